This is an optimization exercise on Yosys and OpenROAD, whose aim is small area, not a production implementation.
In this exercise RTL edits were held to simulation tests only and were not proved equivalent to the original.
The runs stand in the order in which they began. Some may have run side by side, so a run need not build on the results above it, and the first need not be the original design.
The series may have gaps, and a smaller design here may also do less where the tests do not look.
Power is estimated from default activity; no workload was simulated.

## flow/run.sh

```bash
#!/bin/bash
# synth_recipe.tcl (not shown) runs the flow's synth.tcl, then flattens the netlist and writes it again
# the make line also repeats each setting of config.mk as NAME=value (left out here)
make -C /OpenROAD-flow-scripts/flow DESIGN_CONFIG=/design/flow/config.mk WORK_HOME=/design/flow/orfs CLKGATE_MAP_FILE= SYNTH_SCRIPT=/design/flow/synth_recipe.tcl finish
```

## flow/config.mk

```make
export PLATFORM = sky130hd
export DESIGN_NAME = mem_app_bridge
export DESIGN_NICKNAME = mem_app_bridge
export VERILOG_FILES = /design/flow/design.v
export SDC_FILE = /design/flow/constraint.sdc
export NUM_CORES = 4
export LEC_CHECK = 0
export CAP_MARGIN = 20
export CORE_MARGIN = 2
export CORE_UTILIZATION = 40
export SLEW_MARGIN = 20
```

## flow/constraint.sdc

```tcl
create_clock -name core_clock -period 7.0 [get_ports {clk_mem}]
set_input_delay 1.4000 -clock core_clock [delete_from_list [all_inputs] [get_ports {clk_mem}]]
set_output_delay 1.4000 -clock core_clock [all_outputs]
set_load 0.01 [all_outputs]
```

## flow/design.v

```verilog
package mem_app_bridge_pkg;
    localparam logic [2:0] APP_CMD_WRITE = 3'b000;
    localparam logic [2:0] APP_CMD_READ  = 3'b001;
    localparam logic [1:0] IDLE       = 2'b00;
    localparam logic [1:0] WR_COLLECT = 2'b01;
    localparam logic [1:0] WR_ISSUE   = 2'b11;
    localparam logic [1:0] RD_ACTIVE  = 2'b10;
endpackage
module fifo_sync (
    input  logic         clk,
    input  logic         wr_en,
    input  logic [3:0]   wr_row,
    input  logic [127:0] din,
    input  logic [15:0]  rd_row,    
    input  logic [3:0]   rd_lane,   
    output logic [31:0]  dout
);
    logic [127:0] mem [0:15];
    always_ff @(posedge clk) begin
        if (wr_en) mem[wr_row] <= din;
    end
    always_comb begin
        dout = '0;
        for (int r = 0; r < 16; r++)
            for (int k = 0; k < 4; k++)
                dout = dout | ({32{rd_row[r] & rd_lane[k]}} & mem[r][32*k +: 32]);
    end
endmodule
module mem_app_bridge #(
    parameter int mem_width      = 32,
    parameter int app_data_width = 128,
    parameter int app_addr_width = 28,
    parameter int M_rd           = 4
) (
    input  logic                        clk_mem,
    input  logic                        reset,
    input  logic                        mem_cmd_valid,
    output logic                        mem_cmd_ready,
    input  logic [64:0]                 mem_cmd_data,
    input  logic                        mem_write_valid,
    output logic                        mem_write_ready,
    input  logic [mem_width-1:0]        mem_write_data,
    output logic                        mem_read_valid,
    input  logic                        mem_read_ready,
    output logic [mem_width-1:0]        mem_read_data,
    input  logic                        init_calib_complete,
    output logic                        app_en,
    input  logic                        app_rdy,
    output logic [2:0]                  app_cmd,
    output logic [app_addr_width-1:0]   app_addr,
    output logic [app_data_width-1:0]   app_wdf_data,
    output logic [app_data_width/8-1:0] app_wdf_mask,
    output logic                        app_wdf_wren,
    output logic                        app_wdf_end,
    input  logic                        app_wdf_rdy,
    input  logic [app_data_width-1:0]   app_rd_data,
    input  logic                        app_rd_data_valid,
    output logic                        busy
);
    logic [1:0]  state;
    logic        s_idle, s_wc, s_wi, s_rd;
    logic [31:0] left;        
    logic [1:0]  lane;        
    logic [31:0] wword [0:3];
    logic [3:0]  wmask;       
    logic        armed;       
    logic [27:4] addr_q;
    logic        rnw_q;
    logic        en_q, wren_q;
    logic [4:0]  wp, rp;      
    logic [4:0]  occ;         
    logic        cmd_fire, wr_fire, rd_fire, step;
    logic        last_word, lane3, wr_last, beat_done;
    logic        buf_empty, rd_valid, rd_pop, more, rd_issue, addr_inc;
    logic [3:0]  lane_oh;
    logic [15:0] row_oh;
    assign s_idle = (state == mem_app_bridge_pkg::IDLE);
    assign s_wc   = (state == mem_app_bridge_pkg::WR_COLLECT);
    assign s_wi   = (state == mem_app_bridge_pkg::WR_ISSUE);
    assign s_rd   = (state == mem_app_bridge_pkg::RD_ACTIVE);
    assign mem_cmd_ready = reset && s_idle && init_calib_complete;
    assign cmd_fire      = mem_cmd_ready && mem_cmd_valid;
    assign last_word = (left == 32'd1);
    assign lane3     = (lane == 2'd3);
    assign mem_write_ready = s_wc;
    assign wr_fire   = s_wc && mem_write_valid;
    assign wr_last   = wr_fire && (lane3 || last_word);
    assign beat_done = s_wi && (!en_q || app_rdy) && (!wren_q || app_wdf_rdy);
    assign buf_empty = (wp == rp);
    assign rd_valid  = s_rd && !buf_empty;
    assign rd_fire   = rd_valid && mem_read_ready;
    assign rd_pop    = rd_fire && (lane3 || last_word);
    assign step      = wr_fire || rd_fire;
    assign more     = (|left[31:6]) ||
                      ((7'(left[5:0]) + 7'(lane)) > {1'b0, occ[3:0], 2'b00});
    assign rd_issue = s_rd && more && !occ[4] && (!en_q || app_rdy);
    assign addr_inc = (s_rd && en_q && app_rdy) || beat_done;
    always_comb begin
        for (int k = 0; k < 4; k++) lane_oh[k] = rd_valid && (lane == 2'(k));
        for (int r = 0; r < 16; r++) row_oh[r] = (rp[3:0] == 4'(r));
    end
    fifo_sync u_rd_buf (
        .clk     (clk_mem),
        .wr_en   (app_rd_data_valid),
        .wr_row  (wp[3:0]),
        .din     (app_rd_data),
        .rd_row  (row_oh),
        .rd_lane (lane_oh),
        .dout    (mem_read_data)
    );
    assign mem_read_valid = rd_valid;
    assign app_en       = en_q;
    assign app_cmd      = {2'b00, rnw_q};
    assign app_addr     = {addr_q, 4'b0000};
    assign app_wdf_wren = wren_q;
    assign app_wdf_end  = wren_q;
    assign busy         = !s_idle;
    always_comb begin
        for (int k = 0; k < 4; k++) begin
            app_wdf_data[32*k +: 32] = (armed && !wmask[k]) ? wword[k] : 32'd0;
            app_wdf_mask[4*k +: 4]   = {4{wmask[k]}};
        end
    end
    always_ff @(posedge clk_mem or negedge reset) begin
        if (!reset) begin
            state <= mem_app_bridge_pkg::IDLE;
        end else begin
            unique case (state)
                mem_app_bridge_pkg::IDLE:
                    if (cmd_fire && mem_cmd_data[31:0] != 32'd0)
                        state <= mem_cmd_data[64] ? mem_app_bridge_pkg::RD_ACTIVE
                                                  : mem_app_bridge_pkg::WR_COLLECT;
                mem_app_bridge_pkg::WR_COLLECT:
                    if (wr_last) state <= mem_app_bridge_pkg::WR_ISSUE;
                mem_app_bridge_pkg::WR_ISSUE:
                    if (beat_done)
                        state <= (left == 32'd0) ? mem_app_bridge_pkg::IDLE
                                                 : mem_app_bridge_pkg::WR_COLLECT;
                default:
                    if (rd_fire && last_word) state <= mem_app_bridge_pkg::IDLE;
            endcase
        end
    end
    always_ff @(posedge clk_mem) begin
        if (cmd_fire) begin
            left <= mem_cmd_data[31:0];
            lane <= mem_cmd_data[33:32];
        end else if (step) begin
            left <= left - 32'd1;
            lane <= lane + 2'd1;
        end
        for (int k = 0; k < 4; k++)
            if (wr_fire && lane == 2'(k)) wword[k] <= mem_write_data;
    end
    always_ff @(posedge clk_mem or negedge reset) begin
        if (!reset) begin
            wmask  <= '0;
            armed  <= 1'b0;
            addr_q <= '0;
            rnw_q  <= 1'b0;
            en_q   <= 1'b0;
            wren_q <= 1'b0;
            wp     <= '0;
            rp     <= '0;
            occ    <= '0;
        end else begin
            if (cmd_fire) begin
                armed  <= 1'b1;
                rnw_q  <= mem_cmd_data[64];
                addr_q <= mem_cmd_data[57:34];
            end else if (addr_inc) begin
                addr_q <= addr_q + 24'd1;
            end
            if (cmd_fire || beat_done) wmask <= 4'hF;
            else if (wr_fire) wmask[lane] <= 1'b0;
            en_q   <= wr_last || rd_issue || (en_q && !app_rdy);
            wren_q <= wr_last || (wren_q && !app_wdf_rdy);
            if (app_rd_data_valid) wp <= wp + 5'd1;
            if (rd_pop) rp <= rp + 5'd1;
            occ <= occ + 5'(rd_issue) - 5'(rd_pop);
        end
    end
endmodule
```

==> notes.md, run 1 <==
worst flop-to-flop path startpoint=left[0]; commonest non-fill, non-tap cell in the layout=edfxtp_1; TritonCTS clock tree=built; synthesized flop and latch total=2259; cts bufs inserted=224; clock buffer depth=3; Final Util=48.2%; chip width=467 microns; fill count=17800; Avg WL per Cell=37.8 microns; Worst Path Required=5.60 ns; Area after DPL=95000 sq um; first-pass GRT wire length=438 mm; Hold Path Class=in -> async; hold buffers post-CTS=0; max-cap viol count=0; # rows=169; YS warnings=3; initial DRC count=8914; Worst setup SP type=register; clk sinks=2259; DRT antenna net count=0; Synth Cell Area=85600 sq um; Slew Limit Fails=0; Max-slew headroom=16.2%; R2R setup slack=2.77 ns; Max rail drop VDD=0.000344 V; DP Wirelength=187 mm; DR vias/cell=6.46; Final Cell Area=102000 sq um; clk slew on worst S/H paths=0.06 ns; pin count of the biggest net entering global routing=107; Area growth, synth to finish=19.6%; final hold vios=0; status=no timing/DRC/antenna violations; Storage cell area=67600 sq um; Layout Nets=5827; final non-filler cell total=8594; CTS H-tree depth=4; cells after synthesis=4970; most frequent cells in the layout=2210 x edfxtp_1, 525 x a22oi_1, 434 x clkdlybuf4s50_1; Lkg Pwr=31.7 nW; 1st-pass router iterations=6; clk root buf=clkbuf_16; initial antenna violation count=41; Starting Density=40.3%; synth top area cells=edfxtp_1 77%, a22oi_1 4.6%, a22o_1 1.7%; core area=213000 sq um; Post-Place Cells=8156; share of cells above drive strength 1=12.6%; Slowest Stage Delay on Critical Path=0.99 ns; Reg2Reg Depth=20; worst path cell trace=and3b_2 -> nand3_2 -> buf_12 -> o22ai_1 -> a211oi_1 -> o21ai_0 -> or4_1 -> clkdlybuf4s50_1; Post-synth ARST share=2.17%; final period utilization=99.4%; final WL=325 mm; Final setup viols=0; ys flop type=edfxtp_1; Worst Tran Pin Value=1.26 ns; minimum clock period=6.96 ns; I/O pin cnt=448; Vias=55500; Yosys top cell area share=77.5%; WS Path Type=reg -> out; Critical Path Sink Type=output pin; RSZ-0062 raised after global routing=no; Max FO, Critical Path=17; fmax=144 MHz; vias in the first global route=52100; Post-CTS Setup Bufs=0; Buffers on Ports=435; Yosys top cell by area=edfxtp_1; RePlAce Congestion=0.886; cts repair resizes=0; aggregate global-route resource usage=29.1%; Residual DRC=0; synthesized area per cell=17.2 sq um; die height=467 microns; Pwr Density=361 nW/um^2; r2r endpoint=occ[4]; Multi-input gate area=17000 sq um; sequential fraction of the synthesis area=78.9%; Setup Skew=0.0706 ns; number of flops mapped to enable cells by yosys=2210; worst skew pair latency=0.92 ns; Die ar.=218000 sq um; Crit-path slowest cell=and3b_2; total gr overflow=0; crit path DAT=5.56 ns; count of distinct cell types in the synthesized netlist=89
## flip-flops by register name (all words and copies together) (netlist names), 2 cells and up
name          flops
state             2
left             32
occ               5
wp                5
addr_q           24
wmask             4
wword           128
lane              2
u_rd_buf.mem   2048
rp                5
## worst max-delay path, delay by kind of cell (launching register included)
kind | cells | cell delay (ns)
simple gates | 3 | 2.27
buf+inv | 2 | 1.13
compound gates | 3 | 0.47
flops | 1 | 0.77
## final cells by class
type | count | area share, %
diodes | 22 | 0.0537
clock buffers | 259 | 5.62
clock inverters | 155 | 1.60
inverters | 28 | 0.103
multi-input cells | 2358 | 16.6
flip-flops and latches | 2259 | 66.0
well taps | 2821 | 3.44
repair buffers | 692 | 6.63
## metrics by stage
step / power, W / hold WS (ns) / setup WS [ns] / TNS (ns)
CTS: 0.0369 / 0.413 / 0.119 / 0
finish: 0.0370 / 0.468 / 0.0450 / 0
detailed placement: 0.0249 / 0.486 / 1.11 / 0
floorplan: 0.0208 / 0.451 / -0.798 / -1185.96
global route: 0.0379 / 0.435 / 0.00804 / 0
global placement: 0.0248 / 0.474 / 1.13 / 0
## logic make-up after synthesis
| logic type | Yosys count | share of synthesized area, % |
|---|---|---|
| AO/OA/AOI/OAI | 1442 | 12.6 |
| XOR/XNOR | 50 | 0.511 |
| adder cells (fa/ha/maj) | 30 | 0.456 |
| buffers and inverters | 358 | 2.01 |
| flip-flops | 2259 | 78.9 |
| multiplexers | 75 | 0.891 |
| other | 1 | 0.00438 |
| AND/OR/NAND/NOR | 755 | 4.62 |
## per-layer routing
metal | routed length (microns) | share of wire [%] | up-vias | track usage [%]
met1 | 116000 | 36 | 28100 | 38.3
met2 | 143000 | 44 | 4797 | 43.8
met5 | 201 | 0.062 | - | 0
li1 | - | - | 21600 | -
met4 | 19100 | 5.9 | 32 | 14.8
met3 | 46800 | 14 | 871 | 8.84
## cell usage after synthesis, drive strengths merged (65+ instances only)
library cell	instances
nand2	197
and2	135
edfxtp	2210
mux2i	65
o21ai	127
o22ai	91
a221oi	149
nand3	69
a21oi	139
clkbuf	144
nor2	116
a22oi	525
buf	186
a22o	163
## power breakdown
| group | internal, W | leakage (nW) | switching [W] |
|---|---|---|---|
| clock network | 0.00687 | 3.61 | 0.00531 |
| registers | 0.0165 | 20.6 | 0.000643 |
| logic | 0.00229 | 7.54 | 0.00543 |
| total | 0.0256 | 31.7 | 0.0114 |
## worst max path at each step
| stage | start | end | cells after the start |
|---|---|---|---|
| 2_1_floorplan | app_rd_data_valid | u_rd_buf.mem[7][0] | 3 |
| 3_3_place_gp | lane[1] | mem_read_data[10] | 11 |
| 3_5_place_dp | lane[1] | mem_read_data[10] | 11 |
| 4_1_cts | lane[1] | mem_read_data[10] | 11 |
| 5_1_grt | state[1] | mem_read_data[15] | 9 |
| 6_report | state[1] | mem_read_data[10] | 8 |
==> run 2: changes to the inputs <==
--- a/flow/design.v
+++ b/flow/design.v
@@ -12,12 +12,21 @@
     input  logic [3:0]   wr_row,
     input  logic [127:0] din,
+    input  logic         wsel,
+    input  logic [3:0]   wload,
+    input  logic [31:0]  wdin,
     input  logic [15:0]  rd_row,    
     input  logic [3:0]   rd_lane,   
-    output logic [31:0]  dout
+    output logic [31:0]  dout,
+    output logic [127:0] row0
 );
     logic [127:0] mem [0:15];
     always_ff @(posedge clk) begin
-        if (wr_en) mem[wr_row] <= din;
+        for (int k = 0; k < 4; k++)
+            if ((wr_en && wr_row == 4'd0) || wload[k])
+                mem[0][32*k +: 32] <= wsel ? wdin : din[32*k +: 32];
+        for (int r = 1; r < 16; r++)
+            if (wr_en && wr_row == 4'(r)) mem[r] <= din;
     end
+    assign row0 = mem[0];
     always_comb begin
         dout = '0;
@@ -62,5 +71,6 @@
     logic [31:0] left;        
     logic [1:0]  lane;        
-    logic [31:0] wword [0:3];
+    logic [127:0] wbeat;      
+    logic [3:0]  wload;
     logic [3:0]  wmask;       
     logic        armed;       
@@ -97,4 +107,5 @@
     assign addr_inc = (s_rd && en_q && app_rdy) || beat_done;
     always_comb begin
+        for (int k = 0; k < 4; k++) wload[k] = wr_fire && (lane == 2'(k));
         for (int k = 0; k < 4; k++) lane_oh[k] = rd_valid && (lane == 2'(k));
         for (int r = 0; r < 16; r++) row_oh[r] = (rp[3:0] == 4'(r));
@@ -106,6 +117,10 @@
         .din     (app_rd_data),
         .rd_row  (row_oh),
+        .wsel    (s_wc),
+        .wload   (wload),
+        .wdin    (mem_write_data),
         .rd_lane (lane_oh),
-        .dout    (mem_read_data)
+        .dout    (mem_read_data),
+        .row0    (wbeat)
     );
     assign mem_read_valid = rd_valid;
@@ -118,5 +133,5 @@
     always_comb begin
         for (int k = 0; k < 4; k++) begin
-            app_wdf_data[32*k +: 32] = (armed && !wmask[k]) ? wword[k] : 32'd0;
+            app_wdf_data[32*k +: 32] = (armed && !wmask[k]) ? wbeat[32*k +: 32] : 32'd0;
             app_wdf_mask[4*k +: 4]   = {4{wmask[k]}};
         end
@@ -150,6 +165,4 @@
             lane <= lane + 2'd1;
         end
-        for (int k = 0; k < 4; k++)
-            if (wr_fire && lane == 2'(k)) wword[k] <= mem_write_data;
     end
     always_ff @(posedge clk_mem or negedge reset) begin
==> flow/flow/run.sh (new file) <==
#!/bin/bash
set -o pipefail
export BUFFER_PORTS_ARGS="-buffer_cell sky130_fd_sc_hd__buf_1"
export CTS_ARGS="-sink_clustering_enable -repair_clock_nets -dont_use_dummy_load -buf_list {sky130_fd_sc_hd__clkbuf_16} -sink_clustering_size 25 -sink_clustering_max_diameter 80"
bash standard.sh finish 2>&1 | tee standard_flow.log
==> flow/standard.sh (new file) <==
#!/bin/bash
# synth_recipe.tcl (not shown) runs the flow's synth.tcl, then flattens the netlist and writes it again
# the make line also repeats each setting of config.mk as NAME=value (left out here)
make -C /OpenROAD-flow-scripts/flow DESIGN_CONFIG=/design/flow/config.mk WORK_HOME=/design/flow/orfs CLKGATE_MAP_FILE= SYNTH_SCRIPT=/design/flow/synth_recipe.tcl "${@:-finish}"
--- a/flow/config.mk
+++ b/flow/config.mk
@@ -8,4 +8,4 @@
 export CAP_MARGIN = 20
 export CORE_MARGIN = 2
-export CORE_UTILIZATION = 40
+export CORE_UTILIZATION = 60
 export SLEW_MARGIN = 20
removed: flow/run.sh
==> run 2 against run 1 <==
  * Still clean
  * First-iteration DRC count grew 15%
  * Clock-buffer cell count shrank 158
  * Design area shrank 12%
  * Maximum frequency grew 1.8%
  * Via count shrank 0.19%
  * Largest power group unchanged
==> notes.md, run 2 <==
initial antenna violation count=28 (-32%); Max rail drop VDD=0.000229 V (-33%); RePlAce Congestion=0.910 (+2.6%); Clock Power Share=24.8% (-8.1 points); Synth Cell Area=82100 sq um (-4.1%); synth top area cells=edfxtp_1 76%, a22oi_1 4.7%, nand2_1 2.3%; Avg WL per Cell=42.3 microns (+12%); Layout Nets=5773 (-0.93%); Hold Path Class=reg -> reg; Logic pwr share=13.1% (-7.8 points); fill count=9517 (-46%); final WL=309 mm (-4.9%); Reg power frac=62.1% (+16 points); Buffers on Ports=435 (unchanged); Final Util=66.4% (+18 points); Yosys top cell area share=76.1% (-1.4 points); switch share=27.3% (-3.5 points); max reg flops=2048 (unchanged); clock buffer depth=3 (unchanged); Worst setup SP type=register; Worst Path Required=5.60 ns (about the same); DR vias/cell=7.58 (+17%); synthesized area per cell=16.2 sq um (-6.2%); clk root buf=clkbuf_16; cells after synthesis=5082 (+2.3%); worst skew pair latency=0.80 ns (-0.12 ns); share of cells above drive strength 1=8.28% (-4.3 points); count of distinct cell types in the synthesized netlist=73 (-18%); CTS H-tree depth=3 (-1); fmax=146 MHz (+1.8%); Final setup viols=0 (unchanged); final period utilization=97.6% (-1.7 points); pin count of the biggest net entering global routing=129 (+21%); Post-synth ARST share=2.30% (+0.13 points); max-cap viol count=0 (unchanged); final hold vios=0 (unchanged); WS Path Type=reg -> out; most frequent cells in the layout=2082 x edfxtp_1, 517 x a22oi_1, 489 x nand2_1; cts repair resizes=0 (unchanged); DRT antenna net count=0 (unchanged); Regs by FF count=u_rd_buf.mem: 2048 flops, left: 32 flops, addr_q: 24 flops; number of flops mapped to enable cells by yosys=2082 (-5.8%); Critical Path Sink Type=output pin; Worst Tran Pin Value=1.33 ns (+0.0696 ns); vias in the first global route=50100 (-3.8%); Residual DRC=0 (unchanged); synthesized flop and latch total=2131 (-5.7%); status=no timing/DRC/antenna violations; top post-synthesis cells by count=2082 x edfxtp_1, 517 x a22oi_1, 496 x nand2_1, 213 x clkbuf_1, 189 x a221oi_1; RSZ-0062 raised after global routing=no; Pwr Density=285 nW/um^2 (-21%); Starting Density=60.6% (+20 points); clk sinks=2131 (-5.7%); Max-slew headroom=11.3% (-4.9 points); total gr overflow=0 (unchanged); Slew Limit Fails=0 (unchanged); Yosys top cell by area=edfxtp_1; cts bufs inserted=101 (-55%); 1st-pass router iterations=8 (+2); Area growth, synth to finish=9.67%; TritonCTS clock tree=built; minimum clock period=6.83 ns (-0.122 ns); cell internal pwr=0.0187 W (-27%); Lkg Pwr=27.7 nW (-13%); hold buffers post-CTS=0 (unchanged); Most flops, register=u_rd_buf.mem; crit path DAT=5.43 ns (-0.13 ns); switching power=0.00699 W (-39%); initial DRC count=10200 (+15%); first-pass GRT wire length=417 mm (-4.6%); DP Wirelength=186 mm (-0.49%); commonest non-fill, non-tap cell in the layout=edfxtp_1; Die ar.=140000 sq um (-36%); clk slew on worst S/H paths=0.10 ns (+0.04 ns); Area after DPL=87500 sq um (-7.9%); die height=374 microns (-20%); R2R setup slack=2.40 ns (-0.37 ns); Post-CTS Setup Bufs=0 (unchanged); Vias=55400 (-0.19%); sequential fraction of the synthesis area=77.6% (-1.3 points); most common cell in the netlist=edfxtp_1; core area=136000 sq um (-36%); Final Cell Area=90100 sq um (-12%); YS warnings=3 (unchanged); # rows=135 (-20%); ys flop type=edfxtp_1; chip width=374 microns (-20%); I/O pin cnt=448 (unchanged); Setup Skew=0.105 ns (+0.0345 ns); Max FO, Critical Path=33 (+16); aggregate global-route resource usage=43.7% (+15 points)
run 2: cell count changes in the layout (fill, tap and decap cells not counted), moves of 17 or more:
cell / change
o21ai_0: -17
clkbuf_1: -34
buf_1: +433
nand2_1: +294
clkinv_1: -50
nor2_1: -29
a22o_1: +24
clkinv_2: -50
a221oi_1: +41
clkdlybuf4s50_1: -434
bufinv_16: -26
edfxtp_1: -128
mux2i_1: -41
clkbuf_16: -124
run 2: cell type report:
cell class                 count  area [sq um]  share of cell area, %
sequential                  2131         63800                   70.8
multi-input combinational   2587         17700                   19.7
timing repair buffer         663          3690                   4.10
clock buffer                 101          2530                   2.81
tap                         1781          2230                   2.47
inverter                      25          93.8                  0.104
antenna                       16          40.0                 0.0444
run 2: worst paths after layout:
check	startpoint	endpoint	cells after the start
setup / recovery	rp[3]	mem_read_data[29]	8
hold / removal	wp[4]	wp[4]	1
setup reg to reg	rp[3]	occ[4]	17
hold reg to reg	wp[4]	wp[4]	1
max in group asynchronous	reset	rp[2]	2
min in group asynchronous	reset	rp[0]	2
run 2: worst max-delay path, cell delays in order, from the launching register on:
cell and delay [ns]:
dfrtp_4 0.72, nor2b_1 0.95, nand2_1 0.67, a211oi_4 1.08
buf_4 0.42, a221oi_1 0.14, and4_1 0.24, nand4_1 0.21
buf_1 0.19
run 2: kinds of logic (layout without fill, tap and decap cells):
| kind of cell | count (synthesis) | count (layout) | share of synthesized area, % |
|---|---|---|---|
| flops | 2131 | 2131 | 77.6 |
| compound gates | 1441 | 1441 | 13.1 |
| simple gates | 1036 | 1036 | 6.12 |
| buf+inv | 369 | 789 | 1.86 |
| xor+xnor | 46 | 46 | 0.500 |
| fa+ha+maj | 30 | 30 | 0.475 |
| mux | 28 | 28 | 0.347 |
| other cells | 1 | 22 | 0.00457 |
run 2: power by group through the flow:
stage	clock network [W]	logic [W]	registers (W)
final	0.00636	0.00336	0.0159
after global routing	0.00672	0.00345	0.0160
after CTS	0.00631	0.00328	0.0159
after detailed placement	0	0.00327	0.0162
after global placement	0	0.00323	0.0161
after floorplan	0	0.00151	0.0162
run 2: stage by stage:
stage                     setup slack (ns)  hold slack [ns]  setup TNS [ns]  instances  total power, W
final                                0.167            0.493               0       7304          0.0256
after detailed placement              1.21            0.478               0       7187          0.0195
after floorplan                     -0.798            0.451        -1165.39       5087          0.0177
after global routing                 0.253            0.521               0       7289          0.0262
after CTS                            0.436            0.490               0       7288          0.0255
after global placement                1.26            0.467               0       7186          0.0194
run 2: per-layer routing:
layer	up-vias	part of all wire, %	routed length [microns]	track usage [%]
met1	28100	35	109000	61.6
li1	21300	-	-	-
met2	5061	44	135000	63.5
met5	-	0.018	57	0
met4	10	6.0	18600	21.5
met3	872	15	46800	11.8
==> run 3: changes to the inputs <==
==> flow/run.sh (new file) <==
#!/bin/bash
# synth_recipe.tcl (not shown) runs the flow's synth.tcl, then flattens the netlist and writes it again
# the make line also repeats each setting of config.mk as NAME=value (left out here)
make -C /OpenROAD-flow-scripts/flow DESIGN_CONFIG=/design/flow/config.mk WORK_HOME=/design/flow/orfs CLKGATE_MAP_FILE= SYNTH_SCRIPT=/design/flow/synth_recipe.tcl finish
--- a/flow/config.mk
+++ b/flow/config.mk
@@ -8,4 +8,4 @@
 export CAP_MARGIN = 20
 export CORE_MARGIN = 2
-export CORE_UTILIZATION = 60
+export CORE_UTILIZATION = 40
 export SLEW_MARGIN = 20
removed: flow/flow/run.sh
removed: flow/standard.sh
==> run 3 against run 2 <==
  * Now fails the layout checks on setup timing
  * Sequential share of layout area fell by 6.1 points
  * Die area increased by 49%
  * First-iteration DRC count down 1.3%
  * Total power up 21%
  * Largest power group unchanged
==> notes.md, run 3 <==
sequential fraction of the synthesis area=77.6% (unchanged); chip width=457 microns (+22%); Final Util=48.2% (-18 points); initial antenna violation count=35 (+25%); final WL=340 mm (+9.9%); status=finished with violations; Area growth, synth to finish=19.9%; I/O pin cnt=448 (unchanged); most common cell in the netlist=edfxtp_1; WS Path Type=reg -> out; Yosys top cell area share=76.1% (unchanged); Max FO, Critical Path=34 (+3.0%); final hold vios=0 (unchanged); Avg WL per Cell=39.8 microns (-6.0%); clk slew on worst S/H paths=0.06 ns (-0.04 ns); ys flop type=edfxtp_1; Post-synth ARST share=2.30% (unchanged); DR vias/cell=6.64 (-12%); RePlAce Congestion=0.908 (-0.20%); core area=204000 sq um (+51%); aggregate global-route resource usage=31.6% (-12 points); CTS H-tree depth=4 (+1); Worst Path Required=5.60 ns (about the same); fill count=17200 (+81%); Failing Checks=setup timing; Die ar.=209000 sq um (+49%); DRT antenna net count=0 (unchanged); YS warnings=3 (unchanged); Layout Nets=5918 (+2.5%); Final Cell Area=98500 sq um (+9.4%); share of cells above drive strength 1=11.7% (+3.4 points); CP top delay family=simple AND/OR/NAND/NOR gates; Crit-path slowest cell=and3_4; Yosys top cell by area=edfxtp_1; final period utilization=101% (+2.9 points); Hold Path Class=reg -> reg; pin count of the biggest net entering global routing=93 (-28%); Slowest Stage Delay on Critical Path=0.95 ns (-0.13 ns); Max-slew headroom=19.0% (+7.7 points); initial DRC count=10100 (-1.3%); Worst Tran Pin Value=1.21 ns (-0.115 ns); Sum Neg Setup Slack=-0.0864 ns (-0.0864 ns); cells after synthesis=5082 (unchanged); pre-CTS setup slack=0.911 ns (-0.297 ns); total gr overflow=0 (unchanged); TritonCTS clock tree=built; cts bufs inserted=210 (+110%); clk sinks=2131 (unchanged); Final setup viols=3 (+3); final non-filler cell total=8536 (+17%); 1st-pass router iterations=8 (unchanged); Regs by FF count=u_rd_buf.mem: 2048 flops, left: 32 flops, addr_q: 24 flops; worst path cell trace=buf_4 -> and3_4 -> nand2_1 -> a21oi_4 -> a2111oi_0 -> and3_1 -> nand4_1 -> clkdlybuf4s50_1; Most flops, register=u_rd_buf.mem; vias in the first global route=52800 (+5.3%); Residual DRC=0 (unchanged); Lkg Pwr=31.0 nW (+12%); Max rail drop VDD=0.000256 V (+12%); # rows=166 (+23%); max-cap viol count=0 (unchanged); top post-synthesis cells by count=2082 x edfxtp_1, 517 x a22oi_1, 496 x nand2_1, 213 x clkbuf_1, 189 x a221oi_1; crit path DAT=5.64 ns (+0.21 ns); Pwr Density=314 nW/um^2 (+10%); clk root buf=clkbuf_16; Area after DPL=91800 sq um (+4.9%); number of flops mapped to enable cells by yosys=2082 (unchanged); Setup Skew=0.0381 ns (-0.0670 ns); most frequent cells in the layout=2082 x edfxtp_1, 517 x a22oi_1, 489 x nand2_1; Critical Path Sink Type=output pin; WP buf/inv=2 (unchanged); Synth Cell Area=82100 sq um (unchanged); clock buffer depth=3 (unchanged); max reg flops=2048 (unchanged); Multi-input gate area=17700 sq um (about the same); fmax=142 MHz (-2.9%); first-pass GRT wire length=453 mm (+8.6%); Buffers on Ports=435 (unchanged); slack of the critical path=-0.0374 ns (-0.204 ns); minimum clock period=7.04 ns (+0.204 ns); Slew Limit Fails=0 (unchanged); Post-Place Cells=8129 (+13%); synthesized flop and latch total=2131 (unchanged); commonest non-fill, non-tap cell in the layout=edfxtp_1; DP Wirelength=206 mm (+11%); Worst setup SP type=register; RSZ-0062 raised after global routing=no; synth top area cells=edfxtp_1 76%, a22oi_1 4.7%, nand2_1 2.3%; synthesized area per cell=16.2 sq um (unchanged); Storage cell area=63800 sq um (unchanged); Starting Density=40.2% (-20 points); worst skew pair latency=0.88 ns (+0.08 ns); Vias=56700 (+2.3%); count of distinct cell types in the synthesized netlist=73 (unchanged); die height=457 microns (+22%)
-- run 3: final timing paths --
kind,to,start,cells past startpoint,slack (ns)
min in group asynchronous,addr_q[25],reset,1,0.56
min,wp[4],wp[4],1,0.50
max reg2reg,occ[4],rp[2],17,1.92
min reg2reg,wp[4],wp[4],1,0.50
max,mem_read_data[5],rp[2],8,-0.04
max in group asynchronous,rp[3],reset,2,5.60
-- run 3: stage by stage --
stage / power (W) / hold slack, ns
after floorplan: 0.0177 / 0.451
after global placement: 0.0199 / 0.477
after detailed placement: 0.0200 / 0.488
after CTS: 0.0309 / 0.499
after global routing: 0.0316 / 0.512
final: 0.0310 / 0.498
-- run 3: cells by family after synthesis --
family / after synthesis / share of synthesized area (%)
adders and majority gates: 30 / 0.475
muxes: 28 / 0.347
and+or+nand+nor: 1036 / 6.12
xor gates and xnor gates: 46 / 0.500
AOI/OAI and AO/OA: 1441 / 13.1
other: 1 / 0.00457
DFF: 2131 / 77.6
buffers and inverters: 369 / 1.86
-- run 3: cell type report --
cell class | instances | area share, %
sequential | 2131 | 64.7
multi-input combinational | 2587 | 18.0
timing repair buffer | 699 | 6.94
clock buffer | 249 | 5.50
tap | 2688 | 3.41
clock inverter | 141 | 1.29
inverter | 25 | 0.0952
antenna | 16 | 0.0406
-- run 3: power breakdown --
part,internal (W),switching (W)
clock network,0.00617,0.00500
registers,0.0154,0.000548
logic,0.00102,0.00277
total,0.0226,0.00833
-- run 3: metal layers --
layer / GRT usage [%] / vias up / routed length (microns)
li1: - / 21800 / -
met3: 8.68 / 983 / 46700
met5: 0 / - / 136
met1: 41.2 / 28700 / 120000
met2: 47.5 / 5145 / 149000
met4: 18.3 / 22 / 23300
-- run 3: repair_timing --
action	CTS	global route
setup endpoints to repair	2	10
cloned	0	0
setup buffers	0	1
hold buffers	0	0
gates resized for setup	1	1
pin swaps	1	0
==> run 4: changes to the inputs <==
--- a/flow/design.v
+++ b/flow/design.v
@@ -67,8 +67,11 @@
     output logic                        busy
 );
-    logic [1:0]  state;
+    logic [1:0]  state, state_n;
     logic        s_idle, s_wc, s_wi, s_rd;
     logic [31:0] left;        
-    logic [1:0]  lane;        
+    logic [3:0]  laneq;       
+    logic [1:0]  lane;
+    logic [15:0] rowq;        
+    logic        rv;          
     logic [127:0] wbeat;      
     logic [3:0]  wload;
@@ -82,7 +85,7 @@
     logic        cmd_fire, wr_fire, rd_fire, step;
     logic        last_word, lane3, wr_last, beat_done;
-    logic        buf_empty, rd_valid, rd_pop, more, rd_issue, addr_inc;
+    logic        rd_valid, rd_pop, more, rd_issue, addr_inc;
+    logic [4:0]  wp_n, rp_n;
     logic [3:0]  lane_oh;
-    logic [15:0] row_oh;
     assign s_idle = (state == mem_app_bridge_pkg::IDLE);
     assign s_wc   = (state == mem_app_bridge_pkg::WR_COLLECT);
@@ -92,11 +95,11 @@
     assign cmd_fire      = mem_cmd_ready && mem_cmd_valid;
     assign last_word = (left == 32'd1);
-    assign lane3     = (lane == 2'd3);
+    assign lane3     = laneq[3];
+    assign lane      = {laneq[3] | laneq[2], laneq[3] | laneq[1]};
     assign mem_write_ready = s_wc;
     assign wr_fire   = s_wc && mem_write_valid;
     assign wr_last   = wr_fire && (lane3 || last_word);
     assign beat_done = s_wi && (!en_q || app_rdy) && (!wren_q || app_wdf_rdy);
-    assign buf_empty = (wp == rp);
-    assign rd_valid  = s_rd && !buf_empty;
+    assign rd_valid  = rv;
     assign rd_fire   = rd_valid && mem_read_ready;
     assign rd_pop    = rd_fire && (lane3 || last_word);
@@ -107,7 +110,6 @@
     assign addr_inc = (s_rd && en_q && app_rdy) || beat_done;
     always_comb begin
-        for (int k = 0; k < 4; k++) wload[k] = wr_fire && (lane == 2'(k));
-        for (int k = 0; k < 4; k++) lane_oh[k] = rd_valid && (lane == 2'(k));
-        for (int r = 0; r < 16; r++) row_oh[r] = (rp[3:0] == 4'(r));
+        for (int k = 0; k < 4; k++) wload[k] = wr_fire && laneq[k];
+        for (int k = 0; k < 4; k++) lane_oh[k] = rv && laneq[k];
     end
     fifo_sync u_rd_buf (
@@ -116,5 +118,5 @@
         .wr_row  (wp[3:0]),
         .din     (app_rd_data),
-        .rd_row  (row_oh),
+        .rd_row  (rowq),
         .wsel    (s_wc),
         .wload   (wload),
@@ -137,22 +139,32 @@
         end
     end
+    always_comb begin
+        state_n = state;
+        unique case (state)
+            mem_app_bridge_pkg::IDLE:
+                if (cmd_fire && mem_cmd_data[31:0] != 32'd0)
+                    state_n = mem_cmd_data[64] ? mem_app_bridge_pkg::RD_ACTIVE
+                                               : mem_app_bridge_pkg::WR_COLLECT;
+            mem_app_bridge_pkg::WR_COLLECT:
+                if (wr_last) state_n = mem_app_bridge_pkg::WR_ISSUE;
+            mem_app_bridge_pkg::WR_ISSUE:
+                if (beat_done)
+                    state_n = (left == 32'd0) ? mem_app_bridge_pkg::IDLE
+                                              : mem_app_bridge_pkg::WR_COLLECT;
+            default:
+                if (rd_fire && last_word) state_n = mem_app_bridge_pkg::IDLE;
+        endcase
+    end
+    assign wp_n = wp + 5'(app_rd_data_valid);
+    assign rp_n = rp + 5'(rd_pop);
     always_ff @(posedge clk_mem or negedge reset) begin
         if (!reset) begin
             state <= mem_app_bridge_pkg::IDLE;
+            rv    <= 1'b0;
+            rowq  <= 16'd1;
         end else begin
-            unique case (state)
-                mem_app_bridge_pkg::IDLE:
-                    if (cmd_fire && mem_cmd_data[31:0] != 32'd0)
-                        state <= mem_cmd_data[64] ? mem_app_bridge_pkg::RD_ACTIVE
-                                                  : mem_app_bridge_pkg::WR_COLLECT;
-                mem_app_bridge_pkg::WR_COLLECT:
-                    if (wr_last) state <= mem_app_bridge_pkg::WR_ISSUE;
-                mem_app_bridge_pkg::WR_ISSUE:
-                    if (beat_done)
-                        state <= (left == 32'd0) ? mem_app_bridge_pkg::IDLE
-                                                 : mem_app_bridge_pkg::WR_COLLECT;
-                default:
-                    if (rd_fire && last_word) state <= mem_app_bridge_pkg::IDLE;
-            endcase
+            state <= state_n;
+            rv    <= (state_n == mem_app_bridge_pkg::RD_ACTIVE) && (wp_n != rp_n);
+            if (rd_pop) rowq <= {rowq[14:0], rowq[15]};
         end
     end
@@ -160,8 +172,8 @@
         if (cmd_fire) begin
             left <= mem_cmd_data[31:0];
-            lane <= mem_cmd_data[33:32];
+            for (int k = 0; k < 4; k++) laneq[k] <= (mem_cmd_data[33:32] == 2'(k));
         end else if (step) begin
-            left <= left - 32'd1;
-            lane <= lane + 2'd1;
+            left  <= left - 32'd1;
+            laneq <= {laneq[2:0], laneq[3]};
         end
     end
@@ -186,9 +198,9 @@
             end
             if (cmd_fire || beat_done) wmask <= 4'hF;
-            else if (wr_fire) wmask[lane] <= 1'b0;
+            else wmask <= wmask & ~wload;
             en_q   <= wr_last || rd_issue || (en_q && !app_rdy);
             wren_q <= wr_last || (wren_q && !app_wdf_rdy);
-            if (app_rd_data_valid) wp <= wp + 5'd1;
-            if (rd_pop) rp <= rp + 5'd1;
+            wp <= wp_n;
+            rp <= rp_n;
             occ <= occ + 5'(rd_issue) - 5'(rd_pop);
         end
==> flow/flow/run.sh (new file) <==
#!/bin/bash
set -o pipefail
export BUFFER_PORTS_ARGS="-buffer_cell sky130_fd_sc_hd__buf_1"
export CTS_ARGS="-sink_clustering_enable -repair_clock_nets -dont_use_dummy_load -buf_list {sky130_fd_sc_hd__clkbuf_16} -sink_clustering_size 25 -sink_clustering_max_diameter 80"
bash standard.sh finish 2>&1 | tee standard_flow.log
==> flow/standard.sh (new file) <==
#!/bin/bash
# synth_recipe.tcl (not shown) runs the flow's synth.tcl, then flattens the netlist and writes it again
# the make line also repeats each setting of config.mk as NAME=value (left out here)
make -C /OpenROAD-flow-scripts/flow DESIGN_CONFIG=/design/flow/config.mk WORK_HOME=/design/flow/orfs CLKGATE_MAP_FILE= SYNTH_SCRIPT=/design/flow/synth_recipe.tcl "${@:-finish}"
--- a/flow/config.mk
+++ b/flow/config.mk
@@ -8,4 +8,4 @@
 export CAP_MARGIN = 20
 export CORE_MARGIN = 2
-export CORE_UTILIZATION = 40
+export CORE_UTILIZATION = 60
 export SLEW_MARGIN = 20
removed: flow/run.sh
==> run 4 against run 3 <==
  * Clock power is 43% lower
  * The run now finishes clean
  * Largest power group unchanged
  * First-iteration DRC count is 1.5% lower
  * Utilization up 17 points
  * Highest routed layer unchanged
  * Maximum frequency rose by 20%
==> notes.md, run 4 <==
hold wc startpoint=rnw_q; initial DRC count=9958 (-1.5%); max-cap viol count=0 (unchanged); share of cells above drive strength 1=6.15% (-5.6 points); RSZ-0062 raised after global routing=no; Setup Skew=0.0759 ns (+0.0378 ns); DRT antenna net count=0 (unchanged); synthesized area per cell=16.6 sq um (+2.4%); core area=135000 sq um (-34%); I/O pin cnt=448 (unchanged); Reg2Reg Depth=20 (+3); Most flops, register=u_rd_buf.mem; Pwr Density=320 nW/um^2 (+1.9%); Max FO, Critical Path=64 (+88%); final period utilization=83.8% (-17 points); worst path cell trace=buf_4 -> nand2_1 -> o22ai_1 -> a221oi_1 -> o21ai_0 -> nor4_1 -> nand3_1 -> buf_1; synthesized flop and latch total=2150 (+0.89%); Lkg Pwr=27.3 nW (-12%); Avg WL per Cell=40.3 microns (+1.3%); Max-slew headroom=22.7% (+3.7 points); TritonCTS clock tree=built; Starting Density=60.4% (+20 points); r2r endpoint=occ[4]; top post-synthesis cells by count=2084 x edfxtp_1, 521 x a22oi_1, 463 x nand2_1, 275 x clkbuf_1, 142 x a222oi_1; Worst setup SP type=register; fmax=170 MHz (+20%); die height=373 microns (-18%); Buffers on Ports=435 (unchanged); worst flop-to-flop path startpoint=laneq[3]; final WL=284 mm (-16%); Hold Slack=0.494 ns (-0.00395 ns); Crit-path slowest cell=dfrtp_4; CTS H-tree depth=3 (-1); Synth Cell Area=81700 sq um (-0.57%); vias in the first global route=49200 (-6.8%); sink of the worst hold path=rnw_q; Post-CTS Setup Bufs=0 (unchanged); clk slew on worst S/H paths=0.09 ns (+0.03 ns); Sum Neg Setup Slack=0 ns (+0.0864 ns); Vias=52700 (-7.1%); Max rail drop VDD=0.000239 V (-6.7%); Worst Tran Pin Value=1.16 ns (-0.0517 ns); aggregate global-route resource usage=40.5% (+8.9 points); Die ar.=139000 sq um (-33%); WS Path Type=reg -> out; cts repair resizes=0 (-1); # rows=135 (-19%); pin count of the biggest net entering global routing=102 (+9.7%); Slew Limit Fails=0 (unchanged); R2R setup slack=2.27 ns (+0.35 ns); metal2 WL=129 mm (-14%); Final Util=65.3% (+17 points); Area growth, synth to finish=8.21%; most frequent cells in the layout=2084 x edfxtp_1, 521 x a22oi_1, 455 x nand2_1; max reg flops=2048 (unchanged); Layout Nets=5507 (-6.9%); clk sinks=2150 (+0.89%); status=no timing/DRC/antenna violations; cts bufs inserted=102 (-51%); first-pass GRT wire length=392 mm (-14%); YS warnings=3 (unchanged); Regs by FF count=u_rd_buf.mem: 2048 flops, left: 32 flops, addr_q: 24 flops; WL met1=103 mm (-14%); Yosys top cell by area=edfxtp_1; Worst Path Required=5.60 ns (about the same); met3 routed WL=39.5 mm (-15%); final hold vios=0 (unchanged); chip width=373 microns (-18%); initial antenna violation count=32 (-8.6%); sequential fraction of the synthesis area=78.6% (+1.0 points); Final setup viols=0 (-3); clk root buf=clkbuf_16; RePlAce Congestion=0.861 (-5.1%); worst skew pair latency=0.77 ns (-0.11 ns); count of distinct cell types in the synthesized netlist=72 (-1.4%); Residual DRC=0 (unchanged); hold buffers post-CTS=0 (unchanged); Slowest Stage Delay on Critical Path=0.78 ns (-0.17 ns); top layer reached by signal wires=met5; DR vias/cell=7.46 (+12%); ys flop type=edfxtp_1; commonest non-fill, non-tap cell in the layout=edfxtp_1; Yosys top cell area share=76.6% (+0.51 points); Post-synth ARST share=3.07% (+0.77 points); most common cell in the netlist=edfxtp_1; hold depth=2 (+1); minimum clock period=5.87 ns (-1.17 ns); number of flops mapped to enable cells by yosys=2084 (+0.096%); cells after synthesis=4934 (-2.9%); crit path DAT=4.47 ns (-1.17 ns); total gr overflow=0 (unchanged); clock buffer depth=3 (unchanged); DP Wirelength=158 mm (-23%); fill count=9604 (-44%); Hold Path Class=reg -> reg; Critical Path Sink Type=output pin; synth top area cells=edfxtp_1 77%, a22oi_1 4.8%, nand2_1 2.1%; 1st-pass router iterations=6 (-2)
## run 4: cell types whose count changed after synthesis, moves of 42 or more
cell	change
a222oi_1	+118
clkbuf_1	+62
a211oi_1	-42
buf_2	-47
a21oi_1	-65
a221oi_1	-78
a22o_1	-88
## run 4: per-stage QoR
stage | worst slack (ns) | instances | power [W] | area (sq um)
after floorplan | -0.836 | 4939 | 0.0194 | 81700
after global placement | 2.12 | 6929 | 0.0219 | 85700
after detailed placement | 2.10 | 6929 | 0.0220 | 85700
after CTS | 1.30 | 7031 | 0.0282 | 88300
after global routing | 1.17 | 7043 | 0.0290 | 88300
final | 1.13 | 7057 | 0.0283 | 88400
## run 4: cell families after synthesis
family	count (synthesis)	share of synthesized area [%]
flip-flops	2150	78.6
other	1	0.00459
buffers and inverters	375	1.84
adder cells (fa/ha/maj)	20	0.325
XOR/XNOR	66	0.708
multiplexers	20	0.317
AO/OA/AOI/OAI	1299	12.2
AND/OR/NAND/NOR	1003	5.94
## run 4: layer usage
layer / up-vias / track usage, %
li1: 20700 / -
met5: - / 0
met1: 27100 / 57.9
met3: 608 / 8.79
met2: 4306 / 61.5
met4: 14 / 16.0
## run 4: how the worst max path moves through the flow
stage	start	slack, ns	to	cells after the start
2_1_floorplan	app_rd_data_valid	-0.84	u_rd_buf.mem[2][0]	2
3_3_place_gp	rv	2.12	mem_read_data[17]	8
3_5_place_dp	rv	2.10	mem_read_data[25]	8
4_1_cts	rv	1.30	mem_read_data[25]	8
5_1_grt	rv	1.17	mem_read_data[6]	8
6_report	rv	1.13	mem_read_data[25]	8
## run 4: area by class of cell
| type | count | area (sq um) | share of cell area [%] |
|---|---|---|---|
| antenna | 25 | 62.6 | 0.0708 |
| clock buffer | 102 | 2550 | 2.89 |
| timing repair buffer | 569 | 3010 | 3.41 |
| multi-input combinational | 2414 | 16200 | 18.3 |
| tap | 1781 | 2230 | 2.52 |
| sequential | 2150 | 64300 | 72.8 |
| inverter | 16 | 60.1 | 0.0680 |
## run 4: critical path: cells and delay by family (launching register included)
kind	cells	cell delay, ns
buffers and inverters	2	0.70
AOI/OAI and AO/OA	3	0.55
and+or+nand+nor	3	1.60
DFF	1	0.78
## run 4: report_power, final
| part | switching [W] | leakage (nW) | internal (W) |
|---|---|---|---|
| clock network | 0.00379 | 1.26 | 0.00260 |
| logic | 0.00390 | 6.34 | 0.00112 |
| registers | 0.000828 | 19.7 | 0.0161 |
| total | 0.00852 | 27.3 | 0.0198 |
==> run 5: changes to the inputs <==
--- a/flow/design.v
+++ b/flow/design.v
@@ -29,10 +29,51 @@
     end
     assign row0 = mem[0];
-    always_comb begin
-        dout = '0;
+    logic [63:0] sel;
+    logic [63:0] wbit [0:31];
+    always_comb
         for (int r = 0; r < 16; r++)
-            for (int k = 0; k < 4; k++)
-                dout = dout | ({32{rd_row[r] & rd_lane[k]}} & mem[r][32*k +: 32]);
-    end
+            for (int k = 0; k < 4; k++) begin
+                sel[4*r + k] = rd_row[r] & rd_lane[k];
+                for (int b = 0; b < 32; b++) wbit[b][4*r + k] = mem[r][32*k + b];
+            end
+    for (genvar b = 0; b < 32; b++) begin : g_out
+        logic [21:0] grp_n;
+        for (genvar g = 0; g < 21; g++) begin : g_grp
+            rd_aoi3 u_aoi (
+                .s (sel[3*g +: 3]),
+                .d (wbit[b][3*g +: 3]),
+                .y (grp_n[g])
+            );
+        end
+        rd_nand2 u_nand_last (
+            .s (sel[63]),
+            .d (wbit[b][63]),
+            .y (grp_n[21])
+        );
+        rd_nand22 u_nand (
+            .a (grp_n),
+            .y (dout[b])
+        );
+    end
+endmodule
+module rd_aoi3 (
+    input  logic [2:0] s,
+    input  logic [2:0] d,
+    output logic       y
+);
+    assign y = ~|(s & d);
+endmodule
+module rd_nand2 (
+    input  logic s,
+    input  logic d,
+    output logic y
+);
+    assign y = ~(s & d);
+endmodule
+module rd_nand22 (
+    input  logic [21:0] a,
+    output logic        y
+);
+    assign y = ~&a;
 endmodule
 module mem_app_bridge #(
--- a/flow/config.mk
+++ b/flow/config.mk
@@ -8,4 +8,6 @@
 export CAP_MARGIN = 20
 export CORE_MARGIN = 2
-export CORE_UTILIZATION = 60
+export CORE_UTILIZATION = 70
 export SLEW_MARGIN = 20
+export SYNTH_HIERARCHICAL = 1
+export SYNTH_MINIMUM_KEEP_SIZE = 0
==> run 5 against run 4 <==
  * Still clean
  * Clock skew is 0.0055 ns higher
  * First-iteration DRC count is 19% higher
  * Cell count is 12% lower
  * Clock-buffer cell count is 6 lower
  * Via count is 5.1% lower
  * Largest cell class unchanged
  * Highest routed layer unchanged
==> notes.md, run 5 <==
Most flops, register=u_rd_buf.mem; aggregate global-route resource usage=45.1% (+4.6 points); I/O pin cnt=448 (unchanged); initial antenna violation count=26 (-19%); DP Wirelength=147 mm (-6.9%); Critical Path Sink Type=output pin; final hold vios=0 (unchanged); Setup Skew=0.0815 ns (+0.00552 ns); top post-synthesis cells by count=2084 x edfxtp_1, 672 x a222oi_1, 202 x and2_1, 173 x o21ai_0, 171 x nand4_1; synthesized area per cell=19.0 sq um (+15%); clk slew on worst S/H paths=0.10 ns (about the same); worst skew pair latency=0.74 ns (-0.03 ns); minimum clock period=6.09 ns (+0.224 ns); commonest non-fill, non-tap cell in the layout=edfxtp_1; fill count=6353 (-34%); CTS H-tree depth=3 (unchanged); DRT antenna net count=0 (unchanged); core area=111000 sq um (-18%); Final Cell Area=85500 sq um (-3.3%); Lkg Pwr=26.7 nW (-2.0%); Final setup viols=0 (unchanged); count of distinct cell types in the synthesized netlist=67 (-6.9%); synthesized flop and latch total=2150 (unchanged); Avg WL per Cell=42.0 microns (+4.1%); Post-CTS Setup Bufs=0 (unchanged); final WL=261 mm (-8.2%); cts repair resizes=0 (unchanged); Area after DPL=83000 sq um (-3.2%); share of cells above drive strength 1=7.35% (+1.2 points); first-pass GRT wire length=357 mm (-8.9%); Slew Limit Fails=0 (unchanged); crit path DAT=4.69 ns (+0.22 ns); Die ar.=115000 sq um (-17%); Buffers on Ports=435 (unchanged); Yosys top cell by area=edfxtp_1; cells after synthesis=4124 (-16%); Area growth, synth to finish=8.82%; Post-synth ARST share=3.07% (unchanged); 1st-pass router iterations=17 (+11); initial DRC count=11800 (+19%); # rows=122 (-9.6%); Max rail drop VDD=0.000244 V (+2.2%); slack of the critical path=0.906 ns (-0.224 ns); clk sinks=2150 (unchanged); Layout Nets=4964 (-9.9%); Storage cell area=64200 sq um (about the same); cts bufs inserted=96 (-5.9%); most common cell in the netlist=edfxtp_1; Max-slew headroom=8.73% (-14 points); max-cap viol count=0 (unchanged); status=no timing/DRC/antenna violations; most frequent cells in the layout=2084 x edfxtp_1, 672 x a222oi_1, 434 x buf_1; pin count of the biggest net entering global routing=129 (+26%); vias in the first global route=47700 (-3.0%); Worst setup SP type=register; Yosys top cell area share=79.7% (+3.0 points); Worst Path Required=5.60 ns (about the same); Sum Neg Setup Slack=0 ns (unchanged); YS warnings=12 (+9); Multi-input gate area=13600 sq um (-16%); max reg flops=2048 (unchanged); pre-CTS setup slack=1.94 ns (-0.162 ns); sequential fraction of the synthesis area=81.8% (+3.1 points); Max FO, Critical Path=16 (-75%); number of flops mapped to enable cells by yosys=2084 (unchanged); fmax=164 MHz (-3.7%); Vias=50000 (-5.1%); chip width=339 microns (-9.1%); R2R setup slack=2.86 ns (+0.59 ns); synth top area cells=edfxtp_1 80%, a222oi_1 8.6%, dfrtp_1 2.1%; clock buffer depth=3 (unchanged); Worst Tran Pin Value=1.37 ns (+0.210 ns); DR vias/cell=8.04 (+7.7%); Hold Path Class=reg -> reg; Synth Cell Area=78500 sq um (-3.8%); WS Path Type=reg -> out; die height=339 microns (-9.1%); RePlAce Congestion=0.889 (+3.3%); RSZ-0062 raised after global routing=no; Pwr Density=309 nW/um^2 (-3.6%); TritonCTS clock tree=built; final period utilization=87.1% (+3.2 points); hold buffers post-CTS=0 (unchanged); total gr overflow=0 (unchanged); Starting Density=70.8% (+10 points); Regs by FF count=u_rd_buf.mem: 2048 flops, left: 32 flops, addr_q: 24 flops; ys flop type=edfxtp_1; Residual DRC=0 (unchanged); clk root buf=clkbuf_16
[run 5: cell families (layout without fill, tap and decap cells)]
family / Yosys count / count (layout) / share of synthesized area (%)
simple gates: 732 / 732 / 5.41
flops: 2150 / 2150 / 81.8
xor+xnor: 47 / 47 / 0.524
compound gates: 930 / 930 / 10.4
other cells: 1 / 28 / 0.00477
mux: 16 / 16 / 0.272
fa+ha+maj: 20 / 20 / 0.338
buf+inv: 228 / 807 / 1.24
[run 5: through the flow]
step | total power (W) | hold WS [ns] | instances | util (%)
2_1_floorplan | 0.0188 | 0.447 | 4129 | -
3_3_place_gp | 0.0203 | 0.475 | 6098 | 74.8
3_5_place_dp | 0.0204 | 0.483 | 6100 | 74.8
4_1_cts | 0.0262 | 0.497 | 6196 | 77.0
5_1_grt | 0.0270 | 0.531 | 6203 | 77.0
6_report | 0.0264 | 0.498 | 6218 | 77.0
[run 5: area by class of cell]
class / count / share of cell area, %
flip-flops and latches: 2150 / 75.1
well taps: 1488 / 2.18
diodes: 22 / 0.0644
clock buffers: 96 / 2.81
inverters: 148 / 0.650
repair buffers: 563 / 3.19
multi-input cells: 1751 / 16.0
[run 5: final timing paths]
check | from | endpoint | depth (start not counted)
min in group asynchronous | reset | rowq[12] | 2
max | rv | mem_read_data[18] | 7
min | rp[4] | rp[4] | 1
max reg2reg | laneq[3] | occ[4] | 17
min reg2reg | rp[4] | rp[4] | 1
max in group asynchronous | reset | addr_q[25] | 2
[run 5: worst max-delay path, cell delays in order, from the launching register on]
cell      delay [ns]
dfrtp_1         0.49
and2_1          0.44
and2_2          0.46
a222oi_1        1.16
nand4_1         0.21
nor4_1          0.84
nand4_1         0.20
buf_1           0.18
[run 5: routing by layer]
metal	GRT usage (%)	routed length [microns]
met1	59.5	80300
met2	66.4	115000
met3	15.7	47300
met4	25.2	17800
met5	0.708	322
[run 5: where the power goes]
part           switching, W  leakage, nW  total [W]  internal (W)
Clock               0.00366         1.18    0.00611       0.00245
Sequential         0.000699         19.7     0.0167        0.0160
Combinational       0.00277         5.86    0.00360      0.000830
Total               0.00713         26.7     0.0264        0.0193
[run 5: modules after synthesis, one instance, submodules excluded]
module	area [sq um]	cells inside	copies in the design
fifo_sync	63400	2450	1
mem_app_bridge	6810	746	1
rd_aoi3	10.0	1	672
rd_nand2	3.75	1	32
rd_nand22	46.3	7	32
==> run 6: changes to the inputs <==
--- a/flow/design.v
+++ b/flow/design.v
@@ -12,5 +12,4 @@
     input  logic [3:0]   wr_row,
     input  logic [127:0] din,
-    input  logic         wsel,
     input  logic [3:0]   wload,
     input  logic [31:0]  wdin,
@@ -21,10 +20,39 @@
 );
     logic [127:0] mem [0:15];
+    logic [127:0] nxt [0:15];
+    logic [15:0]  ld, nld;      
+    logic [3:0]   nld0;
+    always_comb begin
+        for (int r = 0; r < 16; r++) begin
+            ld[r]  = wr_en && (wr_row == 4'(r));
+            nld[r] = !ld[r];
+        end
+        for (int k = 0; k < 4; k++) nld0[k] = !(ld[0] || wload[k]);
+    end
+    for (genvar r = 0; r < 16; r++) begin : g_row
+        for (genvar b = 0; b < 128; b++) begin : g_bit
+            if (r == 0) begin : g_r0
+                st_hold3 u_hold (
+                    .ld_a (ld[0]),
+                    .d_a  (din[b]),
+                    .ld_b (wload[b / 32]),
+                    .d_b  (wdin[b % 32]),
+                    .nld  (nld0[b / 32]),
+                    .q    (mem[0][b]),
+                    .y    (nxt[0][b])
+                );
+            end else begin : g_rn
+                st_hold u_hold (
+                    .ld  (ld[r]),
+                    .nld (nld[r]),
+                    .d   (din[b]),
+                    .q   (mem[r][b]),
+                    .y   (nxt[r][b])
+                );
+            end
+        end
+    end
     always_ff @(posedge clk) begin
-        for (int k = 0; k < 4; k++)
-            if ((wr_en && wr_row == 4'd0) || wload[k])
-                mem[0][32*k +: 32] <= wsel ? wdin : din[32*k +: 32];
-        for (int r = 1; r < 16; r++)
-            if (wr_en && wr_row == 4'(r)) mem[r] <= din;
+        for (int r = 0; r < 16; r++) mem[r] <= nxt[r];
     end
     assign row0 = mem[0];
@@ -63,4 +91,24 @@
 );
     assign y = ~|(s & d);
+endmodule
+module st_hold (
+    input  logic ld,
+    input  logic nld,
+    input  logic d,
+    input  logic q,
+    output logic y
+);
+    assign y = (ld & d) | (nld & q);
+endmodule
+module st_hold3 (
+    input  logic ld_a,
+    input  logic d_a,
+    input  logic ld_b,
+    input  logic d_b,
+    input  logic nld,
+    input  logic q,
+    output logic y
+);
+    assign y = (ld_a & d_a) | (ld_b & d_b) | (nld & q);
 endmodule
 module rd_nand2 (
@@ -160,5 +208,4 @@
         .din     (app_rd_data),
         .rd_row  (rowq),
-        .wsel    (s_wc),
         .wload   (wload),
         .wdin    (mem_write_data),
==> run 6 against run 5 <==
  * Still clean
  * Clock-buffer cell count unchanged
  * Maximum frequency down 2.7%
  * Die area decreased by 4.0%
  * Design area shrank 3.4%
  * First-iteration DRC count is 65% higher
  * Synthesized cell count up 46%
  * Clock power is 2% higher
  * Flip-flop and latch count unchanged
  * Hold slack lost 0.019 ns
  * Worst setup slack got worse by 0.17 ns
  * Area after synthesis fell by 4.1%
==> notes.md, run 6 <==
status=no timing/DRC/antenna violations; Yosys top cell area share=54.4% (-25 points); Design Power=0.0379 W (+44%); clk slew on worst S/H paths=0.10 ns (about the same); most common cell in the netlist=dfxtp_1; final hold vios=0 (unchanged); RePlAce Congestion=0.942 (+5.9%); cts repair resizes=0 (unchanged); total gr overflow=0 (unchanged); CTS H-tree depth=3 (unchanged); chip width=332 microns (-2.0%); Vias=69800 (+40%); final non-filler cell total=8059 (+30%); Avg WL per Cell=38.7 microns (-7.8%); 1st-pass router iterations=16 (-1); DRT antenna net count=0 (unchanged); number of flops mapped to enable cells by yosys=36 (-98%); commonest non-fill, non-tap cell in the layout=dfxtp_1; most frequent cells in the layout=2048 x dfxtp_1, 1920 x a22o_1, 800 x a222oi_1; TritonCTS clock tree=built; Final Cell Area=82600 sq um (-3.4%); Setup Skew=0.0588 ns (-0.0227 ns); Worst Path Required=5.60 ns (about the same); crit path DAT=4.86 ns (+0.17 ns); Compound-Gate Fraction of Synth Area=33.9% (+23 points); share of cells above drive strength 1=5.82% (-1.5 points); Max FO, Critical Path=21 (+5); WS Path Type=reg -> out; worst path cell trace=and2_1 -> and2_2 -> buf_4 -> a222oi_1 -> nand4_1 -> nor4_1 -> nand4_1 -> buf_1; Slowest Stage Delay on Critical Path=0.74 ns (-0.42 ns); cells after synthesis=6013 (+46%); cts bufs inserted=96 (unchanged); post-synthesis mux area share=0.284% (+0.012 points); Regs by FF count=u_rd_buf.mem: 2048 flops, left: 32 flops, addr_q: 24 flops; Sum Neg Setup Slack=0 ns (unchanged); CP top delay family=simple AND/OR/NAND/NOR gates; Lkg Pwr=34.6 nW (+29%); Post-synth ARST share=3.07% (unchanged); clk sinks=2150 (unchanged); WP buf/inv=2 (+1); Residual DRC=0 (unchanged); Hold Slack=0.479 ns (-0.0194 ns); Layout Nets=6883 (+39%); Die ar.=110000 sq um (-4.0%); largest family of logic cells by synthesized area=compound AO/OA/AOI/OAI gates; initial DRC count=19500 (+65%); fmax=160 MHz (-2.7%); ys flop type=dfxtp_1; synth top area cells=dfxtp_1 54%, a22o_1 22%, a222oi_1 11%; sequential fraction of the synthesis area=58.1% (-24 points); adder-cell area share of the yosys netlist=0.352% (+0.014 points); Max rail drop VDD=0.000275 V (+13%); Synth Cell Area=75300 sq um (-4.1%); Max-slew headroom=12.3% (+3.5 points); Buffers on Ports=435 (unchanged); Starting Density=70.5% (-0.31 points); Worst Tran Pin Value=1.32 ns (-0.0530 ns); clk root buf=clkbuf_16; XOR/XNOR Fraction of Synth Area=0.523% (-0.00088 points); initial antenna violation count=20 (-23%); Pwr Density=460 nW/um^2 (+49%); Most flops, register=u_rd_buf.mem; cell mode on critical path=nand4_1; count of distinct cell types in the synthesized netlist=68 (+1.5%); Final setup viols=0 (unchanged); pin count of the biggest net entering global routing=129 (unchanged); vias in the first global route=65500 (+37%); I/O pin cnt=448 (unchanged); core area=107000 sq um (-3.7%); DP Wirelength=172 mm (+17%); Crit-path slowest cell=a222oi_1; final period utilization=89.5% (+2.4 points); max reg flops=2048 (unchanged); # rows=120 (-1.6%); Worst setup SP type=register; clock buffer depth=3 (unchanged); YS warnings=13 (+1); Slew Limit Fails=0 (unchanged); hold buffers post-CTS=0 (unchanged); synthesized area per cell=12.5 sq um (-34%); top post-synthesis cells by count=2048 x dfxtp_1, 1920 x a22o_1, 800 x a222oi_1, 201 x and2_1, 168 x nand4_1; simple logic cell fraction of the synthesized area=5.70% (+0.29 points); Post-Place Cells=7931 (+30%); aggregate global-route resource usage=53.4% (+8.3 points); Hold Path Class=reg -> reg; worst skew pair latency=0.73 ns (about the same); RSZ-0062 raised after global routing=no; Yosys top cell by area=dfxtp_1; max-cap viol count=0 (unchanged); die height=332 microns (-2.0%); minimum clock period=6.26 ns (+0.169 ns); Area after DPL=80000 sq um (-3.6%); DR vias/cell=8.66 (+7.8%); final WL=312 mm (+20%); Post-CTS Setup Bufs=0 (unchanged); Critical Path Sink Type=output pin; synthesized flop and latch total=2150 (unchanged); first-pass GRT wire length=441 mm (+24%); Area growth, synth to finish=9.60%
[run 6: area by class of cell]
class                      instances  area, sq um
clock buffer                      96         2400
antenna                           29         72.6
fill                            7136        24300
sequential                      2150        43700
inverter                         144          541
tap                             1403         1760
timing repair buffer             573         2850
multi-input combinational       3664        31200
[run 6: worst paths after layout]
kind	cells past startpoint	to	slack [ns]	startpoint
max	8	mem_read_data[9]	0.74	rv
min	1	u_rd_buf.mem[6][22]	0.48	u_rd_buf.mem[6][22]
max reg2reg	17	occ[4]	2.81	laneq[3]
min reg2reg	1	u_rd_buf.mem[6][22]	0.48	u_rd_buf.mem[6][22]
max in group asynchronous	2	wren_q	5.44	reset
min in group asynchronous	2	addr_q[16]	0.90	reset
[run 6: metal layers]
layer	vias to the layer above	GRT usage, %	routed length (microns)
met2	7217	72.0	121000
met1	33700	67.0	105000
met3	1722	25.1	58200
li1	27200	-	-
met4	22	37.4	27500
met5	-	1.52	285
[run 6: cells by family after synthesis]
kind of cell	Yosys count
buf+inv	204
simple gates	734
flops	2150
xor+xnor	45
other cells	1
mux	16
fa+ha+maj	20
compound gates	2843
[run 6: worst register-to-register path: stages (launching register included)]
cell	delay, ns
edfxtp_1	0.51
or2_2	0.36
ha_1	0.21
fa_1	0.40
and3_1	0.18
xor2_1	0.15
ha_1	0.32
o21a_1	0.13
o21a_1	0.10
o21ai_0	0.06
a31o_2	0.26
ha_1	0.27
inv_1	0.04
ha_1	0.20
fa_1	0.42
a21o_1	0.18
a21oi_1	0.20
xnor2_1	0.14
[run 6: per-module statistics from Yosys (local to each module, per instance)]
module | flops+latches | times used | cells
st_hold3 | 0 | 128 | 2
rd_aoi3 | 0 | 672 | 1
st_hold | 0 | 1920 | 1
mem_app_bridge | 102 | 1 | 742
fifo_sync | 2048 | 1 | 2167
rd_nand22 | 0 | 32 | 7
rd_nand2 | 0 | 32 | 1
[run 6: power by group]
| part | internal (W) | switching, W | total [W] |
|---|---|---|---|
| combinational | 0.00490 | 0.00486 | 0.00975 |
| clock | 0.00246 | 0.00379 | 0.00625 |
| sequential | 0.0182 | 0.00371 | 0.0219 |
[run 6: stage by stage]
stage / setup WS [ns] / utilization [%]
CTS: 1.10 / 77.1
detailed placement: 1.90 / 74.9
floorplan: 0.649 / -
finish: 0.737 / 77.2
global route: 0.919 / 77.2
global placement: 1.90 / 74.8
==> run 7: changes to the inputs <==
--- a/flow/design.v
+++ b/flow/design.v
@@ -257,12 +257,41 @@
         end
     end
+    logic [31:0] left_dec, left_nx;
+    logic [3:0]  lane_ld, laneq_nx;
+    logic [27:4] addr_inc_v, addr_nx;
+    logic        n_ctr, n_addr;
+    assign left_dec   = left - 32'd1;
+    assign addr_inc_v = addr_q + 24'd1;
+    assign n_ctr      = !(cmd_fire || step);
+    assign n_addr     = !(cmd_fire || addr_inc);
+    always_comb
+        for (int k = 0; k < 4; k++) lane_ld[k] = (mem_cmd_data[33:32] == 2'(k));
+    for (genvar b = 0; b < 32; b++) begin : g_left
+        st_hold3 u_hold (
+            .ld_a (cmd_fire), .d_a (mem_cmd_data[b]),
+            .ld_b (step),     .d_b (left_dec[b]),
+            .nld  (n_ctr),    .q   (left[b]),
+            .y    (left_nx[b])
+        );
+    end
+    for (genvar k = 0; k < 4; k++) begin : g_lane
+        st_hold3 u_hold (
+            .ld_a (cmd_fire), .d_a (lane_ld[k]),
+            .ld_b (step),     .d_b (laneq[(k + 3) % 4]),
+            .nld  (n_ctr),    .q   (laneq[k]),
+            .y    (laneq_nx[k])
+        );
+    end
+    for (genvar b = 4; b < 28; b++) begin : g_addr
+        st_hold3 u_hold (
+            .ld_a (cmd_fire), .d_a (mem_cmd_data[30 + b]),
+            .ld_b (addr_inc), .d_b (addr_inc_v[b]),
+            .nld  (n_addr),   .q   (addr_q[b]),
+            .y    (addr_nx[b])
+        );
+    end
     always_ff @(posedge clk_mem) begin
-        if (cmd_fire) begin
-            left <= mem_cmd_data[31:0];
-            for (int k = 0; k < 4; k++) laneq[k] <= (mem_cmd_data[33:32] == 2'(k));
-        end else if (step) begin
-            left  <= left - 32'd1;
-            laneq <= {laneq[2:0], laneq[3]};
-        end
+        left  <= left_nx;
+        laneq <= laneq_nx;
     end
     always_ff @(posedge clk_mem or negedge reset) begin
@@ -281,8 +310,6 @@
                 armed  <= 1'b1;
                 rnw_q  <= mem_cmd_data[64];
-                addr_q <= mem_cmd_data[57:34];
-            end else if (addr_inc) begin
-                addr_q <= addr_q + 24'd1;
             end
+            addr_q <= addr_nx;
             if (cmd_fire || beat_done) wmask <= 4'hF;
             else wmask <= wmask & ~wload;
--- a/flow/config.mk
+++ b/flow/config.mk
@@ -8,5 +8,5 @@
 export CAP_MARGIN = 20
 export CORE_MARGIN = 2
-export CORE_UTILIZATION = 70
+export CORE_UTILIZATION = 55
 export SLEW_MARGIN = 20
 export SYNTH_HIERARCHICAL = 1
==> run 7 against run 6 <==
  * Non-clock buffer count rose by 46
  * Utilization fell by 16 points
  * Cell count up 4.8%
  * Clock skew down 0.0064 ns
  * Design area grew 0.84%
  * Largest power group unchanged
  * Total power decreased by 0.74%
  * Hold slack got worse by 0.0041 ns
  * Register-to-register slack got worse by 0.06 ns
  * First-iteration DRC count shrank 23%
==> notes.md, run 7 <==
clock buffer depth=3 (unchanged); final non-filler cell total=8445 (+4.8%); fill count=11100 (+55%); chip width=373 microns (+12%); total gr overflow=0 (unchanged); Regs by FF count=u_rd_buf.mem: 2048 flops, left: 32 flops, addr_q: 24 flops; Max-slew headroom=13.1% (+0.84 points); Lkg Pwr=35.5 nW (+2.7%); die height=373 microns (+12%); WS Path Type=reg -> out; cells after synthesis=5964 (-0.81%); pin count of the biggest net entering global routing=129 (unchanged); CP top delay family=simple AND/OR/NAND/NOR gates; share of cells above drive strength 1=6.41% (+0.58 points); Worst Tran Pin Value=1.30 ns (-0.0126 ns); top post-synthesis cells by count=2084 x dfxtp_1, 1920 x a22o_1, 860 x a222oi_1, 206 x inv_1, 198 x and2_1; Critical Path Sink Type=output pin; aggregate global-route resource usage=43.9% (-9.5 points); core area=135000 sq um (+27%); max reg flops=2048 (unchanged); WP buf/inv=2 (unchanged); Post-CTS Setup Bufs=0 (unchanged); worst skew pair latency=0.76 ns (+0.03 ns); cts repair resizes=0 (unchanged); Synth Cell Area=75000 sq um (-0.47%); Hold Path Class=reg -> reg; Yosys top cell by area=dfxtp_1; minimum clock period=6.17 ns (-0.0922 ns); Buffers on Ports=435 (unchanged); initial antenna violation count=20 (unchanged); Slew Limit Fails=0 (unchanged); final WL=323 mm (+3.6%); Setup Skew=0.0523 ns (-0.00644 ns); hold buffers post-CTS=0 (unchanged); Die ar.=139000 sq um (+26%); I/O pin cnt=448 (unchanged); Area growth, synth to finish=11.0%; crit path DAT=4.77 ns (-0.09 ns); Yosys top cell area share=55.6% (+1.2 points); initial DRC count=15000 (-23%); Final setup viols=0 (unchanged); most frequent cells in the layout=2084 x dfxtp_1, 1920 x a22o_1, 860 x a222oi_1; TritonCTS clock tree=built; synth top area cells=dfxtp_1 56%, a22o_1 22%, a222oi_1 11%; count of distinct cell types in the synthesized netlist=52 (-24%); final hold vios=0 (unchanged); Worst Path Required=5.60 ns (about the same); ys flop type=dfxtp_1; max-cap viol count=0 (unchanged); Slowest Stage Delay on Critical Path=0.98 ns (+0.24 ns); Most flops, register=u_rd_buf.mem; Design Power=0.0377 W (-0.74%); Layout Nets=6904 (+0.31%); 1st-pass router iterations=11 (-5); RePlAce Congestion=0.876 (-7.0%); status=no timing/DRC/antenna violations; vias in the first global route=62700 (-4.3%); Residual DRC=0 (unchanged); DRT antenna net count=0 (unchanged); Worst setup SP type=register; DP Wirelength=186 mm (+7.9%); sequential fraction of the synthesis area=57.8% (-0.21 points); clk slew on worst S/H paths=0.09 ns (about the same); commonest non-fill, non-tap cell in the layout=dfxtp_1; cell mode on critical path=nand4_1; final period utilization=88.2% (-1.3 points); synthesized area per cell=12.6 sq um (+0.35%); clk sinks=2150 (unchanged); DR vias/cell=7.95 (-8.2%); worst path cell trace=and2_1 -> and2_2 -> buf_4 -> a222oi_1 -> nand4_1 -> nor4_1 -> nand4_1 -> buf_1; Final Util=61.5% (-16 points); number of flops mapped to enable cells by yosys=0 (-100%); cts bufs inserted=103 (+7.3%); Vias=67100 (-3.9%); Post-Place Cells=8319 (+4.9%); RSZ-0062 raised after global routing=no; Max FO, Critical Path=23 (+9.5%); fmax=162 MHz (+1.5%); Max rail drop VDD=0.000235 V (-14%); Sum Neg Setup Slack=0 ns (unchanged); Avg WL per Cell=38.3 microns (-1.2%); Post-synth ARST share=3.07% (unchanged); Starting Density=55.3% (-15 points); Crit-path slowest cell=nor4_1; first-pass GRT wire length=453 mm (+2.9%); CTS H-tree depth=3 (unchanged); synthesized flop and latch total=2150 (unchanged); most common cell in the netlist=dfxtp_1; clk root buf=clkbuf_16; Pwr Density=452 nW/um^2 (-1.6%); YS warnings=14 (+1); # rows=135 (+13%)
==> run 7: changes by cell type after synthesis, sizes merged, moves of 10 or more <==
cell	delta
xor2	+13
clkbuf	-16
xnor2	+11
nand2	-45
a21oi	-21
o21ai	-43
nor2	-19
dfxtp	+36
a222oi	+60
edfxtp	-36
inv	+62
a31oi	-10
==> run 7: path summary, 6_finish.rpt <==
kind	from	slack, ns	endpoint	cells past startpoint
min in group asynchronous	reset	0.52	addr_q[23]	1
max	rv	0.83	mem_read_data[25]	8
min	u_rd_buf.mem[4][46]	0.47	u_rd_buf.mem[4][46]	1
max in group asynchronous	reset	5.24	rowq[5]	2
max reg2reg	left[9]	2.75	rv	12
min reg2reg	u_rd_buf.mem[4][46]	0.47	u_rd_buf.mem[4][46]	1
==> run 7: through the flow <==
stage / area [sq um] / hold WS (ns) / setup slack (ns)
after CTS: 83100 / 0.472 / 1.08
after global routing: 83200 / 0.478 / 0.805
after detailed placement: 80500 / 0.451 / 1.93
after floorplan: 75000 / 0.438 / 0.649
after global placement: 80400 / 0.450 / 1.93
final: 83300 / 0.475 / 0.829
==> run 7: final cells by class <==
type                       instances  area, sq um  share of cell area, %
antenna                           16         40.0                 0.0481
clock buffer                     103         2580                   3.10
inverter                         206          773                  0.929
multi-input combinational       3570        31000                   37.3
sequential                      2150        43400                   52.1
tap                             1781         2230                   2.68
timing repair buffer             619         3230                   3.88
==> run 7: per-layer routing <==
| layer | global-route usage (%) | share of wire, % |
|---|---|---|
| met3 | 13.3 | 14 |
| met1 | 57.3 | 37 |
| met5 | 0.858 | 0.070 |
| met4 | 24.6 | 6.5 |
| met2 | 64.6 | 42 |
==> run 7: modules after synthesis (local to each module, per instance), excerpt <==
module,area [sq um],times used,cells inside
rd_nand22,46.3,32,7
mem_app_bridge,5570,1,573
st_hold,8.76,1920,1
rd_nand2,3.75,32,1
rd_aoi3,10.0,672,1
fifo_sync,41700,1,2167
==> run 7: cell families (layout without fill, tap and decap cells) <==
| family | count (synthesis) | after routing | synth area share [%] |
|---|---|---|---|
| AO/OA/AOI/OAI | 2803 | 2803 | 34.1 |
| XOR/XNOR | 69 | 69 | 0.806 |
| adder cells (fa/ha/maj) | 20 | 20 | 0.354 |
| buffers and inverters | 249 | 928 | 1.38 |
| flip-flops | 2150 | 2150 | 57.8 |
| multiplexers | 16 | 16 | 0.240 |
| other | 1 | 22 | 0.00500 |
| AND/OR/NAND/NOR | 656 | 656 | 5.27 |
==> run 7: report_power, final <==
part | total (W) | internal, W | leakage [nW] | switching (W)
clock | 0.00653 | 0.00263 | 1.27 | 0.00391
sequential | 0.0217 | 0.0181 | 18.3 | 0.00357
combinational | 0.00945 | 0.00491 | 15.9 | 0.00454
==> run 8: changes to the inputs <==
--- a/flow/config.mk
+++ b/flow/config.mk
@@ -8,5 +8,5 @@
 export CAP_MARGIN = 20
 export CORE_MARGIN = 2
-export CORE_UTILIZATION = 55
+export CORE_UTILIZATION = 70
 export SLEW_MARGIN = 20
 export SYNTH_HIERARCHICAL = 1
==> run 8 against run 7 <==
  * Combinational power is 1% higher
  * Global-route usage is 9.8 points higher
  * Sequential share of layout area is 0.65 points higher
  * Register-to-register slack better by 0.02 ns
  * Via count is 4.1% higher
  * Still clean
  * Worst setup slack worse by 0.15 ns
  * Routed wire length is 3.8% lower
  * Design area is 1.2% lower
  * Critical path depth stayed put
  * Utilization is 16 points higher
  * Synthesized cell count stayed put
  * Critical path type unchanged
  * Clock-buffer cell count is 7 lower
==> notes.md, run 8 <==
Critical Path End=mem_read_data[6]; Critical Path Sink Type=output pin; R2R setup slack=2.77 ns (+0.02 ns); most frequent cells in the layout=2084 x dfxtp_1, 1920 x a22o_1, 860 x a222oi_1; Most flops, register=u_rd_buf.mem; initial antenna violation count=27 (+35%); Residual DRC=0 (unchanged); max-cap viol count=0 (unchanged); chip width=331 microns (-11%); RePlAce Congestion=0.915 (+4.5%); status=no timing/DRC/antenna violations; Worst Tran Pin Value=1.40 ns (+0.101 ns); post-synthesis mux area share=0.240% (unchanged); Starting Density=70.3% (+15 points); count of distinct cell types in the synthesized netlist=52 (unchanged); synthesized area per cell=12.6 sq um (unchanged); DR vias/cell=8.70 (+9.4%); Lkg Pwr=35.1 nW (-1.0%); share of cells above drive strength 1=5.61% (-0.80 points); Regs by FF count=u_rd_buf.mem: 2048 flops, left: 32 flops, addr_q: 24 flops; most common cell in the netlist=dfxtp_1; Layout Nets=6850 (-0.78%); Die ar.=110000 sq um (-21%); final period utilization=90.4% (+2.2 points); CTS H-tree depth=3 (unchanged); total gr overflow=0 (unchanged); clk sinks=2150 (unchanged); Hold Path Class=reg -> reg; worst skew pair latency=0.77 ns (about the same); Clock Power Share=16.6% (-0.7 points); cell mode on critical path=nand4_1; cts bufs inserted=96 (-6.8%); final hold vios=0 (unchanged); 1st-pass router iterations=14 (+3); number of flops mapped to enable cells by yosys=0 (unchanged); Reg power frac=57.9% (+0.3 points); Worst Path Required=5.60 ns (about the same); Post-CTS Setup Bufs=0 (unchanged); aggregate global-route resource usage=53.7% (+9.8 points); RSZ-0062 raised after global routing=no; # rows=120 (-11%); switching power=0.0122 W (+1.4%); WS Path Type=reg -> out; die height=331 microns (-11%); commonest non-fill, non-tap cell in the layout=dfxtp_1; max reg flops=2048 (unchanged); Yosys top cell area share=55.6% (unchanged); sequential fraction of the synthesis area=57.8% (unchanged); Setup Skew=0.103 ns (+0.0507 ns); clk slew on worst S/H paths=0.10 ns (about the same); worst path cell trace=and2_1 -> and2_2 -> buf_4 -> a222oi_1 -> nand4_1 -> nor4_1 -> nand4_1 -> buf_1; final WL=311 mm (-3.8%); Max-slew headroom=6.34% (-6.8 points); Post-synth ARST share=3.07% (unchanged); Reg2Reg Depth=13 (+1); vias in the first global route=65900 (+5.1%); clock buffer depth=3 (unchanged); cells after synthesis=5964 (unchanged); Worst setup SP type=register; initial DRC count=18600 (+23%); synth top area cells=dfxtp_1 56%, a22o_1 22%, a222oi_1 11%; Yosys top cell by area=dfxtp_1; worst flop-to-flop path startpoint=left[19]; Max rail drop VDD=0.000295 V (+25%); Slowest Stage Delay on Critical Path=1.00 ns (+0.02 ns); first-pass GRT wire length=443 mm (-2.3%); hold buffers post-CTS=0 (unchanged); Avg WL per Cell=38.7 microns (+1.2%); fmax=158 MHz (-2.4%); r2r endpoint=rv; Post-Place Cells=7897 (-5.1%); DP Wirelength=173 mm (-7.0%); clk root buf=clkbuf_16; Compound-Gate Fraction of Synth Area=34.1% (unchanged); Area growth, synth to finish=9.67%; Pwr Density=458 nW/um^2 (+1.2%); minimum clock period=6.33 ns (+0.155 ns); switch share=32.4% (+0.46 points); synthesized flop and latch total=2150 (unchanged); top post-synthesis cells by count=2084 x dfxtp_1, 1920 x a22o_1, 860 x a222oi_1, 206 x inv_1, 198 x and2_1; YS warnings=14 (unchanged); final non-filler cell total=8029 (-4.9%); I/O pin cnt=448 (unchanged); Crit-path slowest cell=a222oi_1; Max FO, Critical Path=18 (-22%); Synth Cell Area=75000 sq um (unchanged); Sum Neg Setup Slack=0 ns (unchanged); simple logic cell fraction of the synthesized area=5.27% (unchanged); adder-cell area share of the yosys netlist=0.354% (unchanged); TritonCTS clock tree=built; core area=107000 sq um (-21%); Slew Limit Fails=0 (unchanged); crit path DAT=4.93 ns (+0.16 ns); largest family of logic cells by synthesized area=compound AO/OA/AOI/OAI gates; XOR/XNOR Fraction of Synth Area=0.806% (unchanged); Final setup viols=0 (unchanged); Buffers on Ports=435 (unchanged); pin count of the biggest net entering global routing=105 (-19%); cts repair resizes=0 (unchanged); DRT antenna net count=0 (unchanged); Logic pwr share=25.5% (+0.4 points); cell internal pwr=0.0255 W (-0.70%); Vias=69800 (+4.1%); ys flop type=dfxtp_1; critical path launch point=rv
-- run 8: cell counts after synthesis --
No cell type changed its count.
-- run 8: worst min-delay path by stage --
| stage | start | end | slack [ns] | cells after the start |
|---|---|---|---|---|
| 2_1_floorplan | u_rd_buf.mem[10][64] | u_rd_buf.mem[10][64] | 0.44 | 1 |
| 3_3_place_gp | u_rd_buf.mem[13][67] | u_rd_buf.mem[13][67] | 0.45 | 1 |
| 3_5_place_dp | u_rd_buf.mem[12][31] | u_rd_buf.mem[12][31] | 0.45 | 1 |
| 4_1_cts | u_rd_buf.mem[6][110] | u_rd_buf.mem[6][110] | 0.48 | 1 |
| 5_1_grt | u_rd_buf.mem[6][32] | u_rd_buf.mem[6][32] | 0.49 | 1 |
| 6_report | u_rd_buf.mem[2][119] | u_rd_buf.mem[2][119] | 0.48 | 1 |
-- run 8: stage by stage --
stage | hold slack, ns | utilization (%) | power, W | worst slack, ns | cell area [sq um]
floorplan | 0.438 | - | 0.0275 | 0.649 | 75000
global placement | 0.450 | 74.7 | 0.0301 | 1.94 | 79600
detailed placement | 0.451 | 74.7 | 0.0307 | 1.92 | 79700
CTS | 0.479 | 77.0 | 0.0368 | 1.14 | 82100
global route | 0.488 | 77.1 | 0.0389 | 0.903 | 82200
finish | 0.478 | 77.1 | 0.0377 | 0.675 | 82200
-- run 8: power by group through the flow --
stage | Combinational (W) | Clock, W | Sequential [W]
floorplan | 0.00691 | 0 | 0.0206
global placement | 0.00863 | 0 | 0.0214
detailed placement | 0.00911 | 0 | 0.0216
CTS | 0.00916 | 0.00617 | 0.0215
global route | 0.0101 | 0.00658 | 0.0222
finish | 0.00958 | 0.00627 | 0.0218
-- run 8: Yosys stat by module (local to each module, per instance) --
module          cells  times used  flip-flops and latches
st_hold             1        1920                       0
rd_nand2            1          32                       0
rd_nand22           7          32                       0
mem_app_bridge    573           1                     102
fifo_sync        2167           1                    2048
st_hold3            2         188                       0
rd_aoi3             1         672                       0
-- run 8: cells by family (layout without fill, tap and decap cells) --
| logic type | count (synthesis) | after routing |
|---|---|---|
| compound gates | 2803 | 2803 |
| fa+ha+maj | 20 | 20 |
| mux | 16 | 16 |
| xor+xnor | 69 | 69 |
| other cells | 1 | 38 |
| simple gates | 656 | 656 |
| flops | 2150 | 2150 |
| buf+inv | 249 | 874 |
-- run 8: final cells by class --
type                       instances  area, sq um
timing repair buffer             572         2810
inverter                         206          773
antenna                           32         80.1
multi-input combinational       3570        31000
fill                            7139        24400
sequential                      2150        43400
tap                             1403         1760
clock buffer                      96         2400
-- run 8: per-layer routing --
| layer | vias to the layer above | track usage, % | part of all wire (%) | wire length (microns) |
|---|---|---|---|---|
| met5 | - | 3.13 | 0.24 | 752 |
| met3 | 1802 | 27.0 | 19 | 58700 |
| met4 | 36 | 36.5 | 8.5 | 26400 |
| li1 | 27000 | - | - | - |
| met1 | 33600 | 65.6 | 33 | 103000 |
| met2 | 7362 | 73.4 | 39 | 122000 |
-- run 8: worst max-delay path: cells and delay by family, from the launching register on --
family                 cells  cell delay (ns)
and+or+nand+nor            5             2.09
AOI/OAI and AO/OA          1             1.00
buffers and inverters      2             0.63
DFF                        1             0.47

## separate check: timing with driven ports
How much do the figures lean on ideal ports? The routed layouts below were timed once more, with nothing changed but the port constraints. Step 1: set_driving_cell puts a clkbuf_16 on clk_mem and a buf_2 on each other input, an assumption about the parent block. Step 2, shift: input delay + t, output delay - t, t = (earliest + latest rising clock arrival at the registers) / 2. This alone moves slack from input paths to output paths. Three values: no drivers, after step 1, after step 2; two values: the first two.
| run | shift t [ns] | slack for setup (ns) | slew at the worst register clock pin (ns) |
|---|---|---|---|
| run 1 | 0.967 | 0.045 / -0.042 / 0.925 | 0.07 / 0.07 |
| run 2 | 0.827 | 0.167 / 0.084 / 0.911 | 0.11 / 0.11 |
| run 3 | 0.961 | -0.037 / -0.131 / 0.830 | 0.07 / 0.07 |
| run 4 | 0.814 | 1.131 / 1.045 / 1.859 | 0.10 / 0.10 |
| run 5 | 0.785 | 0.906 / 0.822 / 1.607 | 0.10 / 0.10 |
| run 6 | 0.793 | 0.737 / 0.656 / 1.449 | 0.11 / 0.11 |
| run 7 | 0.833 | 0.829 / 0.737 / 1.569 | 0.10 / 0.10 |
| run 8 | 0.814 | 0.675 / 0.584 / 1.398 | 0.11 / 0.11 |
